What follows belongs to an exercise in optimizing a design on an open flow for small area, a short achievable clock period and few clock cycles; a production flow would make more cautious choices.
In this exercise RTL edits were held to simulation tests only and were not proved equivalent to the original.
Order is by start time. A run may have started before the one above it ended, and the first run may already hold edits.
Not every run is shown, and edits may drop behaviour that the tests do not exercise.
Power is estimated from default activity; no workload was simulated.

==> run.sh <==
#!/bin/bash
# synth_recipe.tcl (not shown) runs the flow's synth.tcl, then flattens the netlist and writes it again
# the make line also repeats each setting of config.mk as NAME=value (left out here)
make -C /OpenROAD-flow-scripts/flow DESIGN_CONFIG=/design/flow/config.mk WORK_HOME=/design/flow/orfs CLKGATE_MAP_FILE= SYNTH_SCRIPT=/design/flow/synth_recipe.tcl finish
==> config.mk <==
export PLATFORM = sky130hd
export DESIGN_NAME = rc4_keystream_gen
export DESIGN_NICKNAME = rc4_keystream_gen
export VERILOG_FILES = /design/flow/design.v
export SDC_FILE = /design/flow/constraint.sdc
export NUM_CORES = 4
export LEC_CHECK = 0
export CAP_MARGIN = 20
export CORE_MARGIN = 2
export CORE_UTILIZATION = 30
export PLACE_DENSITY = 0.5
export SLEW_MARGIN = 20
==> constraint.sdc <==
create_clock -name core_clock -period 15.0 [get_ports {clk}]
set_input_delay 3.0000 -clock core_clock [delete_from_list [all_inputs] [get_ports {clk}]]
set_output_delay 3.0000 -clock core_clock [all_outputs]
set_load 0.01 [all_outputs]
==> design.v <==
module rc4_keystream_gen #(
  parameter int MAX_KEY_LEN = 16,
  parameter int DROP_N      = 0
) (
  input  logic       clk,
  input  logic       rst,
  input  logic       key_valid,
  input  logic [7:0] key_byte,
  input  logic       key_last,
  output logic       key_ready,
  input  logic       rekey,
  output logic       ks_valid,
  input  logic       ks_ready,
  output logic [7:0] ks_byte,
  output logic       ks_active
);
  localparam int            KW       = (MAX_KEY_LEN > 1) ? $clog2(MAX_KEY_LEN) : 1;
  localparam logic [KW-1:0] KIDX_MAX = KW'(MAX_KEY_LEN - 1);
  localparam logic [15:0]   DROP_LIM = 16'(DROP_N);
  typedef enum logic [2:0] {
    ST_KEYLOAD   = 3'd0,
    ST_INIT      = 3'd1,
    ST_KSA_J     = 3'd2,
    ST_KSA_SWAP  = 3'd3,
    ST_PRGA_J    = 3'd4,
    ST_PRGA_SWAP = 3'd5,
    ST_WAIT      = 3'd6
  } state_t;
  state_t        state;
  logic [7:0]    s_mem   [0:255];
  logic [7:0]    key_mem [0:MAX_KEY_LEN-1];
  logic [7:0]    i;
  logic [7:0]    j;
  logic [KW-1:0] kidx;
  logic [KW:0]   klen;
  logic [15:0]   drop_cnt;
  logic [7:0]    s_i;
  logic [7:0]    s_j;
  logic [7:0]    k_sum;
  logic [7:0]    ks_next;
  logic          key_acc;
  logic          key_end;
  logic          kidx_wrap;
  assign s_i       = s_mem[i];
  assign s_j       = s_mem[j];
  assign k_sum     = s_i + s_j;
  assign key_acc   = key_valid && key_ready;
  assign key_end   = key_last || (kidx == KIDX_MAX);
  assign kidx_wrap = (({1'b0, kidx} + 1'b1) == klen);
  always_comb begin
    ks_next = s_mem[k_sum];
    if (k_sum == i)
      ks_next = s_j;
    else if (k_sum == j)
      ks_next = s_i;
  end
  assign ks_active = (state == ST_PRGA_J) || (state == ST_PRGA_SWAP) || (state == ST_WAIT);
  always_ff @(posedge clk or posedge rst) begin
    if (rst) begin
      state     <= ST_KEYLOAD;
      i         <= 8'd0;
      j         <= 8'd0;
      kidx      <= '0;
      drop_cnt  <= 16'd0;
      ks_valid  <= 1'b0;
      ks_byte   <= 8'h00;
      key_ready <= 1'b1;
    end else if (rekey) begin
      state     <= ST_KEYLOAD;
      i         <= 8'd0;
      j         <= 8'd0;
      kidx      <= '0;
      ks_valid  <= 1'b0;
      key_ready <= 1'b1;
    end else begin
      case (state)
        ST_KEYLOAD: begin
          if (key_acc) begin
            if (key_end) begin
              kidx      <= '0;
              i         <= 8'd0;
              key_ready <= 1'b0;
              state     <= ST_INIT;
            end else begin
              kidx <= kidx + 1'b1;
            end
          end
        end
        ST_INIT: begin
          if (i == 8'hFF) begin
            i     <= 8'd0;
            j     <= 8'd0;
            state <= ST_KSA_J;
          end else begin
            i <= i + 8'd1;
          end
        end
        ST_KSA_J: begin
          j     <= j + s_i + key_mem[kidx];
          kidx  <= kidx_wrap ? '0 : kidx + 1'b1;
          state <= ST_KSA_SWAP;
        end
        ST_KSA_SWAP: begin
          if (i == 8'hFF) begin
            i        <= 8'd1;
            j        <= 8'd0;
            drop_cnt <= 16'd0;
            state    <= ST_PRGA_J;
          end else begin
            i     <= i + 8'd1;
            state <= ST_KSA_J;
          end
        end
        ST_PRGA_J: begin
          j     <= j + s_i;
          state <= ST_PRGA_SWAP;
        end
        ST_PRGA_SWAP: begin
          if (drop_cnt != DROP_LIM) begin
            drop_cnt <= drop_cnt + 16'd1;
            i        <= i + 8'd1;
            state    <= ST_PRGA_J;
          end else begin
            ks_byte  <= ks_next;
            ks_valid <= 1'b1;
            state    <= ST_WAIT;
          end
        end
        ST_WAIT: begin
          if (ks_ready) begin
            ks_valid <= 1'b0;
            i        <= i + 8'd1;
            state    <= ST_PRGA_J;
          end
        end
        default: begin
          state     <= ST_KEYLOAD;
          i         <= 8'd0;
          j         <= 8'd0;
          kidx      <= '0;
          ks_valid  <= 1'b0;
          key_ready <= 1'b1;
        end
      endcase
    end
  end
  always_ff @(posedge clk) begin
    if (!rekey && (state == ST_KEYLOAD) && key_acc) begin
      key_mem[kidx] <= key_byte;
      if (key_end)
        klen <= {1'b0, kidx} + 1'b1;
    end
  end
  always_ff @(posedge clk) begin
    if (!rekey) begin
      case (state)
        ST_INIT: s_mem[i] <= i;
        ST_KSA_SWAP, ST_PRGA_SWAP: begin
          s_mem[i] <= s_j;
          s_mem[j] <= s_i;
        end
        default: ;
      endcase
    end
  end
endmodule
==> results of run 1 <==
[final timing paths]
| kind | end | slack, ns | cells past startpoint |
|---|---|---|---|
| min reg2reg | key_ready$_DFFE_PP1P_ | 0.56 | 2 |
| min | key_ready$_DFFE_PP1P_ | 0.56 | 2 |
| max in group asynchronous | i[3]$_DFFE_PP0P_ | 11.73 | 3 |
| max | ks_byte[2]$_DFFE_PP0P_ | 3.63 | 21 |
| max reg2reg | ks_byte[2]$_DFFE_PP0P_ | 3.63 | 21 |
| min in group asynchronous | drop_cnt[14]$_DFFE_PP0P_ | 2.59 | 3 |
[layout make-up]
| class | instances | area [um^2] |
|---|---|---|
| inverters | 42 | 162.7 |
| clock buffers | 315 | 7096 |
| flip-flops and latches | 2230 | 66760 |
| repair buffers | 541 | 4626 |
| diodes | 65 | 162.7 |
| clock inverters | 167 | 1956 |
| well taps | 6425 | 8039 |
| multi-input cells | 7250 | 73530 |
| fillers | 46740 | 318800 |
[metal layers]
metal  GRT usage  routed length [um]  vias up
met1      0.3513              251200    58020
li1            -                   -    42240
met4      0.1845               54970       44
met2      0.4048              300100     9466
met5           0                 312        -
met3      0.1125              101800     1980
[flip-flops by register name, indices dropped and copies added (netlist names)]
signal	count
ks_byte	8
key_ready	1
ks_valid	1
drop_cnt	16
j	8
klen	5
i	8
s_mem	2048
state	3
kidx	4
key_mem	128
[cell usage in the layout (no fill, tap or decap), drive strengths merged, types with 122 or more instances in the layout]
cell type / instances
a21oi: 208
nand2: 1643
o21ai: 1189
clkbuf: 315
o22ai: 122
edfxtp: 2181
buf: 517
mux4: 1770
mux2i: 1103
nor2: 355
[cells by family after synthesis]
family,count (synthesis)
mux,2888
simple gates,2372
flops,2230
compound gates,1899
buf+inv,1294
xor+xnor,57
fa+ha+maj,34
[tightest hold or removal path, cell delays in order (launching register included)]
cell and delay [ns]:
sky130_fd_sc_hd__dfstp_2 0.41, sky130_fd_sc_hd__inv_1 0.05, sky130_fd_sc_hd__o21ai_0 0.09
[metrics by stage]
| step | utilization | power (W) | hold WS, ns |
|---|---|---|---|
| finish | 0.3374 | 0.01709 | 0.5627 |
| global route | 0.3371 | 0.01735 | 0.5827 |
| CTS | 0.3368 | 0.01700 | 0.5593 |
| detailed placement | 0.3180 | 0.01005 | 0.5435 |
| global placement | 0.3174 | 0.01004 | 0.5303 |
| floorplan | - | 0.008746 | 0.4922 |
[power breakdown]
part	total, W	internal [W]	switching [W]
Sequential	0.00678	0.00677	0.0000113
Combinational	0.00327	0.00107	0.00220
Clock	0.00704	0.00402	0.00302
==> flow_metrics.tcl, run 1 <==
set metrics [dict create \
    hold_path.class "reg -> reg" \
    critical-path-slowest-cell "sky130_fd_sc_hd__fa_4" \
    rows 255 \
    ir_worst_vdd_mv 0.09949 \
    grt.overflow.total 0 \
    final_number_of_max_transition_violations 0 \
    die_outline_area_mm2 0.4878 \
    floorplan.core_area_mm2 0.4811 \
    average_vias_per_placed_instance 6.560 \
    synth_xor_xnor_area_share 0.003546 \
    setup_violations 0 \
    floorplan.initialDensity 0.3007 \
    tns_ns 0 \
    yosysTopAreaCellShare 0.4527 \
    synth_compound_area_frac 0.07446 \
    grt_max_degree 161 \
    yosysUniqueCellTypes 80 \
    finish.net_count 10390 \
    drt_pre_antenna_iters 6 \
    syn_area_mm2 0.1447 \
    place.port_buffers 24 \
    main_combinational_cell_family_by_area_after_synthesis "multiplexers" \
    crit_required_ns 15.92 \
    timing.critical_path.slowest_cell_delay_ns 1.41 \
    chipHeight_um 698.4 \
    synth_top_flop_cell "sky130_fd_sc_hd__edfxtp_1" \
    ffs_w_async_s_r_synth 0.02197 \
    synth.most_common_cell "sky130_fd_sc_hd__edfxtp_1" \
    pwr_density_cell_mw_per_mm2 105.3 \
    finalInstanceArea_mm2 0.1623 \
    synth-simple-area-share 0.06692 \
    flops_latches_synth 2230 \
    die_w_um 698.4 \
    preCtsSetupSlack_ns 4.304 \
    worst-setup-path-type "reg -> reg" \
    totalWireLength_mm 708.4 \
    grt_setup_unrepaired "false" \
    yosys.area.top_type "sky130_fd_sc_hd__edfxtp_1" \
    share_of_final_layout_standard_cells_stronger_than_drive_strength_1 0.2762 \
    post-route-period-util 0.7580 \
    global_route.usage.total 0.2822 \
    vias_in_the_first_global_route 105800 \
    synth_area_leaders "sky130_fd_sc_hd__edfxtp_1 45%, sky130_fd_sc_hd__mux4_2 28%, sky130_fd_sc_hd__mux2i_1 7.6%" \
    max_cap_violations 0 \
    worstPathBufferInverterCount 5 \
    worstReg2RegStart "i[1]$_DFFE_PP0P_" \
    drt_iter0_drc 18130 \
    p_leak_nw 48.47 \
    post_cts_hold_buffer_count 0 \
    synthAdderAreaFrac 0.003096 \
    tritoncts_num_sinks 2230 \
    result_of_the_run "complete, no violations" \
    place.gp.congestion 1.024 \
    drtAntennaViolNets 0 \
    synth_top_cells_by_count "2,181 x sky130_fd_sc_hd__edfxtp_1, 1,770 x sky130_fd_sc_hd__mux4_2, 1,643 x sky130_fd_sc_hd__nand2_1, 1,178 x sky130_fd_sc_hd__o21ai_0, 1,099 x sky130_fd_sc_hd__mux2i_1" \
    cts-buffers-inserted 275 \
    cp-end-kind "register" \
    post_synth.cell_area_avg_um2 13.43 \
    vias 111700 \
    clk-insertion-delay-late_ns 1.01 \
    tritoncts_clock_tree "done" \
    final_routed_drc_violation_total 0 \
    cts-root-to-sink-buffers 4 \
    timing.critical_path.cells "buf_12 -> buf_4 -> mux4_2 -> mux2i_1 -> o221ai_1 -> a21oi_1 -> nand4_1 -> a311oi_4 -> buf_12 -> inv_1 -> fa_4 -> buf_4 -> mux4_2 -> nand2_1 -> and3_1 -> a311oi_1 -> a311oi_2 -> nor3_1 -> a21oi_1 -> a2bb2oi_1 -> o21ai_1" \
    fin_skew_ns 0.05714 \
    antenna_violations_before_repair 66 \
    dpl.cell_count 16490 \
    fin_worst_setup_slack_ns 3.629 \
    cts_resized 0 \
    yosys-mux-area-fraction 0.3533 \
    hold_viol 0 \
    timing.critical_path.from_type "register" \
    io-pin-count 25 \
    critPathTopFamily "compound AO/OA/AOI/OAI gates" \
    cts_root_buf "sky130_fd_sc_hd__clkbuf_16" \
    grt_first_pass_wirelength_mm 953.0 \
    postSynthCellCount 10770 \
    worstSetupStartpoint "i[1]$_DFFE_PP0P_" \
    worstHoldStart "key_ready$_DFFE_PP1P_" \
    yosys_warnings 1 \
    ys_seq_area_frac 0.4612 \
    areaGrowthSynthToFinish_pct 12.21 \
    worst_slew_pin_slew_ns 1.322 \
    critical_path_peak_fanout 151 \
    synth_fp_nets 10820 \
    avgRoutedWirePerCell_um 41.59 \
    h-tree-depth 5 \
    dp.final_hpwl_mm 463.5 \
    layout_min_cycle_time_ns 11.37 \
    arrival_ns 12.29 \
    timing.fmax_ghz 0.08795 \
    synth-edff-count 2181 \
    placement.cell_area_mm2 0.1530 \
    final_cell_count_no_fill 17040 \
    timing.max_slew.rel_slack 0.1177 \
    clk_pin_slew_worst_paths_ns 0.06 \
    post-cts-setup-buffer-count 0 \
]
Testbench counts, summed over its fixed seeds: cycles 98,281.
==> run 2: changes to the inputs <==
==> design.v (replaced) <==
module rc4_keystream_gen #(
  parameter int MAX_KEY_LEN = 16,
  parameter int DROP_N      = 0
) (
  input  logic       clk,
  input  logic       rst,
  input  logic       key_valid,
  input  logic [7:0] key_byte,
  input  logic       key_last,
  output logic       key_ready,
  input  logic       rekey,
  output logic       ks_valid,
  input  logic       ks_ready,
  output logic [7:0] ks_byte,
  output logic       ks_active
);
  localparam int            KW       = (MAX_KEY_LEN > 1) ? $clog2(MAX_KEY_LEN) : 1;
  localparam logic [KW-1:0] KIDX_MAX = KW'(MAX_KEY_LEN - 1);
  typedef enum logic [1:0] {
    ST_KEY   = 2'd0,
    ST_KSA   = 2'd1,
    ST_TRANS = 2'd2,
    ST_PRGA  = 2'd3
  } state_t;
  state_t        state;
  logic [7:0]    sb      [0:255];         
  logic [7:0]    key_mem [0:MAX_KEY_LEN-1];
  logic [KW:0]   klen;
  logic [KW-1:0] kidx;                    
  logic [KW-1:0] kn;                      
  logic [7:0]    i;                       
  logic [7:0]    a;                       
  logic [7:0]    si;                      
  logic [7:0]    u;                       
  logic [7:0]    lag;                     
  logic [7:0]    tt;                      
  logic          v2;                      
  logic [1:0]    cnt;                     
  logic [7:0]    e1, e2;                  
  logic          key_acc;
  logic          key_end;
  logic          swap;
  logic          init;
  logic [7:0]    sj;                      
  logic [7:0]    sn;                      
  logic [7:0]    kb;
  logic [7:0]    ob;                      
  logic          push, pop;
  logic [1:0]    cnt_pop;
  assign key_acc = key_valid && key_ready && !rekey;
  assign key_end = key_last || (kidx == KIDX_MAX);
  assign init    = (state == ST_KEY);
  assign swap    = (state == ST_KSA) ||
                   ((state == ST_PRGA) && (lag == 8'd0) && ({1'b0, cnt} + {2'b0, v2} <= 3'd2));
  logic [2047:0] rd_j, rd_o;
  for (genvar p = 0; p < 256; p++) begin : g_rd
    assign rd_j[p*8 +: 8] = sb[(p + 1) % 256];
    assign rd_o[p*8 +: 8] = sb[p];
  end
  rc4_mux256 u_mux_j (.d(rd_j), .sel(a),  .q(sj));
  rc4_mux256 u_mux_o (.d(rd_o), .sel(tt), .q(ob));
  assign sn = (a == 8'd0) ? si : sb[1];
  assign kb = (state == ST_KSA) ? key_mem[kn] : 8'd0;
  for (genvar p = 0; p < 256; p++) begin : g_sb
    always_ff @(posedge clk) begin
      if (init)
        sb[p] <= 8'(p);
      else if (swap && (a == 8'(p)))
        sb[p] <= si;
      else if (p == 255)
        sb[p] <= swap ? sj : sb[0];
      else
        sb[p] <= sb[(p + 1) % 256];
    end
  end
  always_ff @(posedge clk) begin
    if ((state == ST_KEY) && key_acc) begin
      key_mem[kidx] <= key_byte;
      if (key_end)
        klen <= {1'b0, kidx} + 1'b1;
    end
  end
  assign pop     = ks_valid && ks_ready;
  assign cnt_pop = cnt - {1'b0, pop};
  logic [15:0] drop_cnt;
  if (DROP_N > 0) begin : g_drop
    assign push = v2 && (drop_cnt == 16'(DROP_N));
  end else begin : g_nodrop
    assign push = v2;
  end
  always_ff @(posedge clk or posedge rst) begin
    if (rst) begin
      state     <= ST_KEY;
      key_ready <= 1'b1;
      ks_active <= 1'b0;
      ks_valid  <= 1'b0;
      kidx      <= '0;
      kn        <= '0;
      i         <= 8'd0;
      a         <= 8'd0;
      si        <= 8'd0;
      u         <= 8'd0;
      lag       <= 8'd0;
      tt        <= 8'd0;
      v2        <= 1'b0;
      cnt       <= 2'd0;
      drop_cnt  <= 16'd0;
      ks_byte   <= 8'd0;
      e1        <= 8'd0;
      e2        <= 8'd0;
    end else if (rekey) begin
      state     <= ST_KEY;
      key_ready <= 1'b1;
      ks_active <= 1'b0;
      ks_valid  <= 1'b0;
      kidx      <= '0;
      v2        <= 1'b0;
      cnt       <= 2'd0;
    end else begin
      case (state)
        ST_KEY: begin
          if (key_acc) begin
            if (kidx == '0)
              a <= key_byte - 8'd1;
            if (key_end) begin
              kidx      <= '0;
              kn        <= (kidx == '0) ? '0 : KW'(1);
              i         <= 8'd0;
              si        <= 8'd0;
              lag       <= 8'd0;
              key_ready <= 1'b0;
              state     <= ST_KSA;
            end else begin
              kidx <= kidx + 1'b1;
            end
          end
        end
        ST_TRANS: begin
          si        <= sb[1];
          a         <= sb[1] - 8'd2;
          u         <= sb[1] - 8'd2;
          i         <= 8'd1;
          lag       <= 8'd0;
          drop_cnt  <= 16'd0;
          ks_active <= 1'b1;
          state     <= ST_PRGA;
        end
        default: begin
          if (swap) begin
            a  <= a + sn + kb - 8'd1;
            si <= sn;
            u  <= sn - i - 8'd2;
            i  <= i + 8'd1;
            tt <= sj + u;
            if (state == ST_KSA) begin
              kn <= (({1'b0, kn} + 1'b1) == klen) ? '0 : kn + 1'b1;
              if (i == 8'hFF)
                state <= ST_TRANS;
            end
          end else begin
            lag <= lag - 8'd1;
          end
        end
      endcase
      v2 <= swap && (state == ST_PRGA);
      if (DROP_N > 0 && v2 && !push)
        drop_cnt <= drop_cnt + 16'd1;
      if (pop) begin
        ks_byte <= e1;
        e1      <= e2;
      end
      if (push) begin
        case (cnt_pop)
          2'd0:    ks_byte <= ob;
          2'd1:    e1      <= ob;
          default: e2      <= ob;
        endcase
      end
      cnt      <= cnt_pop + {1'b0, push};
      ks_valid <= (cnt_pop != 2'd0) || push;
    end
  end
endmodule
module rc4_mux256 (
  input  logic [2047:0] d,
  input  logic [7:0]    sel,
  output logic [7:0]    q
);
  for (genvar l = 0; l < 8; l++) begin : g_lvl
    localparam int N = 256 >> (l + 1);
    logic [N*8-1:0] o;
    for (genvar k = 0; k < N; k++) begin : g_node
      if (l == 0) begin : g_leaf
        assign o[k*8 +: 8] = sel[l] ? d[(2*k+1)*8 +: 8] : d[(2*k)*8 +: 8];
      end else begin : g_inner
        assign o[k*8 +: 8] = sel[l] ? g_lvl[l-1].o[(2*k+1)*8 +: 8] : g_lvl[l-1].o[(2*k)*8 +: 8];
      end
    end
  end
  assign q = g_lvl[7].o;
endmodule
==> flow_metrics.tcl, run 2 <==
set metrics [dict create \
    r2r-end "tt[6]$_DFFE_PP0P_" \
    syn_area_mm2 0.1155 \
    postSynthCellCount 11900 \
    tritoncts_clock_tree "done" \
    timing.max_slew.rel_slack 0.08964 \
    arrival_ns 8.06 \
    grt_max_degree 183 \
    timing.fmax_ghz 0.1382 \
    fin_skew_ns 0.06538 \
    routed-wl-met2_mm 229.4 \
    global_route.usage.total 0.2665 \
    max_cap_violations 0 \
    ys_seq_area_frac 0.4086 \
    footprint_of_the_multi_input_gates_mm2 0.06326 \
    rows 227 \
    critical-path-slowest-cell "sky130_fd_sc_hd__buf_4" \
    clk-insertion-delay-late_ns 0.98 \
    finalPower_w 0.01845 \
    placement.cell_area_mm2 0.1195 \
    layout_min_cycle_time_ns 7.237 \
    sequential_cell_area_mm2 0.04727 \
    post-route-period-util 0.4825 \
    finish.net_count 11320 \
    timing.critical_path.from_type "register" \
    place.port_buffers 24 \
    flops_latches_synth 2269 \
    drt_iter0_drc 14960 \
    synth_fp_nets 11970 \
    most_common_cell_after_layout_fill_and_taps_aside "sky130_fd_sc_hd__nand2_1" \
    dpl.cell_count 16020 \
    average_vias_per_placed_instance 6.208 \
    dp.final_hpwl_mm 354.0 \
    top_regs "sb x2048, key_mem x128" \
    io-pin-count 25 \
    clk_pin_slew_worst_paths_ns 0.06 \
    worst-setup-path-type "reg -> reg" \
    worst_slew_pin_slew_ns 1.366 \
    post-cts-setup-buffer-count 0 \
    areaGrowthSynthToFinish_pct 11.21 \
    crit_path_frequent_cell "sky130_fd_sc_hd__buf_4" \
    fin_worst_setup_slack_ns 7.763 \
    avgRoutedWirePerCell_um 32.50 \
    worst-r2r-cell-count 17 \
    final_routed_drc_violation_total 0 \
    synth_top_flop_cell "sky130_fd_sc_hd__dfxtp_1" \
    floorplan.core_area_mm2 0.3829 \
    die_w_um 624.5 \
    setup_violations 0 \
    post_cts_hold_buffer_count 0 \
    cp-end-kind "register" \
    tns_ns 0 \
    die_outline_area_mm2 0.3900 \
    hold_viol 0 \
    pwr_density_cell_mw_per_mm2 143.6 \
    tritoncts_num_sinks 2269 \
    post_synth.cell_area_avg_um2 9.709 \
    worstHoldStart "sb[146][6]$_SDFF_PP0_" \
    grt.overflow.total 0 \
    share_of_final_layout_standard_cells_stronger_than_drive_strength_1 0.1694 \
    yosysUniqueCellTypes 83 \
    vias 102500 \
    finalInstanceArea_mm2 0.1285 \
    layout.cells.most_common_list "2,774 x sky130_fd_sc_hd__nand2_1, 2,048 x sky130_fd_sc_hd__dfxtp_1, 1,112 x sky130_fd_sc_hd__mux4_2, 1,031 x sky130_fd_sc_hd__a21oi_1, 730 x sky130_fd_sc_hd__nand3_1" \
    final_number_of_max_transition_violations 0 \
    synth_top_cells_by_count "2,787 x sky130_fd_sc_hd__nand2_1, 2,048 x sky130_fd_sc_hd__dfxtp_1, 1,112 x sky130_fd_sc_hd__mux4_2, 1,031 x sky130_fd_sc_hd__a21oi_1, 869 x sky130_fd_sc_hd__clkbuf_1" \
    grt_setup_unrepaired "false" \
    synth_area_leaders "sky130_fd_sc_hd__dfxtp_1 35%, sky130_fd_sc_hd__mux4_2 22%, sky130_fd_sc_hd__nand2_1 9.1%" \
    ffs_w_async_s_r_synth 0.03878 \
    yosysTopAreaCellShare 0.3549 \
    vias_in_the_first_global_route 96210 \
    timing.critical_path.cells "buf_4 -> buf_4 -> buf_4 -> mux4_2 -> mux2i_1 -> o22ai_1 -> nor4_1 -> nand3_1 -> a21o_1 -> ha_1 -> fa_1 -> a21o_1 -> a21oi_1 -> o21bai_1 -> a21oi_1 -> xor2_1 -> o21ai_0" \
    chipHeight_um 624.5 \
    detail_route.wirelength.met1_mm 210.5 \
    ir_worst_vdd_mv 0.1379 \
    p_leak_nw 44.52 \
    critical_path_peak_fanout 43 \
    worstSetupStartpoint "a[0]$_DFFE_PP0P_" \
    drt_pre_antenna_iters 8 \
    place.gp.congestion 1.008 \
    grt_first_pass_wirelength_mm 757.6 \
    worstPathBufferInverterCount 3 \
    yosys.area.top_type "sky130_fd_sc_hd__dfxtp_1" \
    drtAntennaViolNets 0 \
    worstReg2RegStart "a[0]$_DFFE_PP0P_" \
    final_cell_count_no_fill 16510 \
    yosys_warnings 2 \
    cts_root_buf "sky130_fd_sc_hd__clkbuf_16" \
    cts-buffers-inserted 269 \
    cts_resized 0 \
    fill_cell_total_of_the_finished_layout 38960 \
    reg2reg_slack_ns 7.76 \
    crit_required_ns 15.82 \
    h-tree-depth 5 \
    result_of_the_run "complete, no violations" \
    antenna_violations_before_repair 46 \
    cts-root-to-sink-buffers 4 \
    synth-edff-count 133 \
    totalWireLength_mm 536.5 \
    critPathTopFamily "buffers and inverters" \
    worst_hold_path.num_cells 2 \
    floorplan.initialDensity 0.3017 \
    timing.critical_path.slowest_cell_delay_ns 0.81 \
    routed-wl-met3_mm 58.21 \
    dr.max_layer_used "met5" \
    largest_register_ffs 2048 \
    synth.most_common_cell "sky130_fd_sc_hd__nand2_1" \
    preCtsSetupSlack_ns 7.822 \
    min_to "sb[145][6]$_SDFF_PP0_" \
    most_flops_register "sb" \
    hold_path.class "reg -> reg" \
]
==> run 2: changes by cell type after synthesis, moves of 59 or more <==
cell,previous run,this run
sky130_fd_sc_hd__a21oi_1,208,1031
sky130_fd_sc_hd__a311oi_1,62,3
sky130_fd_sc_hd__buf_1,144,80
sky130_fd_sc_hd__buf_2,304,163
sky130_fd_sc_hd__clkbuf_1,761,869
sky130_fd_sc_hd__dfxtp_1,0,2048
sky130_fd_sc_hd__edfxtp_1,2181,133
sky130_fd_sc_hd__mux2i_1,1099,342
sky130_fd_sc_hd__mux4_2,1770,1112
sky130_fd_sc_hd__nand2_1,1643,2787
sky130_fd_sc_hd__nand3_1,101,733
sky130_fd_sc_hd__nor2_1,355,440
sky130_fd_sc_hd__o211ai_1,8,625
sky130_fd_sc_hd__o21ai_0,1178,541
==> run 2: kinds of logic after synthesis <==
kind of cell / after synthesis / share of synthesized area
AO/OA/AOI/OAI: 2617 / 0.1372
XOR/XNOR: 46 / 0.003607
adder cells (fa/ha/maj): 53 / 0.006326
buffers and inverters: 1264 / 0.04687
flip-flops: 2269 / 0.4086
multiplexers: 1482 / 0.2492
AND/OR/NAND/NOR: 4167 / 0.1482
==> run 2: cell type report <==
type                    instances  area share
inverters                      56    0.001928
flip-flops and latches       2269      0.3679
repair buffers                290     0.01925
clock buffers                 411     0.06288
multi-input cells            8365      0.4924
clock inverters                64    0.006234
well taps                    5038     0.04907
diodes                         14   0.0002727
==> run 2: where the power goes <==
group	internal, W	switching [W]
logic	0.00180	0.00339
clock network	0.00391	0.00287
registers	0.00622	0.000261
total	0.0119	0.00652
==> run 2: tightest hold or removal path: stages, from the launching register on <==
cell	delay [ns]
sky130_fd_sc_hd__dfxtp_1	0.32
sky130_fd_sc_hd__nand2_1	0.06
sky130_fd_sc_hd__a21oi_1	0.05
==> run 2: through the flow <==
step	hold slack, ns	utilization
2_1_floorplan	0.4416	-
3_3_place_gp	0.4571	0.3121
3_5_place_dp	0.4582	0.3122
4_1_cts	0.4479	0.3354
5_1_grt	0.4719	0.3354
6_report	0.4504	0.3355
==> run 2: layer usage <==
layer	vias to the layer above	global-route usage
li1	42370	-
met1	52140	0.3533
met2	6449	0.3934
met3	1477	0.06308
met4	38	0.1600
met5	-	0
==> run 2: worst max path at each step <==
stage          slack, ns           endpoint  depth (start not counted)
6_report            7.76  tt[6]$_DFFE_PP0P_                         17
5_1_grt             7.34  tt[6]$_DFFE_PP0P_                         17
4_1_cts             7.80  tt[6]$_DFFE_PP0P_                         17
3_5_place_dp        7.82  tt[6]$_DFFE_PP0P_                         17
3_3_place_gp        7.65  tt[6]$_DFFE_PP0P_                         17
2_1_floorplan       9.72   a[0]$_DFFE_PP0P_                          1
Testbench counts for the RTL of run 2, summed over its fixed seeds: cycles 33,159.
==> run 3: changes to the inputs <==
--- a/design.v
+++ b/design.v
@@ -33,8 +33,12 @@
   logic [7:0]    si;                      
-  logic [7:0]    u;                       
   logic [7:0]    lag;                     
+  logic [7:0]    sj_q;                    
+  logic [7:0]    si_d;                    
+  logic [7:0]    w;                       
+  logic          v1;                      
   logic [7:0]    tt;                      
+  logic          fwd_i, fwd_j;            
   logic          v2;                      
-  logic [1:0]    cnt;                     
-  logic [7:0]    e1, e2;                  
+  logic [2:0]    cnt;                     
+  logic [7:0]    e1, e2, e3;              
   logic          key_acc;
@@ -47,4 +51,6 @@
   logic [7:0]    ob;                      
+  logic [7:0]    ring_o;
+  logic [7:0]    ttn;
   logic          push, pop;
-  logic [1:0]    cnt_pop;
+  logic [2:0]    cnt_pop;
   assign key_acc = key_valid && key_ready && !rekey;
@@ -53,3 +59,4 @@
   assign swap    = (state == ST_KSA) ||
-                   ((state == ST_PRGA) && (lag == 8'd0) && ({1'b0, cnt} + {2'b0, v2} <= 3'd2));
+                   ((state == ST_PRGA) && (lag == 8'd0) &&
+                    (cnt + {2'b0, v1} + {2'b0, v2} <= 3'd3));
   logic [2047:0] rd_j, rd_o;
@@ -60,15 +67,21 @@
   rc4_mux256 u_mux_j (.d(rd_j), .sel(a),  .q(sj));
-  rc4_mux256 u_mux_o (.d(rd_o), .sel(tt), .q(ob));
+  rc4_mux256 u_mux_o (.d(rd_o), .sel(tt), .q(ring_o));
+  assign ob = fwd_i ? si_d : (fwd_j ? sj_q : ring_o);
   assign sn = (a == 8'd0) ? si : sb[1];
   assign kb = (state == ST_KSA) ? key_mem[kn] : 8'd0;
+  logic [7:0] bus0, bus1;
+  assign bus0 = si & {8{!init}};
+  assign bus1 = si | {8{init}};
   for (genvar p = 0; p < 256; p++) begin : g_sb
-    always_ff @(posedge clk) begin
-      if (init)
-        sb[p] <= 8'(p);
-      else if (swap && (a == 8'(p)))
-        sb[p] <= si;
-      else if (p == 255)
-        sb[p] <= swap ? sj : sb[0];
-      else
-        sb[p] <= sb[(p + 1) % 256];
+    logic       wr;
+    logic [7:0] nx;
+    assign wr = init || (swap && (a == 8'(p)));
+    if (p == 255) begin : g_last
+      assign nx = swap ? sj : sb[0];
+    end else begin : g_mid
+      assign nx = sb[p + 1];
+    end
+    for (genvar b = 0; b < 8; b++) begin : g_bit
+      always_ff @(posedge clk)
+        sb[p][b] <= wr ? (((p >> b) & 1) ? bus1[b] : bus0[b]) : nx[b];
     end
@@ -83,3 +96,4 @@
   assign pop     = ks_valid && ks_ready;
-  assign cnt_pop = cnt - {1'b0, pop};
+  assign cnt_pop = cnt - {2'b0, pop};
+  assign ttn     = sj_q + w;
   logic [15:0] drop_cnt;
@@ -101,7 +115,12 @@
       si        <= 8'd0;
-      u         <= 8'd0;
       lag       <= 8'd0;
+      sj_q      <= 8'd0;
+      si_d      <= 8'd0;
+      w         <= 8'd0;
+      v1        <= 1'b0;
       tt        <= 8'd0;
+      fwd_i     <= 1'b0;
+      fwd_j     <= 1'b0;
       v2        <= 1'b0;
-      cnt       <= 2'd0;
+      cnt       <= 3'd0;
       drop_cnt  <= 16'd0;
@@ -110,2 +129,3 @@
       e2        <= 8'd0;
+      e3        <= 8'd0;
     end else if (rekey) begin
@@ -116,4 +136,5 @@
       kidx      <= '0;
+      v1        <= 1'b0;
       v2        <= 1'b0;
-      cnt       <= 2'd0;
+      cnt       <= 3'd0;
     end else begin
@@ -140,3 +161,2 @@
           a         <= sb[1] - 8'd2;
-          u         <= sb[1] - 8'd2;
           i         <= 8'd1;
@@ -149,7 +169,8 @@
           if (swap) begin
-            a  <= a + sn + kb - 8'd1;
-            si <= sn;
-            u  <= sn - i - 8'd2;
-            i  <= i + 8'd1;
-            tt <= sj + u;
+            a    <= a + sn + kb - 8'd1;
+            si   <= sn;
+            i    <= i + 8'd1;
+            sj_q <= sj;
+            si_d <= si;
+            w    <= si - i - 8'd2;
             if (state == ST_KSA) begin
@@ -164,3 +185,7 @@
       endcase
-      v2 <= swap && (state == ST_PRGA);
+      v1    <= swap && (state == ST_PRGA);
+      tt    <= ttn;
+      fwd_i <= swap && (ttn == 8'd255);
+      fwd_j <= swap && (ttn == a);
+      v2 <= v1;
       if (DROP_N > 0 && v2 && !push)
@@ -170,2 +195,3 @@
         e1      <= e2;
+        e2      <= e3;
       end
@@ -173,9 +199,10 @@
         case (cnt_pop)
-          2'd0:    ks_byte <= ob;
-          2'd1:    e1      <= ob;
-          default: e2      <= ob;
+          3'd0:    ks_byte <= ob;
+          3'd1:    e1      <= ob;
+          3'd2:    e2      <= ob;
+          default: e3      <= ob;
         endcase
       end
-      cnt      <= cnt_pop + {1'b0, push};
-      ks_valid <= (cnt_pop != 2'd0) || push;
+      cnt      <= cnt_pop + {2'b0, push};
+      ks_valid <= (cnt_pop != 3'd0) || push;
     end
==> flow_metrics.tcl, run 3 <==
set metrics [dict create \
    result_of_the_run "complete, no violations" \
    ys_seq_area_frac 0.4076 \
    hold_path.class "reg -> reg" \
    place.port_buffers 24 \
    worst-r2r-cell-count 10 \
    pwr_density_cell_mw_per_mm2 159.6 \
    hold_viol 0 \
    floorplan.core_area_mm2 0.3894 \
    fill_cell_total_of_the_finished_layout 39860 \
    worstSetupStartpoint "tt[0]$_DFFE_PP0N_" \
    timing.critical_path.from_type "register" \
    critical_path.endpoint "ks_byte[7]$_DFFE_PP0N_" \
    floorplan.initialDensity 0.3018 \
    io-pin-count 25 \
    postSynthCellCount 12420 \
    die_outline_area_mm2 0.3968 \
    clk_pin_slew_worst_paths_ns 0.06 \
    share_of_final_layout_standard_cells_stronger_than_drive_strength_1 0.1587 \
    post_synth.cell_area_avg_um2 9.461 \
    fin_skew_ns 0.05069 \
    most_common_cell_after_layout_fill_and_taps_aside "sky130_fd_sc_hd__nand2_1" \
    crit_required_ns 15.80 \
    synth_top_cells_by_count "2,599 x sky130_fd_sc_hd__nand2_1, 2,048 x sky130_fd_sc_hd__dfxtp_1, 1,031 x sky130_fd_sc_hd__a21oi_1, 1,006 x sky130_fd_sc_hd__nand3_1, 965 x sky130_fd_sc_hd__mux4_2" \
    yosys_warnings 2 \
    vias_in_the_first_global_route 100400 \
    antenna_violations_before_repair 54 \
    grt.overflow.total 0 \
    drt_pre_antenna_iters 9 \
    totalWireLength_mm 579.2 \
    chipHeight_um 629.9 \
    worst_hold_slack_ns 0.4572 \
    average_vias_per_placed_instance 6.252 \
    timing.max_slew.rel_slack 0.09917 \
    final_cell_count_no_fill 17170 \
    tritoncts_clock_tree "done" \
    yosys.area.top_type "sky130_fd_sc_hd__dfxtp_1" \
    largest_register_ffs 2048 \
    critical_path_peak_fanout 41 \
    dpl.cell_count 16670 \
    tns_ns 0 \
    top_regs "sb x2048, key_mem x128" \
    place.gp.congestion 0.9943 \
    avgRoutedWirePerCell_um 33.73 \
    grt_max_degree 167 \
    cts-buffers-inserted 273 \
    max_cap_violations 0 \
    post-route-period-util 0.4506 \
    finalPower_w 0.02090 \
    timing.critical_path.cells "buf_4 -> buf_4 -> buf_4 -> nor2b_1 -> a2111oi_0 -> a311o_1 -> nor3_1 -> nor2_1 -> nand4_1 -> o21ai_0" \
    most_flops_register "sb" \
    sequential_cell_area_mm2 0.04797 \
    ir_worst_vdd_mv 0.1092 \
    rows 229 \
    yosysTopAreaCellShare 0.3489 \
    layout_min_cycle_time_ns 6.759 \
    cts_resized 0 \
    syn_area_mm2 0.1175 \
    dp.final_hpwl_mm 382.8 \
    crit_path_frequent_cell "sky130_fd_sc_hd__buf_4" \
    cts_root_buf "sky130_fd_sc_hd__clkbuf_16" \
    worst-setup-path-type "reg -> reg" \
    die_w_um 629.9 \
    timing.fmax_ghz 0.1480 \
    tritoncts_num_sinks 2297 \
    grt_setup_unrepaired "false" \
    synth_top_flop_cell "sky130_fd_sc_hd__dfxtp_1" \
    post-cts-setup-buffer-count 0 \
    p_leak_nw 44.41 \
    critical-path-slowest-cell "sky130_fd_sc_hd__nor3_1" \
    footprint_of_the_multi_input_gates_mm2 0.06439 \
    synth_fp_nets 12500 \
    setup_violations 0 \
    h-tree-depth 5 \
    cp-end-kind "register" \
    drt_iter0_drc 15260 \
    global_route.usage.total 0.2811 \
    vias 107400 \
    layout.cells.most_common_list "2,593 x sky130_fd_sc_hd__nand2_1, 2,048 x sky130_fd_sc_hd__dfxtp_1, 1,030 x sky130_fd_sc_hd__a21oi_1, 999 x sky130_fd_sc_hd__nand3_1, 965 x sky130_fd_sc_hd__mux4_2" \
    final_routed_drc_violation_total 0 \
    worst_slew_pin_slew_ns 1.351 \
    final_number_of_max_transition_violations 0 \
    yosysUniqueCellTypes 87 \
    synth_area_leaders "sky130_fd_sc_hd__dfxtp_1 35%, sky130_fd_sc_hd__mux4_2 18%, sky130_fd_sc_hd__nand2_1 8.3%" \
    worstReg2RegStart "tt[0]$_DFFE_PP0N_" \
    reg2reg_slack_ns 8.24 \
    clk-insertion-delay-late_ns 0.94 \
    finish.net_count 11820 \
    cts-root-to-sink-buffers 4 \
    synth-edff-count 133 \
    r2r-end "ks_byte[7]$_DFFE_PP0N_" \
    areaGrowthSynthToFinish_pct 11.39 \
    postLayoutCoreUtil 0.3362 \
    post_cts_hold_buffer_count 0 \
    flops_latches_synth 2297 \
    drtAntennaViolNets 0 \
    grt_first_pass_wirelength_mm 809.6 \
    timing.critical_path.slowest_cell_delay_ns 0.95 \
    ffs_w_async_s_r_synth 0.05050 \
    synth.most_common_cell "sky130_fd_sc_hd__nand2_1" \
    arrival_ns 7.56 \
]
run 3: changes by cell type after synthesis, sizes merged, moves of 33 or more:
cell   before   now
buf       339   421
mux2i     342   461
nor3       38    81
o21ai     542   575
nand2    2787  2602
nand4       8    45
a22oi      94   213
mux4     1112   966
nand3     734  1006
nor2      459   493
run 3: metrics by stage:
stage	cell area (um^2)	setup WS, ns
6_report	130900	8.241
5_1_grt	130800	8.249
4_1_cts	130800	8.493
3_5_place_dp	121900	8.483
3_3_place_gp	121900	8.245
2_1_floorplan	117500	8.929
run 3: power breakdown:
group | switching (W) | total (W) | internal [W]
registers | 0.000388 | 0.00674 | 0.00635
clock network | 0.00290 | 0.00683 | 0.00393
logic | 0.00497 | 0.00733 | 0.00235
total | 0.00826 | 0.0209 | 0.0126
run 3: worst min-delay path by stage:
stage / startpoint / endpoint / slack (ns) / cells past startpoint
2_1_floorplan: sb[119][7]$_DFF_P_ / sb[118][7]$_DFF_P_ / 0.44 / 2
3_3_place_gp: sb[86][1]$_DFF_P_ / sb[85][1]$_DFF_P_ / 0.46 / 2
3_5_place_dp: sb[35][0]$_DFF_P_ / sb[34][0]$_DFF_P_ / 0.46 / 2
4_1_cts: sb[17][5]$_DFF_P_ / sb[16][5]$_DFF_P_ / 0.46 / 2
5_1_grt: sb[241][1]$_DFF_P_ / sb[240][1]$_DFF_P_ / 0.47 / 2
6_report: sb[17][5]$_DFF_P_ / sb[16][5]$_DFF_P_ / 0.46 / 2
run 3: layout make-up:
type,count,share of cell area
repair buffers,335,0.02151
well taps,5197,0.04967
clock buffers,415,0.06272
inverters,70,0.002313
multi-input cells,8769,0.4919
flip-flops and latches,2297,0.3665
clock inverters,63,0.004951
diodes,26,0.0004970
run 3: layer usage:
| metal | vias up | share of wire | track usage |
|---|---|---|---|
| met1 | 54010 | 0.38 | 0.3584 |
| met2 | 7321 | 0.42 | 0.4011 |
| met4 | 42 | 0.074 | 0.1858 |
| li1 | 44240 | - | - |
| met5 | - | 0.00047 | 0 |
| met3 | 1745 | 0.13 | 0.09608 |
run 3: logic make-up after synthesis:
logic type,count (synthesis),synth area share
muxes,1441,0.2258
xor gates and xnor gates,58,0.004323
DFF,2297,0.4076
buffers and inverters,1355,0.04957
AOI/OAI and AO/OA,2783,0.1448
and+or+nand+nor,4425,0.1607
adders and majority gates,62,0.007240
run 3: worst max-delay path: cells and delay by family, from the launching register on:
| family | cells | cell delay (ns) |
|---|---|---|
| AOI/OAI and AO/OA | 3 | 1.00 |
| and+or+nand+nor | 4 | 2.61 |
| buffers and inverters | 3 | 2.00 |
| DFF | 1 | 0.87 |
Testbench counts for the RTL of run 3, summed over its fixed seeds: cycles 33,207.
==> run 4: changes to the inputs <==
==> design.v (replaced) <==
module rc4_keystream_gen #(
  parameter int MAX_KEY_LEN = 16,
  parameter int DROP_N      = 0
) (
  input  logic       clk,
  input  logic       rst,
  input  logic       key_valid,
  input  logic [7:0] key_byte,
  input  logic       key_last,
  output logic       key_ready,
  input  logic       rekey,
  output logic       ks_valid,
  input  logic       ks_ready,
  output logic [7:0] ks_byte,
  output logic       ks_active
);
  localparam int            KW       = (MAX_KEY_LEN > 1) ? $clog2(MAX_KEY_LEN) : 1;
  localparam logic [KW-1:0] KIDX_MAX = KW'(MAX_KEY_LEN - 1);
  typedef enum logic [4:0] {
    ST_KEY   = 5'b00001,
    ST_KEY1  = 5'b00010,
    ST_KSA   = 5'b00100,
    ST_TRANS = 5'b01000,
    ST_PRGA  = 5'b10000
  } state_t;
  state_t        state;
  logic          st_key, st_key1, st_ksa, st_trans, st_prga;
  logic [7:0]    sb      [0:255];         
  logic [7:0]    key_mem [0:MAX_KEY_LEN-1];  
  logic [KW:0]   klen;
  logic [KW-1:0] kidx;                    
  logic [KW-1:0] kn;                      
  logic [7:0]    i;                       
  logic [7:0]    a;                       
  logic [7:0]    si;                      
  logic [7:0]    lag;                     
  logic          aligned;                 
  logic          kav;                     
  logic [7:0]    sj_q;                    
  logic [7:0]    si_d;                    
  logic [7:0]    w;                       
  logic          v1;                      
  logic [7:0]    tt;                      
  logic          fwd_i, fwd_j;            
  logic          v2;                      
  logic [2:0]    cnt;                     
  logic [2:0]    tot;                     
  logic          room;                    
  logic [7:0]    e1, e2, e3;              
  logic          key_acc;
  logic          key_end;
  logic          swap;
  logic          init;
  logic [7:0]    sj;                      
  logic [7:0]    sn;                      
  logic [7:0]    kbm1;                    
  logic [KW-1:0] kn_nx, knd;
  logic [7:0]    kdec;                    
  logic          a_is0;
  logic [7:0]    ob;                      
  logic [7:0]    ring_o;
  logic [7:0]    ttn;
  logic          push, pop;
  assign key_acc = key_valid && key_ready && !rekey;
  assign key_end = key_last || (kidx == KIDX_MAX);
  assign st_key   = state[0];
  assign st_key1  = state[1];
  assign st_ksa   = state[2];
  assign st_trans = state[3];
  assign st_prga  = state[4];
  assign init    = st_key || st_key1;
  assign swap    = aligned && ((st_ksa && kav) || (st_prga && room));
  logic [255:0] wr, wrn, tl;
  rc4_dec256 u_dec_a (.x(a),  .en(swap), .all(init), .y(wr), .yn(wrn));
  rc4_rdec256 u_dec_t (.x(tt), .y(tl));
  logic [255:0] sel_j;
  logic [2047:0] rd_j, rd_o;
  for (genvar p = 0; p < 256; p++) begin : g_rd
    assign sel_j[p]       = wr[(p + 255) % 256];
    assign rd_j[p*8 +: 8] = sb[p];
    assign rd_o[p*8 +: 8] = sb[p];
  end
  rc4_rdport u_rd_j (.sel(sel_j), .d(rd_j), .odd(!a[0]), .q(sj));
  rc4_rdport u_rd_o (.sel(tl),    .d(rd_o), .odd(tt[0]), .q(ring_o));
  logic [7:0] sb1;                        
  assign sb1 = ~sb[1];
  assign ob = fwd_i ? si_d : (fwd_j ? sj_q : ring_o);
  assign a_is0 = (a == 8'd0);
  assign sn    = a_is0 ? si : sb1;
  always_comb begin
    if (st_key)
      kn_nx = key_end ? '0 : KW'(1);
    else if (st_ksa && swap)
      kn_nx = (!key_ready && (({1'b0, kn} + 1'b1) == klen)) ? '0 : kn + 1'b1;
    else
      kn_nx = kn;
  end
  assign kdec = key_byte - 8'd1;
  assign knd  = (st_ksa && swap) ? kn_nx : kn;
  logic [7:0] wbus [0:3];
  assign wbus[0] = init ? 8'h00 : ~si;
  assign wbus[1] = init ? 8'hFF : ~si;
  assign wbus[2] = init ? 8'h00 :  si;
  assign wbus[3] = init ? 8'hFF :  si;
  for (genvar p = 0; p < 256; p++) begin : g_sb
    logic [7:0] nx;
    logic [7:0] d;
    if (p == 255) begin : g_last
      assign nx = swap ? sj : sb[0];
    end else begin : g_mid
      assign nx = sb[p + 1];
    end
    for (genvar b = 0; b < 8; b++) begin : g_bit
      localparam int C = 1 - ((((p >> b) & 1) ^ (p & 1)));
      rc4_oai22 u_wr (.a0(wr[p]), .b0(nx[b]),
                      .a1(wrn[p]), .b1(wbus[2 * (p & 1) + C][b]), .y(d[b]));
    end
    always_ff @(posedge clk)
      sb[p] <= d;
  end
  always_ff @(posedge clk) begin
    if (key_acc) begin
      key_mem[kidx] <= kdec;
      if (key_end)
        klen <= {1'b0, kidx} + 1'b1;
    end
  end
  assign pop     = ks_valid && ks_ready;
  assign ttn     = sj_q + w;
  logic [2:0]  tot_np, tot_p, cnt_np, cnt_p;
  assign tot_np = tot + {2'b0, swap && st_prga} - {2'b0, v2 && !push};
  assign tot_p  = tot_np - 3'd1;
  assign cnt_np = cnt + {2'b0, push};
  assign cnt_p  = cnt_np - 3'd1;
  logic [7:0]  f_np [0:3];                
  logic [7:0]  f_p  [0:2];                
  always_comb begin
    f_np[0] = (push && cnt == 3'd0) ? ob : ks_byte;
    f_np[1] = (push && cnt == 3'd1) ? ob : e1;
    f_np[2] = (push && cnt == 3'd2) ? ob : e2;
    f_np[3] = (push && cnt == 3'd3) ? ob : e3;
    f_p[0]  = (push && cnt == 3'd1) ? ob : e1;
    f_p[1]  = (push && cnt == 3'd2) ? ob : e2;
    f_p[2]  = (push && cnt == 3'd3) ? ob : e3;
  end
  logic [15:0] drop_cnt;
  if (DROP_N > 0) begin : g_drop
    assign push = v2 && (drop_cnt == 16'(DROP_N));
  end else begin : g_nodrop
    assign push = v2;
  end
  always_ff @(posedge clk or posedge rst) begin
    if (rst) begin
      state     <= ST_KEY;
      key_ready <= 1'b1;
      ks_active <= 1'b0;
      ks_valid  <= 1'b0;
      kidx      <= '0;
      v1        <= 1'b0;
      v2        <= 1'b0;
      cnt       <= 3'd0;
      tot       <= 3'd0;
      room      <= 1'b1;
    end else if (rekey) begin
      state     <= ST_KEY;
      key_ready <= 1'b1;
      ks_active <= 1'b0;
      ks_valid  <= 1'b0;
      kidx      <= '0;
      v1        <= 1'b0;
      v2        <= 1'b0;
      cnt       <= 3'd0;
      tot       <= 3'd0;
      room      <= 1'b1;
    end else begin
      if (key_acc) begin
        if (key_end)
          key_ready <= 1'b0;
        kidx <= kidx + 1'b1;
      end
      if (st_key && key_acc)
        state <= ST_KEY1;
      if (st_key1)
        state <= ST_KSA;
      if (st_ksa && swap && i == 8'hFF)
        state <= ST_TRANS;
      if (st_trans) begin
        ks_active <= 1'b1;
        state     <= ST_PRGA;
      end
      v1       <= swap && st_prga;
      v2       <= v1;
      cnt      <= pop ? cnt_p : cnt_np;
      tot      <= pop ? tot_p : tot_np;
      room     <= pop ? (tot_p <= 3'd3) : (tot_np <= 3'd3);
      ks_valid <= pop ? (cnt_p != 3'd0) : (cnt_np != 3'd0);
    end
  end
  always_ff @(posedge clk) begin
    kn   <= kn_nx;
    kav  <= !(key_ready && !(key_acc && key_end)) ||
            ({1'b0, kn_nx} < ({1'b0, kidx} + {{KW{1'b0}}, key_acc}));
    kbm1 <= (st_trans || st_prga) ? 8'hFF :
            (key_acc && (kidx == knd)) ? kdec : key_mem[knd];
    if (st_key) begin
        a   <= kdec;
        i   <= 8'd0;
        si  <= 8'd0;
        lag <= 8'd0;
        aligned <= 1'b1;
    end
    if (st_trans) begin
        si       <= sb1;
        a        <= sb1 - 8'd2;
        i        <= 8'd1;
        lag      <= 8'd0;
        aligned  <= 1'b1;
        drop_cnt <= 16'd0;
    end
    if (st_ksa || st_prga) begin
      if (swap) begin
        a  <= a_is0 ? si + kbm1 : a + sb1 + kbm1;
        si <= sn;
        i  <= i + 8'd1;
      end else begin
        lag     <= lag - 8'd1;
        aligned <= (lag == 8'd1);
      end
    end
    sj_q <= sj;
    si_d <= si;
    w    <= si - i - 8'd2;
    tt    <= ttn;
    fwd_i <= swap && (ttn == 8'd255);
    fwd_j <= swap && (ttn == a);
    if (DROP_N > 0 && v2 && !push)
      drop_cnt <= drop_cnt + 16'd1;
    ks_byte <= pop ? f_p[0] : f_np[0];
    e1      <= pop ? f_p[1] : f_np[1];
    e2      <= pop ? f_p[2] : f_np[2];
    e3      <= f_np[3];
  end
endmodule
module rc4_dec256 (
  input  logic [7:0]   x,
  input  logic         en,
  input  logic         all,
  output logic [255:0] y,
  output logic [255:0] yn
);
  logic [15:0] lo_n, hi_n;
  rc4_pdec16a u_lo (.x(x[3:0]), .all(all), .yn(lo_n));
  rc4_pdec16g u_hi (.x(x[7:4]), .en(en), .all(all), .yn(hi_n));
  for (genvar p = 0; p < 256; p++) begin : g_p
    rc4_nor2 u_y  (.a(lo_n[p % 16]), .b(hi_n[p / 16]), .y(y[p]));
    rc4_inv  u_yn (.a(y[p]), .y(yn[p]));
  end
endmodule
module rc4_rdec256 (
  input  logic [7:0]   x,
  output logic [255:0] y
);
  logic [15:0] lo_n, hi_n;
  rc4_pdec16 u_lo (.x(x[3:0]), .yn(lo_n));
  rc4_pdec16 u_hi (.x(x[7:4]), .yn(hi_n));
  for (genvar p = 0; p < 256; p++) begin : g_p
    rc4_nor2 u_y (.a(lo_n[p % 16]), .b(hi_n[p / 16]), .y(y[p]));
  end
endmodule
module rc4_pdec16 (
  input  logic [3:0]  x,
  output logic [15:0] yn
);
  for (genvar k = 0; k < 16; k++) begin : g_k
    assign yn[k] = !(x == 4'(k));
  end
endmodule
module rc4_pdec16a (
  input  logic [3:0]  x,
  input  logic        all,
  output logic [15:0] yn
);
  for (genvar k = 0; k < 16; k++) begin : g_k
    assign yn[k] = !(all || x == 4'(k));
  end
endmodule
module rc4_pdec16g (
  input  logic [3:0]  x,
  input  logic        en,
  input  logic        all,
  output logic [15:0] yn
);
  for (genvar k = 0; k < 16; k++) begin : g_k
    assign yn[k] = !(all || (en && x == 4'(k)));
  end
endmodule
module rc4_rdport (
  input  logic [255:0]  sel,
  input  logic [2047:0] d,
  input  logic          odd,
  output logic [7:0]    q
);
  for (genvar b = 0; b < 8; b++) begin : g_b
    logic [1:0] h;
    for (genvar s = 0; s < 2; s++) begin : g_half
      logic [42:0] t;
      for (genvar g = 0; g < 42; g++) begin : g_g
        rc4_aoi222 u_t (
          .a0(sel[6*g+s]),     .b0(d[(6*g+s)*8+b]),
          .a1(sel[6*g+2+s]),   .b1(d[(6*g+2+s)*8+b]),
          .a2(sel[6*g+4+s]),   .b2(d[(6*g+4+s)*8+b]),
          .y(t[g]));
      end
      rc4_aoi22 u_t42 (
        .a0(sel[252+s]), .b0(d[(252+s)*8+b]),
        .a1(sel[254+s]), .b1(d[(254+s)*8+b]),
        .y(t[42]));
      rc4_nand43 u_or (.a(t), .y(h[s]));
    end
    assign q[b] = odd ? !h[1] : h[0];
  end
endmodule
module rc4_nand43 (input logic [42:0] a, output logic y);
  logic [10:0] o1;
  logic [3:0]  o2n;
  for (genvar k = 0; k < 10; k++) begin : g_l1
    rc4_nand4 u (.a(a[4*k]), .b(a[4*k+1]), .c(a[4*k+2]), .d(a[4*k+3]), .y(o1[k]));
  end
  rc4_nand3 u_l1x (.a(a[40]), .b(a[41]), .c(a[42]), .y(o1[10]));
  rc4_nor3 u_l2a (.a(o1[0]), .b(o1[1]), .c(o1[2]),  .y(o2n[0]));
  rc4_nor3 u_l2b (.a(o1[3]), .b(o1[4]), .c(o1[5]),  .y(o2n[1]));
  rc4_nor3 u_l2c (.a(o1[6]), .b(o1[7]), .c(o1[8]),  .y(o2n[2]));
  rc4_nor2 u_l2d (.a(o1[9]), .b(o1[10]), .y(o2n[3]));
  rc4_nand4 u_l3 (.a(o2n[0]), .b(o2n[1]), .c(o2n[2]), .d(o2n[3]), .y(y));
endmodule
module rc4_nand4 (input logic a, b, c, d, output logic y);
  assign y = !(a && b && c && d);
endmodule
module rc4_nand3 (input logic a, b, c, output logic y);
  assign y = !(a && b && c);
endmodule
module rc4_nor3 (input logic a, b, c, output logic y);
  assign y = !(a || b || c);
endmodule
module rc4_aoi222 (
  input  logic a0, b0, a1, b1, a2, b2,
  output logic y
);
  assign y = !((a0 && b0) || (a1 && b1) || (a2 && b2));
endmodule
module rc4_aoi22 (
  input  logic a0, b0, a1, b1,
  output logic y
);
  assign y = !((a0 && b0) || (a1 && b1));
endmodule
module rc4_oai22 (
  input  logic a0, b0, a1, b1,
  output logic y
);
  assign y = !((a0 || b0) && (a1 || b1));
endmodule
module rc4_nor2 (input logic a, b, output logic y);
  assign y = !(a || b);
endmodule
module rc4_inv (input logic a, output logic y);
  assign y = !a;
endmodule
--- a/config.mk
+++ b/config.mk
@@ -8,5 +8,11 @@
 export CAP_MARGIN = 20
+export CELL_PAD_IN_SITES_DETAIL_PLACEMENT = 1
+export CELL_PAD_IN_SITES_GLOBAL_PLACEMENT = 1
 export CORE_MARGIN = 2
 export CORE_UTILIZATION = 30
+export CTS_BUF_LIST = sky130_fd_sc_hd__clkbuf_8 sky130_fd_sc_hd__clkbuf_16
+export CTS_CLUSTER_DIAMETER = 80
+export CTS_CLUSTER_SIZE = 24
 export PLACE_DENSITY = 0.5
 export SLEW_MARGIN = 20
+export SYNTH_HIERARCHICAL = 1
==> flow_metrics.tcl, run 4 <==
set metrics [dict create \
    cts-buffers-inserted 149 \
    result_of_the_run "complete, no violations" \
    yosysUniqueCellTypes 73 \
    fin_skew_ns 0.07269 \
    seq_power_share 0.485 \
    dpl.cell_count 12340 \
    dp.final_hpwl_mm 371.1 \
    worst_hold_path.num_cells 1 \
    io-pin-count 25 \
    hold_path.class "reg -> reg" \
    synth-edff-count 149 \
    power.switching_w 0.009119 \
    global_route.usage.total 0.3419 \
    p_leak_nw 34.74 \
    ys_seq_area_frac 0.5459 \
    final_routed_drc_violation_total 0 \
    arrival_ns 7.19 \
    tns_ns 0 \
    vias_in_the_first_global_route 85990 \
    fill_cell_total_of_the_finished_layout 32060 \
    postSynthCellCount 8134 \
    final_number_of_max_transition_violations 0 \
    grt_max_degree 63 \
    worstHoldStart "sb[74][1]$_DFF_P_" \
    ffs_w_async_s_r_synth 0.009075 \
    dr.max_layer_used "met5" \
    place.gp.congestion 1.094 \
    fin_worst_setup_slack_ns 8.586 \
    cp-end-kind "register" \
    swShare 0.4239 \
    final_cell_count_no_fill 12630 \
    finalInstanceArea_mm2 0.1009 \
    die_w_um 545.0 \
    hold_viol 0 \
    rows 198 \
    cts-root-to-sink-buffers 4 \
    drt_iter0_drc 20500 \
    average_vias_per_placed_instance 7.228 \
    yosysTopAreaCellShare 0.4889 \
    grt_first_pass_wirelength_mm 717.9 \
    cts_root_buf "sky130_fd_sc_hd__clkbuf_16" \
    yosys_warnings 15 \
    p_int_w 0.01239 \
    antenna_violations_before_repair 34 \
    syn_area_mm2 0.08780 \
    yosys.area.top_type "sky130_fd_sc_hd__dfxtp_1" \
    pwr_density_cell_mw_per_mm2 213.1 \
    synth_area_leaders "sky130_fd_sc_hd__dfxtp_1 49%, sky130_fd_sc_hd__a222oi_1 15%, sky130_fd_sc_hd__o22ai_1 15%" \
    floorplan.core_area_mm2 0.2911 \
    synth_top_cells_by_count "2,144 x sky130_fd_sc_hd__dfxtp_1, 2,048 x sky130_fd_sc_hd__o22ai_1, 1,344 x sky130_fd_sc_hd__a222oi_1, 623 x sky130_fd_sc_hd__nor2_1, 372 x sky130_fd_sc_hd__nand4_1" \
    share_of_final_layout_standard_cells_stronger_than_drive_strength_1 0.09735 \
    tritoncts_num_sinks 2314 \
    drtAntennaViolNets 0 \
    preCtsSetupSlack_ns 8.748 \
    worst_slew_pin_slew_ns 1.284 \
    grt.overflow.total 0 \
    avgRoutedWirePerCell_um 42.20 \
    routed-wl-met2_mm 225.9 \
    postLayoutCoreUtil 0.3467 \
    timing.max_slew.rel_slack 0.1439 \
    layout.cells.most_common_list "2,144 x sky130_fd_sc_hd__dfxtp_1, 2,048 x sky130_fd_sc_hd__o22ai_1, 1,344 x sky130_fd_sc_hd__a222oi_1, 589 x sky130_fd_sc_hd__nor2_1, 372 x sky130_fd_sc_hd__nand4_1" \
    post-cts-setup-buffer-count 0 \
    p_clk_frac 0.216 \
    worstSetupStartpoint "tt[1]$_DFF_P_" \
    finish.net_count 8677 \
    most_common_cell_after_layout_fill_and_taps_aside "sky130_fd_sc_hd__dfxtp_1" \
    place.port_buffers 24 \
    detail_route.wirelength.met1_mm 211.1 \
    synth.most_common_cell "sky130_fd_sc_hd__dfxtp_1" \
    power.combinational.fraction 0.299 \
    top_regs "sb x2048, key_mem x128" \
    worstReg2RegStart "tt[1]$_DFF_P_" \
    timing.fmax_ghz 0.1559 \
    placement.cell_area_mm2 0.09579 \
    floorplan.initialDensity 0.3016 \
    synth_fp_nets 8217 \
    crit_required_ns 15.77 \
    vias 91250 \
    die_outline_area_mm2 0.2970 \
    cts_resized 0 \
    max_cap_violations 0 \
    post_cts_hold_buffer_count 0 \
    flops_latches_synth 2314 \
    largest_register_ffs 2048 \
    most_flops_register "sb" \
    areaGrowthSynthToFinish_pct 14.95 \
    routed-wl-met3_mm 57.11 \
    critical_path_peak_fanout 16 \
    ir_worst_vdd_mv 0.1150 \
    tritoncts_clock_tree "done" \
    h-tree-depth 4 \
    worst-r2r-cell-count 14 \
    post-route-period-util 0.4276 \
    chipHeight_um 545.0 \
    setup_violations 0 \
    reg2reg_slack_ns 8.59 \
    synth_top_flop_cell "sky130_fd_sc_hd__dfxtp_1" \
    drt_pre_antenna_iters 14 \
    clk-insertion-delay-late_ns 0.92 \
    r2r-end "e1[3]$_DFF_P_" \
    layout_min_cycle_time_ns 6.414 \
    post_synth.cell_area_avg_um2 10.79 \
    grt_setup_unrepaired "false" \
    totalWireLength_mm 532.8 \
    min_to "sb[73][1]$_DFF_P_" \
    worst-setup-path-type "reg -> reg" \
    clk_pin_slew_worst_paths_ns 0.11 \
    timing.critical_path.from_type "register" \
]
run 4: changes by cell type after synthesis, sizes merged, moves of 295 or more:
| cell | change |
|---|---|
| mux2i | -415 |
| clkbuf | -830 |
| nand3 | -907 |
| a21oi | -957 |
| o22ai | +1972 |
| a222oi | +1344 |
| mux4 | -966 |
| nand2 | -2382 |
| nand4 | +327 |
| buf | -393 |
| o211ai | -617 |
| inv | +295 |
| o21ai | -495 |
run 4: kinds of logic after synthesis:
logic type / synth area share
XOR/XNOR: 0.006783
flip-flops: 0.5459
AND/OR/NAND/NOR: 0.08954
AO/OA/AOI/OAI: 0.3220
adder cells (fa/ha/maj): 0.01077
multiplexers: 0.006270
buffers and inverters: 0.01883
run 4: critical path: stages (launching register included):
cell and delay, ns:
sky130_fd_sc_hd__dfxtp_1 0.81, sky130_fd_sc_hd__or4b_2 0.60, sky130_fd_sc_hd__buf_4 0.58, sky130_fd_sc_hd__nor2_1 0.29, sky130_fd_sc_hd__a222oi_1 0.77, sky130_fd_sc_hd__nand4_1 0.54
sky130_fd_sc_hd__nor3_2 0.79, sky130_fd_sc_hd__nand4_1 0.17, sky130_fd_sc_hd__inv_1 0.09, sky130_fd_sc_hd__mux2i_1 0.13, sky130_fd_sc_hd__mux2i_1 0.72, sky130_fd_sc_hd__o21ai_0 0.27
sky130_fd_sc_hd__mux2_2 0.32, sky130_fd_sc_hd__nand2_1 0.06, sky130_fd_sc_hd__o21ai_0 0.08
run 4: stage by stage:
stage,total power (W),hold WS (ns)
floorplan,0.01280,0.4185
global placement,0.01639,0.4449
CTS,0.02110,0.4547
detailed placement,0.01650,0.4550
finish,0.02151,0.4606
global route,0.02201,0.4729
run 4: how the worst max path moves through the flow:
stage                                    endpoint  slack [ns]
after floorplan                sb[101][2]$_DFF_P_        9.56
after global routing           sb[255][5]$_DFF_P_        8.80
after detailed placement  key_mem[9][4]$_DFFE_PP_        8.75
after global placement         sb[255][5]$_DFF_P_        8.66
after CTS                      sb[255][5]$_DFF_P_        8.90
final                               e1[3]$_DFF_P_        8.59
run 4: metal layers:
layer  vias up  GRT usage
li1      36720          -
met1     46560     0.4450
met2      6524     0.5109
met3      1434    0.08306
met4        20     0.2037
met5         -   0.001136
run 4: modules after synthesis (local to each module, per instance), excerpt:
module	cell area, um^2	cells inside
rc4_rdport	121.4	17
rc4_nand3	5.005	1
rc4_pdec16a	140.1	23
rc4_keystream_gen	53890	3309
rc4_nand4	6.256	1
rc4_aoi22	12.51	1
rc4_pdec16	186.4	20
rc4_nor3	10.01	1
rc4_aoi222	10.01	1
rc4_pdec16g	163.9	24
rc4_oai22	6.256	1
run 4: layout make-up:
type / instances / area (um^2) / area share
clock buffers: 156 / 3870 / 0.03834
inverters: 360 / 1390 / 0.01377
diodes: 24 / 60.06 / 0.0005951
clock inverters: 102 / 1126 / 0.01116
well taps: 3900 / 4880 / 0.04835
flip-flops and latches: 2314 / 47920 / 0.4748
repair buffers: 371 / 2898 / 0.02871
multi-input cells: 5398 / 38780 / 0.3842
run 4: power groups by stage:
stage          Combinational (W)  Sequential, W  Clock (W)
2_1_floorplan            0.00336        0.00944          0
3_3_place_gp             0.00601         0.0104          0
3_5_place_dp             0.00609         0.0104          0
4_1_cts                  0.00611         0.0103    0.00470
5_1_grt                  0.00653         0.0106    0.00492
6_report                 0.00644         0.0104    0.00464
Testbench counts for the RTL of run 4, summed over its fixed seeds: cycles 32,961.
==> run 5: changes to the inputs <==
--- a/design.v
+++ b/design.v
@@ -70,6 +70,11 @@
   assign st_prga  = state[4];
-  assign init    = st_key || st_key1;
-  assign swap    = aligned && ((st_ksa && kav) || (st_prga && room));
+  logic swap_n;
+  logic aligned_nx, room_nx, kav_nx, st_ksa_nx, st_prga_nx, swap_nx;
+  assign aligned_nx = st_key || st_trans ||
+                      (((st_ksa || st_prga) && !swap) ? (lag == 8'd1) : aligned);
+  assign st_ksa_nx  = st_key1 || (st_ksa && !(swap && i == 8'hFF));
+  assign st_prga_nx = st_trans || st_prga;
+  assign swap_nx    = aligned_nx && ((st_ksa_nx && kav_nx) || (st_prga_nx && room_nx));
   logic [255:0] wr, wrn, tl;
-  rc4_dec256 u_dec_a (.x(a),  .en(swap), .all(init), .y(wr), .yn(wrn));
+  rc4_dec256 u_dec_a (.x(a),  .enn(swap_n), .all(init), .y(wr), .yn(wrn));
   rc4_rdec256 u_dec_t (.x(tt), .y(tl));
@@ -98,2 +103,4 @@
   assign kdec = key_byte - 8'd1;
+  assign kav_nx = !(key_ready && !(key_acc && key_end)) ||
+                  ({1'b0, kn_nx} < ({1'b0, kidx} + {{KW{1'b0}}, key_acc}));
   assign knd  = (st_ksa && swap) ? kn_nx : kn;
@@ -129,2 +136,3 @@
   assign ttn     = sj_q + w;
+  assign room_nx = pop ? (tot_p <= 3'd3) : (tot_np <= 3'd3);
   logic [2:0]  tot_np, tot_p, cnt_np, cnt_p;
@@ -163,2 +171,5 @@
       room      <= 1'b1;
+      swap      <= 1'b0;
+      swap_n    <= 1'b1;
+      init      <= 1'b1;
     end else if (rekey) begin
@@ -174,2 +185,5 @@
       room      <= 1'b1;
+      swap      <= 1'b0;
+      swap_n    <= 1'b1;
+      init      <= 1'b1;
     end else begin
@@ -194,3 +208,6 @@
       tot      <= pop ? tot_p : tot_np;
-      room     <= pop ? (tot_p <= 3'd3) : (tot_np <= 3'd3);
+      room     <= room_nx;
+      swap     <= swap_nx;
+      init     <= st_key;                 
+      swap_n   <= !swap_nx;
       ks_valid <= pop ? (cnt_p != 3'd0) : (cnt_np != 3'd0);
@@ -199,5 +216,5 @@
   always_ff @(posedge clk) begin
-    kn   <= kn_nx;
-    kav  <= !(key_ready && !(key_acc && key_end)) ||
-            ({1'b0, kn_nx} < ({1'b0, kidx} + {{KW{1'b0}}, key_acc}));
+    kn      <= kn_nx;
+    aligned <= aligned_nx;
+    kav  <= kav_nx;
     kbm1 <= (st_trans || st_prga) ? 8'hFF :
@@ -209,3 +226,2 @@
         lag <= 8'd0;
-        aligned <= 1'b1;
     end
@@ -216,3 +232,2 @@
         lag      <= 8'd0;
-        aligned  <= 1'b1;
         drop_cnt <= 16'd0;
@@ -226,3 +241,2 @@
         lag     <= lag - 8'd1;
-        aligned <= (lag == 8'd1);
       end
@@ -245,3 +259,3 @@
   input  logic [7:0]   x,
-  input  logic         en,
+  input  logic         enn,
   input  logic         all,
@@ -252,3 +266,3 @@
   rc4_pdec16a u_lo (.x(x[3:0]), .all(all), .yn(lo_n));
-  rc4_pdec16g u_hi (.x(x[7:4]), .en(en), .all(all), .yn(hi_n));
+  rc4_pdec16g u_hi (.x(x[7:4]), .enn(enn), .all(all), .yn(hi_n));
   for (genvar p = 0; p < 256; p++) begin : g_p
@@ -288,3 +302,3 @@
   input  logic [3:0]  x,
-  input  logic        en,
+  input  logic        enn,
   input  logic        all,
@@ -293,3 +307,3 @@
   for (genvar k = 0; k < 16; k++) begin : g_k
-    assign yn[k] = !(all || (en && x == 4'(k)));
+    assign yn[k] = !(all || (!enn && x == 4'(k)));
   end
==> flow_metrics.tcl, run 5 <==
set metrics [dict create \
    place.port_buffers 24 \
    die_w_um 545.1 \
    synth_top_flop_cell "sky130_fd_sc_hd__dfxtp_1" \
    post-route-period-util 0.4125 \
    cts-root-to-sink-buffers 4 \
    hold_path.class "reg -> reg" \
    ir_worst_vdd_mv 0.08926 \
    result_of_the_run "complete, no violations" \
    synth_top_cells_by_count "2,143 x sky130_fd_sc_hd__dfxtp_1, 2,074 x sky130_fd_sc_hd__o22ai_1, 1,344 x sky130_fd_sc_hd__a222oi_1, 640 x sky130_fd_sc_hd__nor2_1, 358 x sky130_fd_sc_hd__nand4_1" \
    rows 198 \
    clk-insertion-delay-late_ns 0.91 \
    grt_first_pass_wirelength_mm 768.0 \
    grt_max_degree 95 \
    drt_pre_antenna_iters 14 \
    chipHeight_um 545.1 \
    drt_iter0_drc 20830 \
    arrival_ns 7.02 \
    placement.cell_area_mm2 0.09623 \
    p_leak_nw 35.59 \
    clk_pin_slew_worst_paths_ns 0.09 \
    average_vias_per_placed_instance 7.332 \
    drtAntennaViolNets 0 \
    most_flops_register "sb" \
    antenna_violations_before_repair 43 \
    crit_path_frequent_cell "sky130_fd_sc_hd__nand4_1" \
    cts_resized 0 \
    crit_required_ns 15.84 \
    top_regs "sb x2048, key_mem x128" \
    postSynthCellCount 8032 \
    tritoncts_clock_tree "done" \
    dp.final_hpwl_mm 410.4 \
    fin_skew_ns 0.03964 \
    grt.overflow.total 0 \
    vias_in_the_first_global_route 86260 \
    h-tree-depth 4 \
    post_cts_hold_buffer_count 0 \
    die_outline_area_mm2 0.2971 \
    yosysTopAreaCellShare 0.4884 \
    fill_cell_total_of_the_finished_layout 31870 \
    flops_latches_synth 2315 \
    floorplan.core_area_mm2 0.2911 \
    timing.fmax_ghz 0.1616 \
    synth-edff-count 149 \
    finish.net_count 8623 \
    yosysUniqueCellTypes 81 \
    largest_register_ffs 2048 \
    cts_root_buf "sky130_fd_sc_hd__clkbuf_16" \
    preCtsSetupSlack_ns 8.950 \
    timing.critical_path.cells "nand4_1 -> buf_4 -> nor2_1 -> a222oi_1 -> nand4_1 -> nor3_2 -> nand4_1 -> mux2i_1 -> mux2i_1 -> o21a_1 -> o21ai_0 -> nor2_1 -> a21oi_1" \
    floorplan.initialDensity 0.3018 \
    finalInstanceArea_mm2 0.1015 \
    place.gp.congestion 1.049 \
    vias 92180 \
    cp-end-kind "register" \
    avgRoutedWirePerCell_um 45.61 \
    global_route.usage.total 0.3660 \
    synth_fp_nets 8115 \
    worst_slew_pin_slew_ns 1.330 \
    synth_area_leaders "sky130_fd_sc_hd__dfxtp_1 49%, sky130_fd_sc_hd__a222oi_1 15%, sky130_fd_sc_hd__o22ai_1 15%" \
    post-cts-setup-buffer-count 0 \
    tns_ns 0 \
    timing.critical_path.slowest_cell_delay_ns 0.96 \
    areaGrowthSynthToFinish_pct 15.56 \
    ys_seq_area_frac 0.5460 \
    timing.critical_path.from_type "register" \
    io-pin-count 25 \
    most_common_cell_after_layout_fill_and_taps_aside "sky130_fd_sc_hd__dfxtp_1" \
    layout_min_cycle_time_ns 6.187 \
    tritoncts_num_sinks 2315 \
    worst-setup-path-type "reg -> reg" \
    post_synth.cell_area_avg_um2 10.94 \
    yosys_warnings 15 \
    syn_area_mm2 0.08784 \
    share_of_final_layout_standard_cells_stronger_than_drive_strength_1 0.1043 \
    critical_path_peak_fanout 16 \
    grt_setup_unrepaired "false" \
    final_number_of_max_transition_violations 0 \
    ffs_w_async_s_r_synth 0.009935 \
    setup_violations 0 \
    synth.most_common_cell "sky130_fd_sc_hd__dfxtp_1" \
    final_routed_drc_violation_total 0 \
    critical-path-slowest-cell "sky130_fd_sc_hd__a222oi_1" \
    max_cap_violations 0 \
    cts-buffers-inserted 152 \
    yosys.area.top_type "sky130_fd_sc_hd__dfxtp_1" \
    fin_worst_setup_slack_ns 8.813 \
    totalWireLength_mm 573.4 \
    layout.cells.most_common_list "2,143 x sky130_fd_sc_hd__dfxtp_1, 2,074 x sky130_fd_sc_hd__o22ai_1, 1,344 x sky130_fd_sc_hd__a222oi_1, 614 x sky130_fd_sc_hd__nor2_1, 381 x sky130_fd_sc_hd__buf_4" \
    timing.max_slew.rel_slack 0.1131 \
    hold_viol 0 \
    pwr_density_cell_mw_per_mm2 172.4 \
]
run 5: changes by cell type in the layout (fill, tap and decap cells not counted), moves of 9 or more:
| cell | change |
|---|---|
| sky130_fd_sc_hd__nor2_1 | +25 |
| sky130_fd_sc_hd__a211oi_1 | -9 |
| sky130_fd_sc_hd__buf_4 | +42 |
| sky130_fd_sc_hd__o22ai_1 | +26 |
| sky130_fd_sc_hd__nand4_1 | -14 |
| sky130_fd_sc_hd__nand2_1 | -141 |
| sky130_fd_sc_hd__xor2_1 | -9 |
| sky130_fd_sc_hd__a32oi_1 | -16 |
| sky130_fd_sc_hd__nand3_1 | -43 |
| sky130_fd_sc_hd__mux2i_1 | +53 |
| sky130_fd_sc_hd__inv_1 | -11 |
run 5: layout make-up:
type / instances / area (um^2) / area share
Multi-Input combinational cell: 5305 / 38840 / 0.3826
Timing Repair Buffer: 413 / 3237 / 0.03189
Inverter: 353 / 1359 / 0.01339
Sequential cell: 2315 / 47960 / 0.4725
Antenna cell: 23 / 57.56 / 0.0005670
Clock buffer: 164 / 3991 / 0.03932
Tap cell: 3900 / 4880 / 0.04807
Clock inverter: 99 / 1187 / 0.01170
run 5: path summary, 6_finish.rpt:
| path | from | to | slack [ns] | cells past startpoint |
|---|---|---|---|---|
| max | tt[3]$_DFF_P_ | e2[6]$_DFF_P_ | 8.81 | 13 |
| min | sb[245][7]$_DFF_P_ | sb[244][7]$_DFF_P_ | 0.47 | 1 |
| max reg2reg | tt[3]$_DFF_P_ | e2[6]$_DFF_P_ | 8.81 | 13 |
| min reg2reg | sb[245][7]$_DFF_P_ | sb[244][7]$_DFF_P_ | 0.47 | 1 |
| max in group asynchronous | rst | state[0]$_DFFE_PP1P_ | 12.07 | 3 |
| min in group asynchronous | rst | tot[2]$_DFF_PP0_ | 2.52 | 3 |
run 5: per-layer routing:
layer,wire length [um],GRT usage
met1,235900,0.4975
met2,239600,0.5362
met3,61840,0.08430
met4,35740,0.1930
met5,252,0
run 5: logic make-up (layout without fill, tap and decap cells):
group | count (synthesis) | in the layout | synth area share
adders and majority gates | 69 | 69 | 0.01077
AOI/OAI and AO/OA | 3695 | 3695 | 0.3226
and+or+nand+nor | 1360 | 1360 | 0.08176
muxes | 115 | 115 | 0.01333
DFF | 2315 | 2315 | 0.5460
xor gates and xnor gates | 66 | 66 | 0.006738
other | 0 | 23 | 0
buffers and inverters | 412 | 1029 | 0.01889
run 5: per-stage QoR:
step	hold WS, ns	power, W	utilization	cells
after floorplan	0.4120	0.01015	-	8032
after global placement	0.4509	0.01258	0.3302	12280
after detailed placement	0.4574	0.01260	0.3306	12280
after CTS	0.4689	0.01729	0.3484	12550
after global routing	0.4848	0.01793	0.3486	12550
final	0.4731	0.01750	0.3487	12570
run 5: power breakdown:
group	internal [W]	switching, W
Clock	0.00214	0.00260
Combinational	0.00129	0.00295
Sequential	0.00729	0.00124
Total	0.0107	0.00679
run 5: worst max-delay path, delay by kind of cell (launching register included):
family	cells	cell delay (ns)
DFF	1	0.54
AOI/OAI and AO/OA	4	1.54
muxes	2	0.50
and+or+nand+nor	6	2.72
buffers and inverters	1	0.76
run 5: modules after synthesis, one instance, submodules excluded, excerpt:
module / copies in the design / cells
rc4_pdec16a: 1 / 23
rc4_oai22: 2048 / 1
rc4_nand4: 352 / 1
rc4_inv: 256 / 1
rc4_rdport: 2 / 17
rc4_aoi22: 32 / 1
rc4_pdec16g: 1 / 28
rc4_pdec16: 2 / 20
rc4_aoi222: 1344 / 1
Testbench counts for the RTL of run 5, summed over its fixed seeds: cycles 32,961.
==> run 6: changes to the inputs <==
--- a/design.v
+++ b/design.v
@@ -45,2 +45,4 @@
   logic          v2;                      
+  logic          v3;                      
+  logic [7:0]    obq;                     
   logic [2:0]    cnt;                     
@@ -48,3 +50,3 @@
   logic          room;                    
-  logic [7:0]    e1, e2, e3;              
+  logic [7:0]    e1, e2, e3, e4;          
   logic          key_acc;
@@ -136,5 +138,5 @@
   assign ttn     = sj_q + w;
-  assign room_nx = pop ? (tot_p <= 3'd3) : (tot_np <= 3'd3);
+  assign room_nx = pop ? (tot_p <= 3'd4) : (tot_np <= 3'd4);
   logic [2:0]  tot_np, tot_p, cnt_np, cnt_p;
-  assign tot_np = tot + {2'b0, swap && st_prga} - {2'b0, v2 && !push};
+  assign tot_np = tot + {2'b0, swap && st_prga} - {2'b0, v3 && !push};
   assign tot_p  = tot_np - 3'd1;
@@ -142,12 +144,14 @@
   assign cnt_p  = cnt_np - 3'd1;
-  logic [7:0]  f_np [0:3];                
-  logic [7:0]  f_p  [0:2];                
+  logic [7:0]  f_np [0:4];                
+  logic [7:0]  f_p  [0:3];                
   always_comb begin
-    f_np[0] = (push && cnt == 3'd0) ? ob : ks_byte;
-    f_np[1] = (push && cnt == 3'd1) ? ob : e1;
-    f_np[2] = (push && cnt == 3'd2) ? ob : e2;
-    f_np[3] = (push && cnt == 3'd3) ? ob : e3;
-    f_p[0]  = (push && cnt == 3'd1) ? ob : e1;
-    f_p[1]  = (push && cnt == 3'd2) ? ob : e2;
-    f_p[2]  = (push && cnt == 3'd3) ? ob : e3;
+    f_np[0] = (push && cnt == 3'd0) ? obq : ks_byte;
+    f_np[1] = (push && cnt == 3'd1) ? obq : e1;
+    f_np[2] = (push && cnt == 3'd2) ? obq : e2;
+    f_np[3] = (push && cnt == 3'd3) ? obq : e3;
+    f_np[4] = (push && cnt == 3'd4) ? obq : e4;
+    f_p[0]  = (push && cnt == 3'd1) ? obq : e1;
+    f_p[1]  = (push && cnt == 3'd2) ? obq : e2;
+    f_p[2]  = (push && cnt == 3'd3) ? obq : e3;
+    f_p[3]  = (push && cnt == 3'd4) ? obq : e4;
   end
@@ -155,5 +159,5 @@
   if (DROP_N > 0) begin : g_drop
-    assign push = v2 && (drop_cnt == 16'(DROP_N));
+    assign push = v3 && (drop_cnt == 16'(DROP_N));
   end else begin : g_nodrop
-    assign push = v2;
+    assign push = v3;
   end
@@ -168,2 +172,3 @@
       v2        <= 1'b0;
+      v3        <= 1'b0;
       cnt       <= 3'd0;
@@ -182,2 +187,3 @@
       v2        <= 1'b0;
+      v3        <= 1'b0;
       cnt       <= 3'd0;
@@ -206,2 +212,3 @@
       v2       <= v1;
+      v3       <= v2;
       cnt      <= pop ? cnt_p : cnt_np;
@@ -249,3 +256,4 @@
     fwd_j <= swap && (ttn == a);
-    if (DROP_N > 0 && v2 && !push)
+    obq <= ob;
+    if (DROP_N > 0 && v3 && !push)
       drop_cnt <= drop_cnt + 16'd1;
@@ -254,3 +262,4 @@
     e2      <= pop ? f_p[2] : f_np[2];
-    e3      <= f_np[3];
+    e3      <= pop ? f_p[3] : f_np[3];
+    e4      <= f_np[4];
   end
==> flow_metrics.tcl, run 6 <==
set metrics [dict create \
    totalWireLength_mm 542.1 \
    critical_path.endpoint "obq[3]$_DFF_P_" \
    place.gp.congestion 1.043 \
    postLayoutCoreUtil 0.3471 \
    synth_area_leaders "sky130_fd_sc_hd__dfxtp_1 49%, sky130_fd_sc_hd__a222oi_1 15%, sky130_fd_sc_hd__o22ai_1 15%" \
    synth_top_cells_by_count "2,159 x sky130_fd_sc_hd__dfxtp_1, 2,058 x sky130_fd_sc_hd__o22ai_1, 1,352 x sky130_fd_sc_hd__a222oi_1, 626 x sky130_fd_sc_hd__nor2_1, 366 x sky130_fd_sc_hd__inv_1" \
    yosysUniqueCellTypes 82 \
    timing.max_slew.rel_slack 0.1711 \
    dp.final_hpwl_mm 379.6 \
    postSynthCellCount 8132 \
    finish.net_count 8677 \
    r2r-end "obq[3]$_DFF_P_" \
    place.port_buffers 24 \
    tritoncts_clock_tree "done" \
    io-pin-count 25 \
    fin_worst_setup_slack_ns 9.267 \
    floorplan.core_area_mm2 0.2938 \
    cp-end-kind "register" \
    yosys_warnings 15 \
    clk_pin_slew_worst_paths_ns 0.08 \
    top_regs "sb x2048, key_mem x128" \
    clk-insertion-delay-late_ns 0.91 \
    ir_worst_vdd_mv 0.09598 \
    avgRoutedWirePerCell_um 42.89 \
    worst-r2r-cell-count 10 \
    timing.critical_path.from_type "register" \
    grt_max_degree 67 \
    cts_resized 0 \
    worst_hold_slack_ns 0.4465 \
    pwr_density_cell_mw_per_mm2 154.0 \
    die_outline_area_mm2 0.2995 \
    worst-setup-path-type "reg -> reg" \
    flops_latches_synth 2332 \
    h-tree-depth 4 \
    critical_path_peak_fanout 16 \
    hold_viol 0 \
    crit_required_ns 15.78 \
    p_leak_nw 35.81 \
    global_route.usage.total 0.3437 \
    cts-buffers-inserted 154 \
    max_cap_violations 0 \
    finalPower_w 0.01571 \
    layout.cells.most_common_list "2,156 x sky130_fd_sc_hd__dfxtp_1, 2,058 x sky130_fd_sc_hd__o22ai_1, 1,352 x sky130_fd_sc_hd__a222oi_1, 606 x sky130_fd_sc_hd__nor2_1, 361 x sky130_fd_sc_hd__nand4_1" \
    synth-edff-count 149 \
    preCtsSetupSlack_ns 8.903 \
    yosys.area.top_type "sky130_fd_sc_hd__dfxtp_1" \
    drt_pre_antenna_iters 14 \
    grt.overflow.total 0 \
    rows 199 \
    worstReg2RegStart "tt[3]$_DFF_P_" \
    areaGrowthSynthToFinish_pct 15.15 \
    vias 91730 \
    drtAntennaViolNets 0 \
    fin_skew_ns 0.06385 \
    synth.most_common_cell "sky130_fd_sc_hd__dfxtp_1" \
    result_of_the_run "complete, no violations" \
    timing.fmax_ghz 0.1744 \
    worst_slew_pin_slew_ns 1.243 \
    average_vias_per_placed_instance 7.258 \
    post_cts_hold_buffer_count 0 \
    ffs_w_async_s_r_synth 0.01029 \
    cts_root_buf "sky130_fd_sc_hd__clkbuf_16" \
    final_routed_drc_violation_total 0 \
    final_number_of_max_transition_violations 0 \
    post_synth.cell_area_avg_um2 10.89 \
    arrival_ns 6.51 \
    syn_area_mm2 0.08855 \
    layout_min_cycle_time_ns 5.733 \
    synth_fp_nets 8215 \
    tritoncts_num_sinks 2332 \
    largest_register_ffs 2048 \
    post-cts-setup-buffer-count 0 \
    most_common_cell_after_layout_fill_and_taps_aside "sky130_fd_sc_hd__dfxtp_1" \
    grt_first_pass_wirelength_mm 733.3 \
    die_w_um 547.3 \
    grt_setup_unrepaired "false" \
    hold_path.class "reg -> reg" \
    share_of_final_layout_standard_cells_stronger_than_drive_strength_1 0.1014 \
    yosysTopAreaCellShare 0.4881 \
    tns_ns 0 \
    floorplan.initialDensity 0.3014 \
    cts-root-to-sink-buffers 4 \
    synth_top_flop_cell "sky130_fd_sc_hd__dfxtp_1" \
    post-route-period-util 0.3822 \
    drt_iter0_drc 18810 \
    antenna_violations_before_repair 24 \
    worstSetupStartpoint "tt[3]$_DFF_P_" \
    most_flops_register "sb" \
    setup_violations 0 \
    ys_seq_area_frac 0.5454 \
    reg2reg_slack_ns 9.27 \
    chipHeight_um 547.3 \
    vias_in_the_first_global_route 86120 \
]
-- run 6: changes by cell type in the layout (fill, tap and decap cells not counted), moves of 14 or more --
| cell | before | now |
|---|---|---|
| sky130_fd_sc_hd__buf_4 | 381 | 348 |
| sky130_fd_sc_hd__mux2i_1 | 99 | 63 |
| sky130_fd_sc_hd__nand3_1 | 56 | 89 |
| sky130_fd_sc_hd__a21oi_1 | 54 | 76 |
| sky130_fd_sc_hd__nand2_1 | 71 | 93 |
| sky130_fd_sc_hd__nor2b_1 | 6 | 20 |
| sky130_fd_sc_hd__o22ai_1 | 2074 | 2058 |
| sky130_fd_sc_hd__and2_1 | 19 | 4 |
-- run 6: kinds of logic (layout without fill, tap and decap cells) --
family                     count (synthesis)  in the layout  share of synthesized area
other                                      0             14                          0
buffers and inverters                    436           1009                    0.01961
adders and majority gates                 69             69                    0.01068
AOI/OAI and AO/OA                       3727           3727                     0.3230
muxes                                     85             85                    0.01000
DFF                                     2332           2332                     0.5454
xor gates and xnor gates                  71             71                   0.007107
and+or+nand+nor                         1412           1412                    0.08418
-- run 6: layout make-up --
type / count / area (um^2)
repair buffers: 376 / 2935
diodes: 14 / 35.03
fillers: 32290 / 191800
flip-flops and latches: 2332 / 48310
well taps: 3919 / 4903
clock buffers: 166 / 4064
clock inverters: 101 / 1217
multi-input cells: 5364 / 39100
inverters: 366 / 1410
-- run 6: routing by layer --
metal,GRT usage,share of wire,wire length (um),vias up
li1,-,-,-,36820
met1,0.4684,0.41,223900,47400
met2,0.5104,0.42,228100,6349
met3,0.07253,0.11,57650,1152
met4,0.1759,0.059,32230,16
met5,0,0.00021,115,-
-- run 6: critical path, cell delays in order (launching register included) --
cell	delay, ns
sky130_fd_sc_hd__dfxtp_1	0.78
sky130_fd_sc_hd__nand4b_1	0.56
sky130_fd_sc_hd__buf_4	0.68
sky130_fd_sc_hd__nor2_1	0.31
sky130_fd_sc_hd__a222oi_1	1.01
sky130_fd_sc_hd__nand4_1	0.46
sky130_fd_sc_hd__nor3_2	0.58
sky130_fd_sc_hd__nand4_1	0.22
sky130_fd_sc_hd__mux2i_1	0.45
sky130_fd_sc_hd__mux2i_1	0.23
sky130_fd_sc_hd__o21ai_0	0.28
-- run 6: worst min path at each step --
stage / startpoint / end / slack (ns) / cells past startpoint
global route: si_d[4]$_DFF_P_ / obq[4]$_DFF_P_ / 0.47 / 2
detailed placement: si_d[4]$_DFF_P_ / obq[4]$_DFF_P_ / 0.43 / 2
finish: si_d[7]$_DFF_P_ / obq[7]$_DFF_P_ / 0.45 / 2
CTS: si_d[7]$_DFF_P_ / obq[7]$_DFF_P_ / 0.45 / 2
floorplan: si_d[6]$_DFF_P_ / obq[6]$_DFF_P_ / 0.40 / 2
global placement: si_d[5]$_DFF_P_ / obq[5]$_DFF_P_ / 0.43 / 2
-- run 6: where the power goes --
part           internal (W)  switching, W  total (W)
Sequential          0.00703      0.000855    0.00788
Clock               0.00219       0.00262    0.00481
Combinational      0.000900       0.00211    0.00301
-- run 6: Yosys stat by module (local to each module, per instance), a selection --
module / area [um^2] / times used
rc4_aoi22: 12.51 / 32
rc4_nand3: 5.005 / 32
rc4_nand4: 6.256 / 352
rc4_oai22: 6.256 / 2048
rc4_pdec16g: 175.2 / 1
rc4_nor2: 3.754 / 544
rc4_aoi222: 10.01 / 1344
rc4_pdec16a: 140.1 / 1
rc4_keystream_gen: 54630 / 1
rc4_pdec16: 186.4 / 2
rc4_inv: 3.754 / 256
rc4_rdport: 121.4 / 2
rc4_nor3: 10.01 / 96
-- run 6: stage by stage --
stage	std cells	instance area, um^2
finish	12640	102000
detailed placement	12360	96630
floorplan	8132	88550
global route	12630	101900
global placement	12350	96540
CTS	12620	101900
Testbench counts for the RTL of run 6, summed over its fixed seeds: cycles 33,009.
==> run 7: changes to the inputs <==
--- a/design.v
+++ b/design.v
@@ -72,3 +72,2 @@
   assign st_prga  = state[4];
-  logic swap_n;
   logic aligned_nx, room_nx, kav_nx, st_ksa_nx, st_prga_nx, swap_nx;
@@ -80,4 +79,6 @@
   logic [255:0] wr, wrn, tl;
-  rc4_dec256 u_dec_a (.x(a),  .enn(swap_n), .all(init), .y(wr), .yn(wrn));
-  rc4_rdec256 u_dec_t (.x(tt), .y(tl));
+  logic [15:0] alo_n, ahi_n, tlo_n, thi_n;
+  logic [7:0]  a_nx;
+  rc4_dec256 u_dec_a (.lo_n(alo_n), .hi_n(ahi_n), .y(wr), .yn(wrn));
+  rc4_rdec256 u_dec_t (.lo_n(tlo_n), .hi_n(thi_n), .y(tl));
   logic [255:0] sel_j;
@@ -95,2 +96,11 @@
   assign a_is0 = (a == 8'd0);
+  always_comb begin
+    a_nx = a;
+    if (st_key)
+      a_nx = kdec;
+    else if (st_trans)
+      a_nx = sb1 - 8'd2;
+    else if ((st_ksa || st_prga) && swap)
+      a_nx = a_is0 ? si + kbm1 : a + sb1 + kbm1;
+  end
   assign sn    = a_is0 ? si : sb1;
@@ -105,4 +115,4 @@
   assign kdec = key_byte - 8'd1;
-  assign kav_nx = !(key_ready && !(key_acc && key_end)) ||
-                  ({1'b0, kn_nx} < ({1'b0, kidx} + {{KW{1'b0}}, key_acc}));
+  assign kav_nx = key_acc ? (key_end || ({1'b0, kn_nx} <= {1'b0, kidx}))
+                          : (!key_ready || ({1'b0, kn_nx} < {1'b0, kidx}));
   assign knd  = (st_ksa && swap) ? kn_nx : kn;
@@ -177,3 +187,2 @@
       swap      <= 1'b0;
-      swap_n    <= 1'b1;
       init      <= 1'b1;
@@ -192,3 +201,2 @@
       swap      <= 1'b0;
-      swap_n    <= 1'b1;
       init      <= 1'b1;
@@ -218,3 +226,2 @@
       init     <= st_key;                 
-      swap_n   <= !swap_nx;
       ks_valid <= pop ? (cnt_p != 3'd0) : (cnt_np != 3'd0);
@@ -224,2 +231,9 @@
     kn      <= kn_nx;
+    a       <= a_nx;
+    for (int k = 0; k < 16; k++) begin
+      alo_n[k] <= !(rekey || st_key || a_nx[3:0] == 4'(k));
+      ahi_n[k] <= !(rekey || st_key || (!rekey && swap_nx && a_nx[7:4] == 4'(k)));
+      tlo_n[k] <= !(ttn[3:0] == 4'(k));
+      thi_n[k] <= !(ttn[7:4] == 4'(k));
+    end
     aligned <= aligned_nx;
@@ -229,3 +243,2 @@
     if (st_key) begin
-        a   <= kdec;
         i   <= 8'd0;
@@ -236,3 +249,2 @@
         si       <= sb1;
-        a        <= sb1 - 8'd2;
         i        <= 8'd1;
@@ -243,3 +255,2 @@
       if (swap) begin
-        a  <= a_is0 ? si + kbm1 : a + sb1 + kbm1;
         si <= sn;
@@ -267,5 +278,4 @@
 module rc4_dec256 (
-  input  logic [7:0]   x,
-  input  logic         enn,
-  input  logic         all,
+  input  logic [15:0]  lo_n,
+  input  logic [15:0]  hi_n,
   output logic [255:0] y,
@@ -273,5 +283,2 @@
 );
-  logic [15:0] lo_n, hi_n;
-  rc4_pdec16a u_lo (.x(x[3:0]), .all(all), .yn(lo_n));
-  rc4_pdec16g u_hi (.x(x[7:4]), .enn(enn), .all(all), .yn(hi_n));
   for (genvar p = 0; p < 256; p++) begin : g_p
@@ -282,8 +289,6 @@
 module rc4_rdec256 (
-  input  logic [7:0]   x,
+  input  logic [15:0]  lo_n,
+  input  logic [15:0]  hi_n,
   output logic [255:0] y
 );
-  logic [15:0] lo_n, hi_n;
-  rc4_pdec16 u_lo (.x(x[3:0]), .yn(lo_n));
-  rc4_pdec16 u_hi (.x(x[7:4]), .yn(hi_n));
   for (genvar p = 0; p < 256; p++) begin : g_p
@@ -291,29 +296,2 @@
   end
-endmodule
-module rc4_pdec16 (
-  input  logic [3:0]  x,
-  output logic [15:0] yn
-);
-  for (genvar k = 0; k < 16; k++) begin : g_k
-    assign yn[k] = !(x == 4'(k));
-  end
-endmodule
-module rc4_pdec16a (
-  input  logic [3:0]  x,
-  input  logic        all,
-  output logic [15:0] yn
-);
-  for (genvar k = 0; k < 16; k++) begin : g_k
-    assign yn[k] = !(all || x == 4'(k));
-  end
-endmodule
-module rc4_pdec16g (
-  input  logic [3:0]  x,
-  input  logic        enn,
-  input  logic        all,
-  output logic [15:0] yn
-);
-  for (genvar k = 0; k < 16; k++) begin : g_k
-    assign yn[k] = !(all || (!enn && x == 4'(k)));
-  end
 endmodule
==> flow_metrics.tcl, run 7 <==
set metrics [dict create \
    result_of_the_run "complete, no violations" \
    areaGrowthSynthToFinish_pct 14.58 \
    vias_in_the_first_global_route 86690 \
    yosysUniqueCellTypes 83 \
    average_vias_per_placed_instance 7.189 \
    p_clk_frac 0.275 \
    postLayoutCoreUtil 0.3462 \
    timing.critical_path.cells "clkdlybuf4s50_1 -> inv_1 -> ha_1 -> nor3b_1 -> xor2_2 -> buf_4 -> nand2_1 -> nand2_1 -> o31ai_1 -> a21oi_1" \
    io-pin-count 25 \
    timing.critical_path.slowest_cell_delay_ns 0.58 \
    place.gp.congestion 1.044 \
    postSynthCellCount 8238 \
    drtAntennaViolNets 0 \
    worst_slew_pin_slew_ns 1.226 \
    ffs_w_async_s_r_synth 0.009631 \
    most_flops_register "sb" \
    die_w_um 551.4 \
    p_int_w 0.01099 \
    timing.max_slew.rel_slack 0.1825 \
    setup_violations 0 \
    post-route-period-util 0.3561 \
    share_of_final_layout_standard_cells_stronger_than_drive_strength_1 0.09992 \
    post-cts-setup-buffer-count 0 \
    hold_viol 0 \
    drt_pre_antenna_iters 11 \
    synthAdderAreaFrac 0.01036 \
    max_cap_violations 0 \
    layout_min_cycle_time_ns 5.341 \
    worstSetupStartpoint "key_byte[0]" \
    synth.most_common_cell "sky130_fd_sc_hd__dfxtp_1" \
    tritoncts_num_sinks 2388 \
    worstHoldStart "si_d[7]$_DFF_P_" \
    h-tree-depth 4 \
    grt.overflow.total 0 \
    timing.critical_path.from_type "input port" \
    grt_first_pass_wirelength_mm 735.4 \
    arrival_ns 6.11 \
    cts_resized 0 \
    yosysTopAreaCellShare 0.4935 \
    final_routed_drc_violation_total 0 \
    chipHeight_um 551.4 \
    cts-buffers-inserted 154 \
    die_outline_area_mm2 0.3040 \
    synth_top_flop_cell "sky130_fd_sc_hd__dfxtp_1" \
    power.combinational.fraction 0.225 \
    post_synth.cell_area_avg_um2 10.91 \
    clk-insertion-delay-late_ns 0.91 \
    worst-setup-path-type "in -> reg" \
    yosys-mux-area-fraction 0.008129 \
    antenna_violations_before_repair 27 \
    worst-r2r-cell-count 10 \
    crit_path_frequent_cell "sky130_fd_sc_hd__nand2_1" \
    synth_compound_area_frac 0.3257 \
    most_common_cell_after_layout_fill_and_taps_aside "sky130_fd_sc_hd__dfxtp_1" \
    synth-simple-area-share 0.08031 \
    drt_iter0_drc 18370 \
    largest_register_ffs 2048 \
    synth_fp_nets 8319 \
    hold_path.class "reg -> reg" \
    place.port_buffers 24 \
    clk_pin_slew_worst_paths_ns 0.10 \
    vias 91630 \
    reg2reg_slack_ns 9.74 \
    main_combinational_cell_family_by_area_after_synthesis "compound AO/OA/AOI/OAI gates" \
    ir_worst_vdd_mv 0.1042 \
    yosys.area.top_type "sky130_fd_sc_hd__dfxtp_1" \
    floorplan.core_area_mm2 0.2975 \
    worstReg2RegStart "tlo_n[2]$_DFF_P_" \
    grt_max_degree 49 \
    synth_xor_xnor_area_share 0.007099 \
    grt_setup_unrepaired "false" \
    finish.net_count 8764 \
    post_cts_hold_buffer_count 0 \
    floorplan.initialDensity 0.3021 \
    crit_required_ns 15.77 \
    worst_hold_slack_ns 0.4432 \
    totalWireLength_mm 545.0 \
    synth_top_cells_by_count "2,216 x sky130_fd_sc_hd__dfxtp_1, 2,065 x sky130_fd_sc_hd__o22ai_1, 1,344 x sky130_fd_sc_hd__a222oi_1, 628 x sky130_fd_sc_hd__nor2_1, 355 x sky130_fd_sc_hd__nand4_1" \
    rows 200 \
    global_route.usage.total 0.3426 \
    timing.fmax_ghz 0.1872 \
    synth-edff-count 149 \
    dp.final_hpwl_mm 377.9 \
    critical-path-slowest-cell "sky130_fd_sc_hd__inv_1" \
    top_regs "sb x2048, key_mem x128" \
    swShare 0.3832 \
    yosys_warnings 15 \
    seq_power_share 0.500 \
    flops_latches_synth 2388 \
    layout.cells.most_common_list "2,184 x sky130_fd_sc_hd__dfxtp_1, 2,065 x sky130_fd_sc_hd__o22ai_1, 1,344 x sky130_fd_sc_hd__a222oi_1, 596 x sky130_fd_sc_hd__nor2_1, 355 x sky130_fd_sc_hd__nand4_1" \
    ys_seq_area_frac 0.5497 \
    p_leak_nw 35.93 \
    cts_root_buf "sky130_fd_sc_hd__clkbuf_16" \
    cp-end-kind "register" \
    synth_area_leaders "sky130_fd_sc_hd__dfxtp_1 49%, sky130_fd_sc_hd__a222oi_1 15%, sky130_fd_sc_hd__o22ai_1 14%" \
    tns_ns 0 \
    cts-root-to-sink-buffers 4 \
    avgRoutedWirePerCell_um 42.76 \
    power.switching_w 0.006828 \
    finalPower_w 0.01782 \
    critical_path_peak_fanout 18 \
    pwr_density_cell_mw_per_mm2 173.0 \
    r2r-end "obq[0]$_DFF_P_" \
    syn_area_mm2 0.08989 \
    final_number_of_max_transition_violations 0 \
    critical_path.endpoint "ahi_n[11]$_DFF_P_" \
    tritoncts_clock_tree "done" \
    fin_skew_ns 0.05898 \
]
==> run 7: cell types whose count changed after synthesis, moves of 12 or more <==
cell	delta
sky130_fd_sc_hd__o21a_1	+45
sky130_fd_sc_hd__o21ai_0	-25
sky130_fd_sc_hd__and2_1	+17
sky130_fd_sc_hd__dfxtp_1	+57
sky130_fd_sc_hd__a2111oi_0	+33
sky130_fd_sc_hd__nor3_1	+13
sky130_fd_sc_hd__mux2i_1	-17
sky130_fd_sc_hd__a221oi_1	+13
sky130_fd_sc_hd__nand4bb_1	-13
sky130_fd_sc_hd__inv_1	-12
sky130_fd_sc_hd__nand3_1	-24
sky130_fd_sc_hd__nand2_1	+51
==> run 7: final cells by class <==
class,count,area [um^2]
Inverter,357,1373
Antenna cell,20,50.05
Fill cell,32660,194500
Clock buffer,163,4011
Sequential cell,2388,49490
Multi-Input combinational cell,5422,39080
Tap cell,3939,4928
Clock inverter,97,1285
Timing Repair Buffer,360,2770
==> run 7: worst min-delay path by stage <==
stage	to	slack, ns	cells after the start
after floorplan	obq[6]$_DFF_P_	0.40	2
after global placement	obq[7]$_DFF_P_	0.42	2
after detailed placement	obq[7]$_DFF_P_	0.42	2
after CTS	obq[7]$_DFF_P_	0.44	2
after global routing	obq[5]$_DFF_P_	0.46	2
final	obq[7]$_DFF_P_	0.44	2
==> run 7: logic make-up after synthesis <==
family          after synthesis
fa+ha+maj                    68
xor+xnor                     69
flops                      2388
mux                          70
simple gates               1415
buf+inv                     428
compound gates             3800
==> run 7: per-module statistics from Yosys (local to each module, per instance), excerpt <==
module      times used  cells  cell area, um^2
rc4_rdport           2     17            121.4
rc4_aoi22           32      1            12.51
rc4_nand3           32      1            5.005
rc4_nor2           544      1            3.754
rc4_oai22         2048      1            6.256
rc4_inv            256      1            3.754
rc4_aoi222        1344      1            10.01
==> run 7: power groups by stage <==
| stage | combinational, W | sequential, W | clock, W |
|---|---|---|---|
| 3_3_place_gp | 0.00378 | 0.00893 | 0 |
| 5_1_grt | 0.00412 | 0.00898 | 0.00517 |
| 2_1_floorplan | 0.00210 | 0.00833 | 0 |
| 3_5_place_dp | 0.00382 | 0.00895 | 0 |
| 6_report | 0.00402 | 0.00890 | 0.00490 |
| 4_1_cts | 0.00384 | 0.00882 | 0.00496 |
==> run 7: per-stage QoR <==
step	cells	setup WS, ns	instance area [um^2]
3_3_place_gp	12460	8.782	97510
5_1_grt	12730	9.449	102900
3_5_place_dp	12460	8.669	97530
2_1_floorplan	8238	9.881	89890
4_1_cts	12720	9.628	102800
6_report	12750	9.659	103000
==> run 7: layer usage <==
metal | up-vias | global-route usage | part of all wire
li1 | 37160 | - | -
met1 | 47350 | 0.4657 | 0.42
met2 | 6014 | 0.5043 | 0.42
met3 | 1100 | 0.08151 | 0.11
met4 | 12 | 0.1733 | 0.060
met5 | - | 0 | 0.00018
==> run 7: worst max-delay path: cells and delay by family <==
kind | cells | cell delay [ns]
buffers and inverters | 3 | 1.35
AOI/OAI and AO/OA | 2 | 0.67
xor gates and xnor gates | 1 | 0.10
adders and majority gates | 1 | 0.36
and+or+nand+nor | 3 | 0.62
Testbench counts for the RTL of run 7, summed over its fixed seeds: cycles 33,009.
==> run 8: changes to the inputs <==
--- a/config.mk
+++ b/config.mk
@@ -11,3 +11,3 @@
 export CORE_MARGIN = 2
-export CORE_UTILIZATION = 30
+export CORE_UTILIZATION = 34
 export CTS_BUF_LIST = sky130_fd_sc_hd__clkbuf_8 sky130_fd_sc_hd__clkbuf_16
@@ -15,3 +15,3 @@
 export CTS_CLUSTER_SIZE = 24
-export PLACE_DENSITY = 0.5
+export PLACE_DENSITY = 0.55
 export SLEW_MARGIN = 20
==> flow_metrics.tcl, run 8 <==
set metrics [dict create \
    result_of_the_run "complete, no violations" \
    drt_pre_antenna_iters 11 \
    timing.max_slew.rel_slack 0.1097 \
    p_int_w 0.01095 \
    most_flops_register "sb" \
    grt_first_pass_wirelength_mm 711.3 \
    fin_skew_ns 0.03833 \
    preCtsSetupSlack_ns 8.644 \
    synth_top_cells_by_count "2,216 x sky130_fd_sc_hd__dfxtp_1, 2,065 x sky130_fd_sc_hd__o22ai_1, 1,344 x sky130_fd_sc_hd__a222oi_1, 628 x sky130_fd_sc_hd__nor2_1, 355 x sky130_fd_sc_hd__nand4_1" \
    postSynthCellCount 8238 \
    largest_register_ffs 2048 \
    post_cts_hold_buffer_count 0 \
    drt_iter0_drc 19370 \
    timing.critical_path.from_type "input port" \
    chipHeight_um 518.2 \
    tritoncts_clock_tree "done" \
    hold_path.class "reg -> reg" \
    worst_slew_pin_slew_ns 1.335 \
    worstReg2RegStart "alo_n[7]$_DFF_P_" \
    post-route-period-util 0.3599 \
    synth_top_flop_cell "sky130_fd_sc_hd__dfxtp_1" \
    post_synth.cell_area_avg_um2 10.91 \
    most_common_cell_after_layout_fill_and_taps_aside "sky130_fd_sc_hd__dfxtp_1" \
    fill_cell_total_of_the_finished_layout 28600 \
    yosys_warnings 15 \
    ys_seq_area_frac 0.5497 \
    cts_resized 0 \
    setup_violations 0 \
    rows 188 \
    dp.final_hpwl_mm 368.6 \
    swShare 0.3790 \
    antenna_violations_before_repair 24 \
    timing.critical_path.slowest_cell_delay_ns 0.59 \
    share_of_final_layout_standard_cells_stronger_than_drive_strength_1 0.09984 \
    clk_pin_slew_worst_paths_ns 0.10 \
    areaGrowthSynthToFinish_pct 13.88 \
    min_to "obq[3]$_DFF_P_" \
    layout.cells.most_common_list "2,184 x sky130_fd_sc_hd__dfxtp_1, 2,065 x sky130_fd_sc_hd__o22ai_1, 1,344 x sky130_fd_sc_hd__a222oi_1, 597 x sky130_fd_sc_hd__nor2_1, 355 x sky130_fd_sc_hd__nand4_1" \
    drtAntennaViolNets 0 \
    worst-setup-path-type "in -> reg" \
    timing.fmax_ghz 0.1852 \
    totalWireLength_mm 524.6 \
    power.switching_w 0.006681 \
    vias 91830 \
    hold_viol 0 \
    cts-root-to-sink-buffers 3 \
    grt_max_degree 52 \
    worst_hold_slack_ns 0.4254 \
    fin_worst_setup_slack_ns 9.601 \
    r2r-end "sb[255][6]$_DFF_P_" \
    p_clk_frac 0.272 \
    synth.most_common_cell "sky130_fd_sc_hd__dfxtp_1" \
    cts-buffers-inserted 148 \
    pwr_density_cell_mw_per_mm2 172.2 \
    grt.overflow.total 0 \
    crit_required_ns 15.72 \
    max_cap_violations 0 \
    flops_latches_synth 2388 \
    global_route.usage.total 0.3697 \
    grt_setup_unrepaired "false" \
    floorplan.initialDensity 0.3421 \
    cp-end-kind "register" \
    critical-path-slowest-cell "sky130_fd_sc_hd__xnor2_4" \
    ir_worst_vdd_mv 0.1266 \
    clk-insertion-delay-late_ns 0.87 \
    io-pin-count 25 \
    layout_min_cycle_time_ns 5.399 \
    timing.critical_path.cells "clkdlybuf4s50_1 -> inv_1 -> ha_1 -> nand2_1 -> xnor2_4 -> a21o_1 -> o31ai_2 -> o31ai_1 -> a21oi_1" \
    die_outline_area_mm2 0.2685 \
    synth_area_leaders "sky130_fd_sc_hd__dfxtp_1 49%, sky130_fd_sc_hd__a222oi_1 15%, sky130_fd_sc_hd__o22ai_1 14%" \
    final_routed_drc_violation_total 0 \
    cts_root_buf "sky130_fd_sc_hd__clkbuf_16" \
    critical_path_peak_fanout 18 \
    ffs_w_async_s_r_synth 0.009631 \
    top_regs "sb x2048, key_mem x128" \
    finish.net_count 8761 \
    place.port_buffers 24 \
    tritoncts_num_sinks 2388 \
    yosysUniqueCellTypes 83 \
    die_w_um 518.2 \
    worst_hold_path.num_cells 2 \
    vias_in_the_first_global_route 86110 \
    average_vias_per_placed_instance 7.450 \
    p_leak_nw 35.95 \
    syn_area_mm2 0.08989 \
    post-cts-setup-buffer-count 0 \
    reg2reg_slack_ns 10.05 \
    final_number_of_max_transition_violations 0 \
    tns_ns 0 \
    power.combinational.fraction 0.226 \
    worst-r2r-cell-count 11 \
    h-tree-depth 4 \
    place.gp.congestion 1.061 \
    yosys.area.top_type "sky130_fd_sc_hd__dfxtp_1" \
    arrival_ns 6.12 \
    seq_power_share 0.502 \
    yosysTopAreaCellShare 0.4935 \
    avgRoutedWirePerCell_um 42.56 \
    floorplan.core_area_mm2 0.2627 \
    synth_fp_nets 8319 \
    synth-edff-count 149 \
    worstHoldStart "si_d[3]$_DFF_P_" \
]
run 8: modules after synthesis, one instance, submodules excluded, excerpt:
| module | times used | cells inside |
|---|---|---|
| rc4_aoi222 | 1344 | 1 |
| rc4_nor2 | 544 | 1 |
| rc4_nand3 | 32 | 1 |
| rc4_inv | 256 | 1 |
| rc4_oai22 | 2048 | 1 |
| rc4_keystream_gen | 1 | 3500 |
| rc4_nand4 | 352 | 1 |
| rc4_nor3 | 96 | 1 |
| rc4_rdport | 2 | 17 |
| rc4_aoi22 | 32 | 1 |
run 8: kinds of logic (layout without fill, tap and decap cells):
group | after synthesis | after routing | synth area share
AOI/OAI and AO/OA | 3800 | 3800 | 0.3257
DFF | 2388 | 2388 | 0.5497
and+or+nand+nor | 1415 | 1415 | 0.08031
buffers and inverters | 428 | 984 | 0.01871
muxes | 70 | 70 | 0.008129
xor gates and xnor gates | 69 | 69 | 0.007099
adders and majority gates | 68 | 68 | 0.01036
other | 0 | 17 | 0
run 8: how the worst max path moves through the flow:
stage                           start                end  depth (start not counted)  slack [ns]
final                     key_byte[0]   ahi_n[3]$_DFF_P_                          9        9.60
after global routing      key_byte[0]   ahi_n[1]$_DFF_P_                          9        9.33
after CTS                 key_byte[0]   ahi_n[3]$_DFF_P_                          9        9.53
after detailed placement  key_byte[0]   ahi_n[1]$_DFF_P_                          9        8.64
after global placement    key_byte[0]   ahi_n[1]$_DFF_P_                          9        8.38
after floorplan           key_byte[2]  ahi_n[10]$_DFF_P_                          8        9.88
run 8: metrics by stage:
step	power (W)	instances	area (um^2)	utilization
floorplan	0.01043	8238	89890	-
global placement	0.01261	12040	97000	0.3692
detailed placement	0.01269	12040	97030	0.3693
CTS	0.01742	12310	102300	0.3892
global route	0.01807	12320	102300	0.3895
finish	0.01763	12330	102400	0.3896
run 8: area by class of cell:
cell class              instances  area [um^2]  area share
diodes                         17        42.54   0.0004156
clock buffers                 162         3941     0.03850
flip-flops and latches       2388        49480      0.4833
clock inverters               102         1275     0.01245
multi-input cells            5422        39080      0.3817
repair buffers                363         2785     0.02721
inverters                     357         1373     0.01341
well taps                    3515         4398     0.04296
run 8: routing by layer:
metal,GRT usage,vias up,routed length [um],part of all wire
met1,0.5031,47190,214800,0.41
met4,0.2098,16,34560,0.066
met3,0.09263,1186,58920,0.11
li1,-,37170,-,-
met2,0.5298,6266,216200,0.41
met5,0,-,125,0.00024
run 8: power by group through the flow:
| stage | clock network, W | registers [W] | logic (W) |
|---|---|---|---|
| after global placement | 0 | 0.00888 | 0.00373 |
| final | 0.00479 | 0.00885 | 0.00399 |
| after CTS | 0.00484 | 0.00877 | 0.00381 |
| after global routing | 0.00508 | 0.00893 | 0.00407 |
| after floorplan | 0 | 0.00833 | 0.00210 |
| after detailed placement | 0 | 0.00890 | 0.00379 |
run 8: critical path: cells and delay by family:
family | cells | cell delay, ns
AO/OA/AOI/OAI | 4 | 0.94
XOR/XNOR | 1 | 0.59
adder cells (fa/ha/maj) | 1 | 0.35
buffers and inverters | 2 | 1.08
AND/OR/NAND/NOR | 1 | 0.16

## port drivers added, routing unchanged
How much do the figures lean on ideal ports? The routed layouts below were timed once more, with nothing changed but the port constraints. Step 1 sets driving cells, clkbuf_16 on the clock port and buf_2 on the other inputs (assumed; they add their load-dependent delay and slew). Step 2, shift: input delay + t, output delay - t, t = (earliest + latest rising clock arrival at the registers) / 2. This alone moves slack from input paths to output paths. Slacks: no drivers / after step 1 / after step 2; pairs: no drivers / after step 1.
run	t, ns	slack for setup (ns)	worst register clock-pin slew, ns	cell pins on the clock port's net
run 1	1.091	3.629 / 3.629 / 3.629	0.07 / 0.07	1
run 2	1.046	7.763 / 7.763 / 7.763	0.07 / 0.07	1
run 3	1.038	8.241 / 8.241 / 8.241	0.07 / 0.07	1
run 4	0.991	8.586 / 8.586 / 8.586	0.11 / 0.11	1
run 5	0.992	8.813 / 8.813 / 8.813	0.10 / 0.10	1
run 6	0.984	9.267 / 9.267 / 8.848	0.10 / 0.10	1
run 7	0.984	9.659 / 9.733 / 8.749	0.11 / 0.11	1
run 8	0.955	9.601 / 9.669 / 8.715	0.10 / 0.10	1
After both steps every run listed still meets setup and hold. The setup slack of run 7, which loses most, moves by +0.074 ns with the drivers and by -0.910 ns with both steps.
